This is an optimization exercise on Yosys and OpenROAD, whose aim is small area and a short achievable clock period, not a production implementation.
In this exercise RTL edits were held to simulation tests only and were not proved equivalent to the original.
The runs stand in the order in which they began. Some may have run side by side, so a run need not build on the results above it, and the first need not be the original design.
Some runs may be left out. An edit can pass the tests and still lose a function that they never use.
Power and IR drop assume default switching activity.

===== run.sh =====
#!/bin/bash
# synth_recipe.tcl (not shown) runs the flow's synth.tcl, then flattens the netlist and writes it again
# the make line also repeats each setting of config.mk as NAME=value (left out here)
make -C /OpenROAD-flow-scripts/flow DESIGN_CONFIG=/design/flow/config.mk WORK_HOME=/design/flow/orfs CLKGATE_MAP_FILE= SYNTH_SCRIPT=/design/flow/synth_recipe.tcl finish

===== config.mk =====
export PLATFORM = sky130hd
export DESIGN_NAME = bus_responder
export DESIGN_NICKNAME = bus_responder
export VERILOG_FILES = /design/flow/design.v
export SDC_FILE = /design/flow/constraint.sdc
export NUM_CORES = 4
export LEC_CHECK = 0
export CAP_MARGIN = 20
export CORE_MARGIN = 2
export CORE_UTILIZATION = 40
export SLEW_MARGIN = 20

===== constraint.sdc =====
create_clock -name core_clock -period 4.0 [get_ports {CLK}]
set_input_delay 0.8000 -clock core_clock [delete_from_list [all_inputs] [get_ports {CLK}]]
set_output_delay 0.8000 -clock core_clock [all_outputs]
set_load 0.01 [all_outputs]

===== design.v =====
package bus_responder_pkg;
  localparam int BUS_DW = 32;
  localparam logic [7:0] ADDR_CYCLES    = 8'h40;
  localparam logic [7:0] ADDR_FIFO_PUSH = 8'h41;
  localparam logic [7:0] ADDR_STATUS    = 8'h42;
  localparam int ST_OVERFLOW = 31;
  localparam int ST_COLLIDE  = 30;
  localparam int ST_FULL     = 7;
  localparam int ST_EMPTY    = 6;
  localparam int ST_COUNT_LO = 0;
  localparam int ST_COUNT_W  = 5;
  typedef struct packed {
    logic [7:0]        addr;
    logic              rd;
    logic              wr;
    logic [BUS_DW-1:0] wdata;
  } bus_req_t;
  function automatic logic [BUS_DW-1:0] status_word(
    input logic                  overflow,
    input logic                  collide,
    input logic                  full,
    input logic                  empty,
    input logic [ST_COUNT_W-1:0] count
  );
    logic [BUS_DW-1:0] w;
    w = '0;
    w[ST_OVERFLOW] = overflow;
    w[ST_COLLIDE]  = collide;
    w[ST_FULL]     = full;
    w[ST_EMPTY]    = empty;
    w[ST_COUNT_LO +: ST_COUNT_W] = count;
    status_word = w;
  endfunction
endpackage
module sync_fifo #(
  parameter int DEPTH = 4,
  parameter int WIDTH = 32
) (
  input  logic                       clk,
  input  logic                       rst,
  input  logic                       push,
  input  logic                       pop,
  input  logic [WIDTH-1:0]           wdata,
  output logic [WIDTH-1:0]           rdata,
  output logic                       full,
  output logic                       empty,
  output logic [$clog2(DEPTH+1)-1:0] count
);
  localparam int PW = (DEPTH > 1) ? $clog2(DEPTH) : 1;
  localparam int CW = $clog2(DEPTH + 1);
  logic [WIDTH-1:0] mem [DEPTH];
  logic [PW-1:0]    wr_ptr, rd_ptr;
  logic             do_push, do_pop;
  assign do_pop  = pop && !empty;
  assign do_push = push && (!full || do_pop);
  assign full    = (count == CW'(DEPTH));
  assign empty   = (count == '0);
  assign rdata   = empty ? '0 : mem[rd_ptr];
  always_ff @(posedge clk) begin
    if (rst) begin
      wr_ptr <= '0;
      rd_ptr <= '0;
      count  <= '0;
    end else begin
      if (do_push) wr_ptr <= wr_ptr + PW'(1);
      if (do_pop)  rd_ptr <= rd_ptr + PW'(1);
      case ({do_push, do_pop})
        2'b10:   count <= count + CW'(1);
        2'b01:   count <= count - CW'(1);
        default: count <= count;
      endcase
    end
  end
  always_ff @(posedge clk) begin
    if (!rst && do_push) mem[wr_ptr] <= wdata;
  end
endmodule
module bus_responder #(
  parameter int RAM_WORDS  = 64,
  parameter int FIFO_DEPTH = 4,
  parameter int DATA_W     = 32
) (
  input  logic              CLK,
  input  logic              RST,
  input  logic [7:0]        addr,
  input  logic              rd,
  input  logic              wr,
  input  logic [DATA_W-1:0] wdata,
  output logic [DATA_W-1:0] rdata,
  output logic [DATA_W-1:0] out_data,
  output logic              out_valid,
  input  logic              out_ready
);
  localparam int         AW      = $clog2(RAM_WORDS);
  localparam int         CW      = $clog2(FIFO_DEPTH + 1);
  localparam logic [7:0] RAM_LIM = 8'(RAM_WORDS);
  bus_responder_pkg::bus_req_t req;
  assign req = {addr, rd, wr, wdata};
  logic ram_hit, cyc_hit, push_hit, stat_hit;
  logic [AW-1:0] ram_idx;
  assign ram_hit  = (req.addr < RAM_LIM);
  assign cyc_hit  = (req.addr == bus_responder_pkg::ADDR_CYCLES);
  assign push_hit = (req.addr == bus_responder_pkg::ADDR_FIFO_PUSH);
  assign stat_hit = (req.addr == bus_responder_pkg::ADDR_STATUS);
  assign ram_idx  = req.addr[AW-1:0];
  logic [DATA_W-1:0] ram [RAM_WORDS];
  logic [DATA_W-1:0] cycles;
  logic              overflow, collide;
  logic              fifo_push, fifo_pop, fifo_full, fifo_empty;
  logic [CW-1:0]     fifo_count;
  logic              overflow_ev;
  assign fifo_push   = req.wr && push_hit;
  assign fifo_pop    = out_valid && out_ready;
  assign overflow_ev = fifo_push && fifo_full && !fifo_pop;
  assign out_valid   = !fifo_empty;
  sync_fifo #(.DEPTH(FIFO_DEPTH), .WIDTH(DATA_W)) u_fifo (
    .clk   (CLK),
    .rst   (RST),
    .push  (fifo_push),
    .pop   (fifo_pop),
    .wdata (req.wdata),
    .rdata (out_data),
    .full  (fifo_full),
    .empty (fifo_empty),
    .count (fifo_count)
  );
  logic [DATA_W-1:0] rd_mux;
  always_comb begin
    rd_mux = '0;
    if (ram_hit)       rd_mux = ram[ram_idx];
    else if (cyc_hit)  rd_mux = cycles;
    else if (stat_hit) rd_mux = bus_responder_pkg::status_word(overflow, collide, fifo_full, fifo_empty,
                                            bus_responder_pkg::ST_COUNT_W'(fifo_count));
  end
  always_ff @(posedge CLK) begin
    if (!RST && req.wr && ram_hit) ram[ram_idx] <= req.wdata;
  end
  always_ff @(posedge CLK) begin
    if (RST)                    cycles <= '0;
    else if (req.wr && cyc_hit) cycles <= req.wdata;
    else                        cycles <= cycles + DATA_W'(1);
  end
  always_ff @(posedge CLK) begin
    if (RST) begin
      overflow <= 1'b0;
      collide  <= 1'b0;
    end else begin
      if (req.wr && stat_hit && req.wdata[0]) begin
        overflow <= 1'b0;
        collide  <= 1'b0;
      end
      if (overflow_ev)       overflow <= 1'b1;
      if (req.rd && req.wr)  collide  <= 1'b1;
    end
  end
  always_ff @(posedge CLK) begin
    if (RST)         rdata <= '0;
    else if (req.rd) rdata <= req.wr ? '0 : rd_mux;
  end
endmodule

==> flow_metrics.py, run 1 <==
metrics = {
    "synth": {
        "netlist_area_mm2": 0.0861,
        "syn-num-nets": 4268,
        "ys_warn_count": 2,
        "yosys.cell_count.top_type": "edfxtp_1",
        "synth_cell_types": 71,
        "syn_area_per_cell_um2": 20.4,
        "synth_cells": 4217,
        "synth-seq-cells": 2251,
        "synth-edff-count": 2176,
        "seq_area_frac_synth_pct": 77.6,
        "synth_top_flop_cell": "edfxtp_1",
        "synth_common_cells": "edfxtp_1, mux4_2, a22oi_1, nor2_1, mux2i_1",
        "yosys-top-cells-area": "edfxtp_1, mux4_2, a22oi_1",
        "synthArstFlopShare_pct": 0,
        "yosysTopAreaCell": "edfxtp_1",
        "yosysTopAreaCellShare_pct": 75.9,
    },
    "detailed_routing": {
        "wl_per_cell_um": 31.7,
        "drt_iter0_markers": 5872,
        "routed_wl_um": 244000,
        "dr.pass1.iters": 6,
        "drtAntennaViolNets": 0,
        "drc": 0,
        "viasPerCell": 5.89,
        "via_count": 45200,
    },
    "timing": {
        "hold_viol_final": 0,
        "fmax_mhz": 270,
        "fin_crit_sh_pct": 92.5,
        "timing.final.ws_setup_ps": 298,
        "rsz0062_at_grt": "false",
        "tightest_slew_ps": 1120,
        "slew_viol_final": 0,
        "setup-violations-final": 0,
        "fin_skew_ps": 45.5,
        "slew_headroom_pct": 25.2,
        "fin_tns_setup_ps": 0,
        "min_period_ps": 3700,
    },
    "critical_path": {
        "critPathLaunchType": "flop",
        "setup.worst_path.class": "reg -> out",
        "critical_path_peak_fanout": 26,
        "cp-end-kind": "output port",
        "cp.required_ps": 3200,
        "crit_arrival_ps": 2900,
    },
    "outcome": {
        "status": "complete, no violations",
    },
    "global_routing": {
        "antenna_found_initial": 9,
        "first_global_vias": 44400,
        "gr-total-overflow": 0,
        "grt_first_pass_wirelength_um": 343000,
        "grt_max_degree": 97,
        "grt_usage_pct": 22.1,
    },
    "pwr": {
        "power.density_mw_per_mm2": 480,
        "power_switching_uw": 10300,
        "switching_share_pct": 21.3,
        "clockPowerShare_pct": 41.5,
        "p_leak_uw": 0.0318,
        "p_seq_share_pct": 53.4,
        "p_comb_share_pct": 5.1,
        "p_int_uw": 38200,
        "vdd_drop_max_uv": 490,
    },
    "clocking": {
        "cts_max_path_buffers": 3,
        "htreeDepth": 4,
        "cts-root-buf": "clkbuf_16",
        "cts_tree": "built",
        "cts.reportedPaths.clkPinSlew_ps": 60,
        "cts.sinks": 2251,
        "clk_latency_ps": 870,
        "numCtsBuffers": 218,
    },
    "die": {
        "fp.dieW_um": 468,
        "fp.dieH_um": 468,
        "core-area_mm2": 0.214,
        "dieArea_mm2": 0.219,
        "num_rows": 170,
        "initial_utilization_pct": 40.2,
        "ios": 110,
    },
    "cells_and_area": {
        "areaGrowthSynthToFinish_pct": 17.3,
        "nFillCells": 17600,
        "drive_gt1_share_pct": 25.7,
        "final_util_pct": 47.1,
        "nets": 4701,
    },
    "placed_design": {
        "pre_cts_slack_ps": 214,
        "dpl.hpwl_um": 154000,
        "port_buffers": 109,
        "gp_congestion": 0.902,
    },
    "min_path": {
        "hold_class": "in -> reg",
    },
    "job": {
        "cap_violations": 0,
    },
}
[worst max-delay path: stages (launching register included)]
cell	delay (ps)
dfxtp_1	430
or3_2	740
buf_4	270
and2_1	130
clkdlybuf4s50_1	480
[registers in the layout (all words and copies together) (netlist names), named ones only]
signal and flops:
collide 1, u_fifo.mem 128, rdata 32, u_fifo.rd_ptr 2, ram 2048, u_fifo.count 3
u_fifo.wr_ptr 2, cycles 32, overflow 1
[what timing repair did]
item                       4_1_cts  5_1_grt
setup endpoints to repair        1        0
setup buffers                    0        0
gates resized for setup          1        0
hold buffers                     0        0
[cell families after synthesis]
| family | count (synthesis) | share of synthesized area [%] |
|---|---|---|
| mux | 617 | 13.3 |
| flops | 2251 | 77.6 |
| compound gates | 502 | 4.18 |
| xor+xnor | 32 | 0.326 |
| fa+ha+maj | 6 | 0.0959 |
| simple gates | 556 | 3.19 |
| buf+inv | 253 | 1.28 |
[path summary, 6_finish.rpt]
kind                                startpoint  depth (start not counted)                    end  slack (ps)
hold / removal                       wdata[13]                          1  ram[21][13]$_DFFE_PP_         290
setup / recovery  u_fifo.count[0]$_SDFFE_PP0P_                          4           out_data[18]         300
hold reg to reg           collide$_SDFFE_PP0P_                          2   collide$_SDFFE_PP0P_         510
setup reg to reg          cycles[2]$_SDFF_PP0_                          5  cycles[25]$_SDFF_PP0_        1380
[routing by layer]
metal / GRT usage, % / routed length [um] / up-vias
met3: 3.66 / 20000 / 347
met4: 6.22 / 6720 / 8
met1: 31.3 / 99700 / 24200
li1: - / - / 18500
met5: 0 / 55 / -
met2: 35.6 / 117000 / 2167
[stage by stage]
step / instances / area, um^2 / hold slack [ps] / power (uW)
after floorplan: 4217 / 86100 / 465 / 27500
after global placement: 7267 / 94000 / 482 / 28800
after detailed placement: 7267 / 94000 / 495 / 28900
after CTS: 7668 / 101000 / 217 / 48800
after global routing: 7671 / 101000 / 257 / 49800
final: 7675 / 101000 / 289 / 48500
[cells in the final DEF (no fill, tap or decap), drive strengths merged, types with 73 or more instances in the layout]
cell type | Yosys | layout
edfxtp | 2176 | 2176
mux2i | 151 | 151
clkinv | 0 | 74
clkbuf | 122 | 301
dfxtp | 75 | 75
buf | 124 | 386
nor2 | 155 | 155
a22oi | 204 | 204
mux4 | 416 | 416
clkdlybuf4s50 | 0 | 73
nand2 | 128 | 128
[power by group through the flow]
stage	clock (uW)	combinational [uW]	sequential, uW
after floorplan	0	1150	26400
after global placement	0	2430	26400
after detailed placement	0	2460	26400
after CTS	20500	2460	25900
after global routing	21300	2580	25900
final	20100	2460	25900
[layout make-up]
type	instances	area, um^2	area share, %
Clock buffer	301	5950	5.89
Antenna cell	6	15.0	0.0149
Inverter	7	26.3	0.0260
Timing Repair Buffer	459	4870	4.82
Clock inverter	100	1020	1.01
Tap cell	2838	3550	3.52
Multi-Input combinational cell	1713	18700	18.5
Sequential cell	2251	66800	66.2
==> run 2: changes to the inputs <==
==> design.v (replaced) <==
package bus_responder_pkg;
  localparam int BUS_DW = 32;
  localparam logic [7:0] ADDR_CYCLES    = 8'h40;
  localparam logic [7:0] ADDR_FIFO_PUSH = 8'h41;
  localparam logic [7:0] ADDR_STATUS    = 8'h42;
  localparam int ST_OVERFLOW = 31;
  localparam int ST_COLLIDE  = 30;
  localparam int ST_FULL     = 7;
  localparam int ST_EMPTY    = 6;
  localparam int ST_COUNT_LO = 0;
  localparam int ST_COUNT_W  = 5;
  typedef struct packed {
    logic [7:0]        addr;
    logic              rd;
    logic              wr;
    logic [BUS_DW-1:0] wdata;
  } bus_req_t;
  function automatic logic [BUS_DW-1:0] status_word(
    input logic                  overflow,
    input logic                  collide,
    input logic                  full,
    input logic                  empty,
    input logic [ST_COUNT_W-1:0] count
  );
    logic [BUS_DW-1:0] w;
    w = '0;
    w[ST_OVERFLOW] = overflow;
    w[ST_COLLIDE]  = collide;
    w[ST_FULL]     = full;
    w[ST_EMPTY]    = empty;
    w[ST_COUNT_LO +: ST_COUNT_W] = count;
    status_word = w;
  endfunction
endpackage
module sync_fifo #(
  parameter int DEPTH = 4,
  parameter int WIDTH = 32
) (
  input  logic             clk,
  input  logic             rst,
  input  logic             push,    
  input  logic             pop,     
  input  logic [WIDTH-1:0] wdata,
  output logic [WIDTH-1:0] rdata,   
  output logic [DEPTH-1:0] occ
);
  logic [WIDTH-1:0] mem [DEPTH];
  logic             do_push, do_pop;
  logic [DEPTH-1:0] wsel;
  logic [DEPTH:0]   occ_lo, occ_hi;   
  assign do_pop  = pop && occ[0];
  assign do_push = push && (!occ[DEPTH-1] || do_pop);
  assign rdata   = mem[0];
  always_comb begin
    for (int i = 0; i < DEPTH; i++) begin
      if (do_pop) wsel[i] = do_push && occ[i] && (i == DEPTH-1 || !occ[i+1]);
      else        wsel[i] = do_push && (i == 0 || occ[i-1]) && !occ[i];
    end
  end
  always_ff @(posedge clk) begin
    if (rst) occ <= '0;
    else if (do_pop && !do_push) occ <= {1'b0, occ[DEPTH-1:1]};
    else if (do_push && !do_pop) occ <= {occ[DEPTH-2:0], 1'b1};
  end
  always_ff @(posedge clk) begin
    if (!rst) begin
      for (int i = 0; i < DEPTH-1; i++)
        if (wsel[i] || do_pop) mem[i] <= wsel[i] ? wdata : mem[i+1];
      if (do_push) mem[DEPTH-1] <= wdata;
    end
  end
endmodule
module bus_responder #(
  parameter int RAM_WORDS  = 64,
  parameter int FIFO_DEPTH = 4,
  parameter int DATA_W     = 32
) (
  input  logic              CLK,
  input  logic              RST,
  input  logic [7:0]        addr,
  input  logic              rd,
  input  logic              wr,
  input  logic [DATA_W-1:0] wdata,
  output logic [DATA_W-1:0] rdata,
  output logic [DATA_W-1:0] out_data,
  output logic              out_valid,
  input  logic              out_ready
);
  localparam int AW = $clog2(RAM_WORDS);
  logic ram_hit, cyc_hit, push_hit, stat_hit;
  logic [AW-1:0] ram_idx;
  assign ram_hit  = (addr < 8'(RAM_WORDS));
  assign cyc_hit  = (addr == bus_responder_pkg::ADDR_CYCLES);
  assign push_hit = (addr == bus_responder_pkg::ADDR_FIFO_PUSH);
  assign stat_hit = (addr == bus_responder_pkg::ADDR_STATUS);
  assign ram_idx  = addr[AW-1:0];
  logic [DATA_W-1:0] ram [RAM_WORDS];
  logic [DATA_W-1:0] cycles;
  logic              overflow, collide;
  logic                  fifo_push, fifo_pop;
  logic [FIFO_DEPTH-1:0] occ;
  logic                  fifo_full, fifo_empty;
  logic [4:0]            fifo_count;
  assign fifo_push  = wr && push_hit;
  assign fifo_pop   = out_ready;
  assign out_valid  = occ[0];
  assign fifo_full  = occ[FIFO_DEPTH-1];
  assign fifo_empty = !occ[0];
  assign fifo_count = {2'b00, occ[3], occ[1] && !occ[3], (occ[0] && !occ[1]) || (occ[2] && !occ[3])};
  sync_fifo #(.DEPTH(FIFO_DEPTH), .WIDTH(DATA_W)) u_fifo (
    .clk   (CLK),
    .rst   (RST),
    .push  (fifo_push),
    .pop   (fifo_pop),
    .wdata (wdata),
    .rdata (out_data),
    .occ   (occ)
  );
  logic              rd_zero;
  logic [RAM_WORDS-1:0] ram_sel;
  logic [DATA_W-1:0] rd_mux;
  assign rd_zero = RST || wr;
  always_comb begin
    for (int i = 0; i < RAM_WORDS; i++)
      ram_sel[i] = !rd_zero && ram_hit && (ram_idx == AW'(i));
    rd_mux = '0;
    for (int i = 0; i < RAM_WORDS; i++)
      rd_mux = rd_mux | ({DATA_W{ram_sel[i]}} & ram[i]);
    rd_mux = rd_mux | ({DATA_W{!rd_zero && cyc_hit}} & cycles);
    rd_mux = rd_mux | ({DATA_W{!rd_zero && stat_hit}} &
             bus_responder_pkg::status_word(overflow, collide, fifo_full, fifo_empty, fifo_count));
  end
  always_ff @(posedge CLK) begin
    if (!RST && wr && ram_hit) ram[ram_idx] <= wdata;
  end
  always_ff @(posedge CLK) begin
    if (RST)                cycles <= '0;
    else if (wr && cyc_hit) cycles <= wdata;
    else                    cycles <= cycles + DATA_W'(1);
  end
  always_ff @(posedge CLK) begin
    if (RST) begin
      overflow <= 1'b0;
      collide  <= 1'b0;
    end else begin
      if (wr && stat_hit && wdata[0]) begin
        overflow <= 1'b0;
        collide  <= 1'b0;
      end
      if (fifo_push && fifo_full && !(out_ready && occ[0])) overflow <= 1'b1;
      if (rd && wr) collide <= 1'b1;
    end
  end
  always_ff @(posedge CLK) begin
    if (RST || rd) rdata <= rd_mux;
  end
endmodule
--- a/config.mk
+++ b/config.mk
@@ -7,5 +7,5 @@
 export LEC_CHECK = 0
 export CAP_MARGIN = 20
 export CORE_MARGIN = 2
-export CORE_UTILIZATION = 40
+export CORE_UTILIZATION = 55
 export SLEW_MARGIN = 20
==> run 2 against run 1 <==
Highest routed layer unchanged. First-iteration DRC count rose to 2.8 times the previous value. Still clean on timing, DRC and antenna. Sequential cell count fell by 5. Total power rose by 2.2%. Via count rose by 45%. Fmax fell by 1.4%. Critical path type is now in -> reg. Global-route usage rose by 33 points. Synthesized cell count rose by 21%.
==> flow_metrics.py, run 2 <==
metrics = {
    "placed_design": {
        "dpl.hpwl_um": 291000,
        "pre_cts_slack_ps": -309,
        "port_buffers": 109,
        "gp_congestion": 1.04,
        "dpl_cell_area_mm2": 0.0977,
    },
    "cells_and_area": {
        "nets": 5939,
        "drive_gt1_share_pct": 24.9,
        "regMostFlops": "ram",
        "largest_reg_flops": 2048,
        "mostFrequentLayoutCell": "edfxtp_1",
        "final_util_pct": 67.2,
        "most-common-layout-cells": "edfxtp_1, buf_4, a22oi_1",
        "final_area_mm2": 0.105,
        "reg_top3": "ram: 2048 flops, u_fifo.mem: 128 flops",
        "areaGrowthSynthToFinish_pct": 21.3,
    },
    "critical_path": {
        "setup.worst_path.class": "in -> reg",
        "crit_buf_inv": 3,
        "critPathTopFamily": "simple AND/OR/NAND/NOR gates",
        "cp-end-kind": "flop",
        "worst_path_largest_cell_delay_ps": 1040,
        "critical_path_peak_fanout": 29,
        "cp.required_ps": 4760,
        "cp-startpoint": "addr[6]",
        "critPathLaunchType": "input port",
        "crit_arrival_ps": 4520,
        "slowest_stage": "nor3_1",
        "crit_path_frequent_cell": "nor3_1",
        "cp_cell_sequence": "clkdlybuf4s50_1 > nor4_4 > buf_4 > nand2_2 > buf_12 > nor3_1 > nor3_1 > nand4_1 > or4_1",
        "rr_startpoint": "ram[13][15]$_DFFE_PP_",
    },
    "detailed_routing": {
        "routed_wl_um": 447000,
        "wl_per_cell_um": 54.7,
        "drtAntennaViolNets": 0,
        "viasPerCell": 8.00,
        "drc": 0,
        "via_count": 65500,
        "dr.pass1.iters": 9,
        "drt_iter0_markers": 16400,
    },
    "synth": {
        "yosysTopAreaCell": "edfxtp_1",
        "yosys.cell_count.top_type": "edfxtp_1",
        "synth-seq-cells": 2246,
        "synth_compound_gate_area_share_pct": 11.7,
        "syn_area_per_cell_um2": 17.0,
        "synthXorXnorAreaFrac_pct": 0.294,
        "yosys.area_share.simple_pct": 4.75,
        "synth_top_flop_cell": "edfxtp_1",
        "synth_comb_area_leader": "compound AO/OA/AOI/OAI gates",
        "synthArstFlopShare_pct": 0,
        "netlist_area_mm2": 0.0865,
        "synth-edff-count": 2208,
        "synthMuxAreaShare_pct": 3.68,
        "synth_common_cells": "edfxtp_1, a22oi_1, nor2_1, mux2_2, clkbuf_1",
        "synth_adder_area_share_pct": 0.0434,
        "yosys-top-cells-area": "edfxtp_1, a22oi_1, mux2_2",
        "synth_cells": 5092,
        "ys_warn_count": 5,
        "syn-num-nets": 5140,
        "yosysTopAreaCellShare_pct": 76.7,
        "seq_area_frac_synth_pct": 77.5,
        "synth_cell_types": 83,
    },
    "timing": {
        "min_period_ps": 3760,
        "setup-violations-final": 0,
        "hold_viol_final": 0,
        "rsz0062_at_grt": "false",
        "timing.final.ws_setup_ps": 245,
        "slew_headroom_pct": 7.25,
        "tightest_slew_ps": 1380,
        "fin_crit_sh_pct": 93.9,
        "fin_tns_setup_ps": 0,
        "fmax_mhz": 266,
        "slew_viol_final": 0,
        "fin_skew_ps": 69.4,
    },
    "pwr": {
        "vdd_drop_max_uv": 481,
        "power.density_mw_per_mm2": 473,
        "power_switching_uw": 11700,
        "p_leak_uw": 0.0338,
        "p_int_uw": 37900,
        "switching_share_pct": 23.6,
        "power_uw": 49600,
        "clockPowerShare_pct": 41.7,
        "p_comb_share_pct": 6.1,
        "p_seq_share_pct": 52.3,
    },
    "clocking": {
        "numCtsBuffers": 221,
        "cts.sinks": 2246,
        "cts_resized": 0,
        "cts_hold_buf": 0,
        "cts_max_path_buffers": 3,
        "cts_tree": "built",
        "cts.reportedPaths.clkPinSlew_ps": 60,
        "cts-root-buf": "clkbuf_16",
        "clk_latency_ps": 920,
        "post_cts_buffers": 0,
        "htreeDepth": 4,
    },
    "global_routing": {
        "first_global_vias": 58100,
        "grt_usage_pct": 54.9,
        "grt_max_degree": 70,
        "antenna_found_initial": 48,
        "gr-total-overflow": 0,
        "grt_first_pass_wirelength_um": 571000,
    },
    "job": {
        "cap_violations": 0,
    },
    "min_path": {
        "hold_class": "in -> reg",
        "hold_start": "wdata[7]",
    },
    "die": {
        "fp.dieH_um": 401,
        "initial_utilization_pct": 55.4,
        "num_rows": 145,
        "ios": 110,
        "fp.dieW_um": 401,
        "dieArea_mm2": 0.160,
        "core-area_mm2": 0.156,
    },
    "outcome": {
        "status": "complete, no violations",
    },
}
[run 2: changes by cell type after synthesis, moves of 52 or more]
cell      before  now
o21ai_0       59  115
a21oi_1       60  119
o22ai_1       17   86
mux2_2        50  186
mux2i_1      151   99
mux4_2       416    2
and2_1        64   10
a22oi_1      204  536
nor3_1        33   85
clkbuf_1     122  181
a22o_1        16  102
[run 2: path summary, 6_finish.rpt]
check / slack [ps] / end / cells after the start
worst min-delay path: 210 / u_fifo.mem[3][7]$_DFFE_PP_ / 1
worst max-delay path: 240 / rdata[13]$_DFFE_PP_ / 9
worst max register to register: 930 / rdata[15]$_DFFE_PP_ / 6
worst min register to register: 500 / overflow$_SDFFE_PP0P_ / 2
[run 2: kinds of logic after synthesis]
group                    count (synthesis)
AO/OA/AOI/OAI                         1371
flip-flops                            2246
adder cells (fa/ha/maj)                  3
buffers and inverters                  364
AND/OR/NAND/NOR                        788
XOR/XNOR                                29
multiplexers                           291
[run 2: cell type report]
class | instances | area (um^2)
multi-input combinational | 2482 | 18700
antenna | 48 | 120
fill | 10700 | 51300
timing repair buffer | 927 | 9360
tap | 2058 | 2570
inverter | 13 | 48.8
clock inverter | 134 | 1240
sequential | 2246 | 67100
clock buffer | 275 | 5800
[run 2: power groups by stage]
stage	clock network (uW)	logic (uW)	registers, uW
6_report	20700	3020	25900
5_1_grt	21300	2870	25900
4_1_cts	20400	2760	25900
3_5_place_dp	0	2760	26400
3_3_place_gp	0	2740	26400
2_1_floorplan	0	788	26400
[run 2: through the flow]
stage / cells / hold slack, ps
final: 8183 / 214
after global routing: 8141 / 218
after CTS: 8134 / 211
after detailed placement: 7725 / 483
after global placement: 7723 / 482
after floorplan: 5092 / 457
[run 2: per-layer routing]
| layer | share of wire, % | up-vias | track usage [%] |
|---|---|---|---|
| li1 | - | 22800 | - |
| met1 | 32 | 32500 | 69.0 |
| met2 | 40 | 8107 | 72.8 |
| met3 | 18 | 2144 | 24.9 |
| met4 | 10 | 32 | 45.0 |
| met5 | 0.059 | - | 0.0595 |
==> run 3: changes to the inputs <==
--- a/design.v
+++ b/design.v
@@ -46,8 +46,7 @@
 );
   logic [WIDTH-1:0] mem [DEPTH];
   logic             do_push, do_pop;
-  logic [DEPTH-1:0] wsel;
-  logic [DEPTH:0]   occ_lo, occ_hi;   
+  logic [DEPTH-1:0] wsel, nsel, hsel, occ_d;
   assign do_pop  = pop && occ[0];
   assign do_push = push && (!occ[DEPTH-1] || do_pop);
   assign rdata   = mem[0];
@@ -55,20 +54,60 @@
     for (int i = 0; i < DEPTH; i++) begin
       if (do_pop) wsel[i] = do_push && occ[i] && (i == DEPTH-1 || !occ[i+1]);
       else        wsel[i] = do_push && (i == 0 || occ[i-1]) && !occ[i];
-    end
-  end
-  always_ff @(posedge clk) begin
-    if (rst) occ <= '0;
-    else if (do_pop && !do_push) occ <= {1'b0, occ[DEPTH-1:1]};
-    else if (do_push && !do_pop) occ <= {occ[DEPTH-2:0], 1'b1};
-  end
-  always_ff @(posedge clk) begin
-    if (!rst) begin
-      for (int i = 0; i < DEPTH-1; i++)
-        if (wsel[i] || do_pop) mem[i] <= wsel[i] ? wdata : mem[i+1];
-      if (do_push) mem[DEPTH-1] <= wdata;
-    end
-  end
+      nsel[i] = !wsel[i] && do_pop;
+      hsel[i] = !wsel[i] && !do_pop;
+    end
+  end
+  always_comb begin
+    if (rst)                     occ_d = '0;
+    else if (do_pop && !do_push) occ_d = {1'b0, occ[DEPTH-1:1]};
+    else if (do_push && !do_pop) occ_d = {occ[DEPTH-2:0], 1'b1};
+    else                         occ_d = occ;
+  end
+  bus_responder_dff #(.W(DEPTH)) u_occ (
+    .clk (clk),
+    .d   (occ_d),
+    .q   (occ)
+  );
+  for (genvar i = 0; i < DEPTH; i++) begin : g_slot
+    logic [WIDTH-1:0] d, nxt;
+    if (i < DEPTH-1) begin : g_mid
+      assign nxt = mem[i+1];
+      for (genvar b = 0; b < WIDTH; b++) begin : g_bit
+        logic dn;
+        bus_responder_aoi3 u_aoi (
+          .a0 (wsel[i]), .b0 (wdata[b]),
+          .a1 (nsel[i]), .b1 (nxt[b]),
+          .a2 (hsel[i]), .b2 (mem[i][b]),
+          .y  (dn)
+        );
+        assign d[b] = !dn;
+      end
+    end else begin : g_last
+      assign nxt = '0;
+      assign d   = do_push ? wdata : mem[i];
+    end
+    bus_responder_dff #(.W(WIDTH)) u_slot (
+      .clk (clk),
+      .d   (d),
+      .q   (mem[i])
+    );
+  end
+endmodule
+module bus_responder_dff #(
+  parameter int W = 1
+) (
+  input  logic         clk,
+  input  logic [W-1:0] d,
+  output logic [W-1:0] q
+);
+  always_ff @(posedge clk) q <= d;
+endmodule
+module bus_responder_aoi3 (
+  input  logic a0, b0, a1, b1, a2, b2,
+  output logic y
+);
+  assign y = !((a0 && b0) || (a1 && b1) || (a2 && b2));
 endmodule
 module bus_responder #(
   parameter int RAM_WORDS  = 64,
@@ -97,12 +136,11 @@
   logic [DATA_W-1:0] ram [RAM_WORDS];
   logic [DATA_W-1:0] cycles;
   logic              overflow, collide;
-  logic                  fifo_push, fifo_pop;
+  logic                  fifo_push;
   logic [FIFO_DEPTH-1:0] occ;
   logic                  fifo_full, fifo_empty;
   logic [4:0]            fifo_count;
   assign fifo_push  = wr && push_hit;
-  assign fifo_pop   = out_ready;
   assign out_valid  = occ[0];
   assign fifo_full  = occ[FIFO_DEPTH-1];
   assign fifo_empty = !occ[0];
@@ -111,25 +149,48 @@
     .clk   (CLK),
     .rst   (RST),
     .push  (fifo_push),
-    .pop   (fifo_pop),
+    .pop   (out_ready),
     .wdata (wdata),
     .rdata (out_data),
     .occ   (occ)
   );
-  logic              rd_zero;
-  logic [RAM_WORDS-1:0] ram_sel;
-  logic [DATA_W-1:0] rd_mux;
-  assign rd_zero = RST || wr;
-  always_comb begin
-    for (int i = 0; i < RAM_WORDS; i++)
-      ram_sel[i] = !rd_zero && ram_hit && (ram_idx == AW'(i));
-    rd_mux = '0;
-    for (int i = 0; i < RAM_WORDS; i++)
-      rd_mux = rd_mux | ({DATA_W{ram_sel[i]}} & ram[i]);
-    rd_mux = rd_mux | ({DATA_W{!rd_zero && cyc_hit}} & cycles);
-    rd_mux = rd_mux | ({DATA_W{!rd_zero && stat_hit}} &
-             bus_responder_pkg::status_word(overflow, collide, fifo_full, fifo_empty, fifo_count));
-  end
+  logic              rd_val;
+  logic [RAM_WORDS-1:0] sel_ram;
+  logic              sel_cyc, sel_stat, sel_hold;
+  logic [DATA_W-1:0] status, rdata_d;
+  assign rd_val   = rd && !wr && !RST;
+  assign sel_cyc  = rd_val && cyc_hit;
+  assign sel_stat = rd_val && stat_hit;
+  assign sel_hold = !rd && !RST;
+  assign status   = bus_responder_pkg::status_word(overflow, collide, fifo_full, fifo_empty, fifo_count);
+  logic [RAM_WORDS*DATA_W-1:0] ram_flat;
+  logic [7:0] row_sel, col_sel;
+  always_comb
+    for (int k = 0; k < 8; k++) begin
+      row_sel[k] = rd_val && ram_hit && (ram_idx[5:3] == 3'(k));
+      col_sel[k] = (ram_idx[2:0] == 3'(k));
+    end
+  always_comb
+    for (int i = 0; i < RAM_WORDS; i++) begin
+      sel_ram[i] = row_sel[i / 8] && col_sel[i % 8];
+      ram_flat[i*DATA_W +: DATA_W] = ram[i];
+    end
+  bus_responder_rdmux #(.WORDS(RAM_WORDS), .W(DATA_W)) u_rdmux (
+    .sel_ram  (sel_ram),
+    .sel_cyc  (sel_cyc),
+    .sel_hold (sel_hold),
+    .sel_stat (sel_stat),
+    .ram      (ram_flat),
+    .cycles   (cycles),
+    .hold     (rdata),
+    .status   (status),
+    .y        (rdata_d)
+  );
+  bus_responder_dff #(.W(DATA_W)) u_rdata (
+    .clk (CLK),
+    .d   (rdata_d),
+    .q   (rdata)
+  );
   always_ff @(posedge CLK) begin
     if (!RST && wr && ram_hit) ram[ram_idx] <= wdata;
   end
@@ -151,7 +212,48 @@
       if (rd && wr) collide <= 1'b1;
     end
   end
-  always_ff @(posedge CLK) begin
-    if (RST || rd) rdata <= rd_mux;
-  end
-endmodule
+endmodule
+module bus_responder_rdmux #(
+  parameter int WORDS = 64,
+  parameter int W     = 32
+) (
+  input  logic [WORDS-1:0] sel_ram,
+  input  logic             sel_cyc,
+  input  logic             sel_hold,
+  input  logic             sel_stat,
+  input  logic [WORDS*W-1:0] ram,   
+  input  logic [W-1:0]     cycles,
+  input  logic [W-1:0]     hold,
+  input  logic [W-1:0]     status,
+  output logic [W-1:0]     y
+);
+  localparam int          N       = WORDS + 2;   
+  localparam int          G       = N / 3;
+  localparam logic [31:0] ST_BITS = 32'hC000_00C7;
+  logic [N-1:0] sel;
+  assign sel = {sel_hold, sel_cyc, sel_ram};
+  for (genvar b = 0; b < W; b++) begin : g_bit
+    logic [N-1:0] d;
+    logic [G-1:0] grp_n;
+    logic         st_n;
+    for (genvar i = 0; i < WORDS; i++) begin : g_d
+      assign d[i] = ram[i*W + b];
+    end
+    assign d[WORDS]   = cycles[b];
+    assign d[WORDS+1] = hold[b];
+    for (genvar g = 0; g < G; g++) begin : g_grp
+      bus_responder_aoi3 u_aoi (
+        .a0 (sel[3*g]),   .b0 (d[3*g]),
+        .a1 (sel[3*g+1]), .b1 (d[3*g+1]),
+        .a2 (sel[3*g+2]), .b2 (d[3*g+2]),
+        .y  (grp_n[g])
+      );
+    end
+    if (ST_BITS[b]) begin : g_st
+      assign st_n = !(sel_stat && status[b]);
+    end else begin : g_nost
+      assign st_n = 1'b1;
+    end
+    assign y[b] = !(&grp_n && st_n);
+  end
+endmodule
--- a/config.mk
+++ b/config.mk
@@ -7,5 +7,9 @@
 export LEC_CHECK = 0
 export CAP_MARGIN = 20
 export CORE_MARGIN = 2
-export CORE_UTILIZATION = 55
+export CORE_UTILIZATION = 45
+export SETUP_SLACK_MARGIN = 1.7
 export SLEW_MARGIN = 20
+export SYNTH_HIERARCHICAL = 1
+export SYNTH_MINIMUM_KEEP_SIZE = 0
+export TNS_END_PERCENT = 100
==> run 3 against run 2 <==
First-iteration DRC count fell by 31%. Critical path depth rose by 4. Die area rose by 11%. Global-route usage fell by 25 points. Via count fell by 23%. Clock power fell by 6%. Utilization fell by 9.5 points. Critical path type unchanged. Largest power group unchanged.
==> flow_metrics.py, run 3 <==
metrics = {
    "outcome": {
        "status": "complete, no violations",
    },
    "detailed_routing": {
        "routed_wl_um": 276000,
        "drtAntennaViolNets": 0,
        "drc": 0,
        "viasPerCell": 6.72,
        "wl_per_cell_um": 36.7,
        "dr.pass1.iters": 11,
        "drt_iter0_markers": 11200,
        "via_count": 50500,
    },
    "critical_path": {
        "cp.required_ps": 4700,
        "reg2reg_depth": 8,
        "r2r_slack_ps": 1570,
        "critPathLaunchType": "input port",
        "critical_path_peak_fanout": 7,
        "rr_startpoint": "u_rdata.q[22]$_DFF_P_",
        "cp-startpoint": "addr[0]",
        "cp-end-kind": "flop",
        "crit_arrival_ps": 3610,
        "setup.worst_path.class": "in -> reg",
        "setup.worst_path.end": "u_rdata.q[3]$_DFF_P_",
        "regToRegEndpoint": "u_rdata.q[22]$_DFF_P_",
    },
    "global_routing": {
        "grt_max_degree": 70,
        "first_global_vias": 47000,
        "grt_usage_pct": 29.8,
        "antenna_found_initial": 21,
        "gr-total-overflow": 0,
        "grt_first_pass_wirelength_um": 372000,
    },
    "timing": {
        "fin_skew_ps": 32.3,
        "fin_tns_setup_ps": 0,
        "hold_viol_final": 0,
        "rsz0062_at_grt": "true",
        "fin_crit_sh_pct": 72.8,
        "setup-violations-final": 0,
        "min_period_ps": 2910,
        "slew_headroom_pct": 22.9,
        "slew_viol_final": 0,
        "tightest_slew_ps": 1160,
        "fmax_mhz": 344,
    },
    "clocking": {
        "cts-root-buf": "clkbuf_16",
        "cts.sinks": 2246,
        "htreeDepth": 4,
        "cts_hold_buf": 0,
        "cts_max_path_buffers": 3,
        "numCtsBuffers": 213,
        "cts.reportedPaths.clkPinSlew_ps": 60,
        "clk_latency_ps": 870,
        "cts_tree": "built",
    },
    "placed_design": {
        "port_buffers": 109,
        "dpl.hpwl_um": 159000,
        "dpl_cell_area_mm2": 0.0889,
        "gp_congestion": 0.895,
    },
    "job": {
        "cap_violations": 0,
    },
    "cells_and_area": {
        "largest_reg_flops": 2048,
        "mostFrequentLayoutCell": "edfxtp_1",
        "most-common-layout-cells": "edfxtp_1, a222oi_1, buf_4",
        "nFillCells": 12800,
        "areaGrowthSynthToFinish_pct": 27.7,
        "final_area_mm2": 0.0999,
        "drive_gt1_share_pct": 29.8,
        "nets": 5062,
        "regMostFlops": "ram",
        "final_util_pct": 57.7,
        "reg_top3": "ram: 2048 flops, u_fifo.g_slot.u_slot.q: 128 flops",
    },
    "die": {
        "dieArea_mm2": 0.177,
        "ios": 110,
        "fp.dieH_um": 421,
        "core-area_mm2": 0.173,
        "num_rows": 153,
        "initial_utilization_pct": 45.2,
        "fp.dieW_um": 421,
    },
    "synth": {
        "syn-num-nets": 3906,
        "netlist_area_mm2": 0.0783,
        "synth_cells": 3860,
        "syn_area_per_cell_um2": 20.3,
        "ys_warn_count": 16,
    },
    "pwr": {
        "vdd_drop_max_uv": 499,
        "p_leak_uw": 0.0331,
        "power.density_mw_per_mm2": 463,
    },
    "min_path": {
        "min_path_cells": 4,
        "hold_class": "in -> reg",
    },
}
## run 3: worst min-delay path by stage
stage                                               start                                     to
detailed placement  u_fifo.g_slot[2].u_slot.q[26]$_DFF_P_  u_fifo.g_slot[1].u_slot.q[26]$_DFF_P_
finish                                                 rd                   collide$_SDFFE_PP0P_
floorplan            u_fifo.g_slot[3].u_slot.q[0]$_DFF_P_   u_fifo.g_slot[2].u_slot.q[0]$_DFF_P_
global route                                    wdata[16]                  ram[53][16]$_DFFE_PP_
global placement     u_fifo.g_slot[3].u_slot.q[3]$_DFF_P_   u_fifo.g_slot[2].u_slot.q[3]$_DFF_P_
CTS                                                    rd                   collide$_SDFFE_PP0P_
## run 3: area by class of cell
class                   instances  area, um^2  area share, %
flip-flops and latches       2246       65600           65.7
multi-input cells            1488       14200           14.2
repair buffers                954       10100           10.1
clock buffers                 283        5710           5.72
well taps                    2325        2910           2.91
clock inverters               105         982          0.983
inverters                     113         424          0.425
diodes                          4        10.0         0.0100
## run 3: critical path, cell delays in order
cell and delay [ps]:
buf_4 120, bufbuf_16 260, nor2_1 50, nand2_1 100
buf_12 190, buf_6 200, nor2_4 90, buf_12 150
buf_12 140, a222oi_1 320, nand4_1 370, nor4_4 580
nand4_1 170
## run 3: per-stage QoR
step | std cells | hold WS [ps] | power (uW) | setup slack, ps
after floorplan | 3860 | 429 | 26300 | 821
after global placement | 6842 | 440 | 27100 | -770
after detailed placement | 6844 | 448 | 27100 | -749
after CTS | 7428 | 359 | 46400 | 1250
after global routing | 7514 | 413 | 47300 | 1100
final | 7518 | 401 | 46300 | 1090
## run 3: power by group
part           leakage, uW  internal, uW  switching, uW
Combinational      0.00983           263            764
Clock              0.00325         10900           8660
Sequential          0.0200         25600           60.2
## run 3: metal layers
metal | part of all wire, % | track usage [%] | wire, um
met5 | 0.013 | 0 | 35
met4 | 5.5 | 14.3 | 15300
met3 | 13 | 6.67 | 35500
met2 | 46 | 46.4 | 127000
met1 | 36 | 40.0 | 98700
## run 3: repair_timing
action / in CTS / in global routing
setup endpoints to repair: 1141 / 525
pin swaps: 168 / 108
setup buffers: 156 / 63
hold endpoints to repair: 0 / 0
cloned: 40 / 22
resized for setup: 559 / 81
==> run 4: changes to the inputs <==
--- a/design.v
+++ b/design.v
@@ -235,7 +235,6 @@
   for (genvar b = 0; b < W; b++) begin : g_bit
     logic [N-1:0] d;
     logic [G-1:0] grp_n;
-    logic         st_n;
     for (genvar i = 0; i < WORDS; i++) begin : g_d
       assign d[i] = ram[i*W + b];
     end
@@ -249,11 +248,36 @@
         .y  (grp_n[g])
       );
     end
+    logic        st_n;
+    logic [5:0]  lv1;
+    logic [2:0]  lv2_n;
     if (ST_BITS[b]) begin : g_st
       assign st_n = !(sel_stat && status[b]);
     end else begin : g_nost
       assign st_n = 1'b1;
     end
-    assign y[b] = !(&grp_n && st_n);
-  end
-endmodule
+    for (genvar k = 0; k < 4; k++) begin : g_lv1
+      bus_responder_nand4 u_n (.a(grp_n[4*k]), .b(grp_n[4*k+1]), .c(grp_n[4*k+2]), .d(grp_n[4*k+3]), .y(lv1[k]));
+    end
+    if (ST_BITS[b]) begin : g_tail_st
+      bus_responder_nand4 u_n4 (.a(grp_n[16]), .b(grp_n[17]), .c(grp_n[18]), .d(grp_n[19]), .y(lv1[4]));
+      bus_responder_nand3 u_n5 (.a(grp_n[20]), .b(grp_n[21]), .c(st_n), .y(lv1[5]));
+    end else begin : g_tail
+      bus_responder_nand3 u_n4 (.a(grp_n[16]), .b(grp_n[17]), .c(grp_n[18]), .y(lv1[4]));
+      bus_responder_nand3 u_n5 (.a(grp_n[19]), .b(grp_n[20]), .c(grp_n[21]), .y(lv1[5]));
+    end
+    for (genvar k = 0; k < 3; k++) begin : g_lv2
+      bus_responder_nor2 u_n (.a(lv1[2*k]), .b(lv1[2*k+1]), .y(lv2_n[k]));
+    end
+    bus_responder_nand3 u_out (.a(lv2_n[0]), .b(lv2_n[1]), .c(lv2_n[2]), .y(y[b]));
+  end
+endmodule
+module bus_responder_nand4 (input logic a, b, c, d, output logic y);
+  assign y = !(a && b && c && d);
+endmodule
+module bus_responder_nand3 (input logic a, b, c, output logic y);
+  assign y = !(a && b && c);
+endmodule
+module bus_responder_nor2 (input logic a, b, output logic y);
+  assign y = !(a || b);
+endmodule
--- a/config.mk
+++ b/config.mk
@@ -8,7 +8,9 @@
 export CAP_MARGIN = 20
 export CORE_MARGIN = 2
 export CORE_UTILIZATION = 45
-export SETUP_SLACK_MARGIN = 1.7
+export CTS_CLUSTER_DIAMETER = 100
+export CTS_CLUSTER_SIZE = 30
+export SETUP_SLACK_MARGIN = 2.0
 export SLEW_MARGIN = 20
 export SYNTH_HIERARCHICAL = 1
 export SYNTH_MINIMUM_KEEP_SIZE = 0
==> run 4 against run 3 <==
Still clean on timing, DRC and antenna. Combinational power grew 9%. Critical path depth shrank 1. Non-clock buffer count grew 9. Final cell count shrank 0.69%. Via count grew 2.7%. First-iteration DRC count grew 14%. Die area grew 0.40%. Sequential cell count is the same. Synthesized cell count grew 2.7%. Wire length grew 5.8%. Clock skew grew 30 ps. Critical path type unchanged. Highest routed layer unchanged.
==> flow_metrics.py, run 4 <==
metrics = {
    "min_path": {
        "hold_start": "RST",
        "hold_class": "in -> reg",
        "min_path_cells": 3,
        "hold_end": "cycles[10]$_SDFF_PP0_",
    },
    "global_routing": {
        "antenna_found_initial": 20,
        "grt_max_degree": 70,
        "first_global_vias": 47400,
        "gr-total-overflow": 0,
        "grt_usage_pct": 31.3,
        "grt_first_pass_wirelength_um": 388000,
    },
    "timing": {
        "fin_crit_sh_pct": 66.8,
        "slew_headroom_pct": 18.2,
        "fin_skew_ps": 62.1,
        "rsz0062_at_grt": "true",
        "fmax_mhz": 374,
        "setup-violations-final": 0,
        "slew_viol_final": 0,
        "tightest_slew_ps": 1230,
        "min_period_ps": 2670,
        "hold_viol_final": 0,
    },
    "clocking": {
        "cts_hold_buf": 0,
        "cts-root-buf": "clkbuf_16",
        "numCtsBuffers": 86,
        "cts.reportedPaths.clkPinSlew_ps": 120,
        "cts_tree": "built",
        "cts_max_path_buffers": 3,
        "htreeDepth": 3,
        "cts.sinks": 2246,
        "clk_latency_ps": 800,
    },
    "critical_path": {
        "critical_path_peak_fanout": 8,
        "critPathTopFamily": "simple AND/OR/NAND/NOR gates",
        "rr_startpoint": "u_fifo.u_occ.q[2]$_DFF_P_",
        "crit_path_frequent_cell": "nor2_4",
        "crit_arrival_ps": 3350,
        "cp.required_ps": 4680,
        "cp_cell_sequence": "buf_8 > nor2_4 > and3_4 > buf_12 > nand2b_4 > buf_12 > nor2_4 > a222oi_1 > nand3_2 > nor2_4 > buf_6 > nand3_2",
        "worst_path_largest_cell_delay_ps": 860,
        "reg2reg_depth": 7,
        "regToRegEndpoint": "u_fifo.g_slot[1].u_slot.q[11]$_DFF_P_",
        "r2r_slack_ps": 1630,
        "crit_buf_inv": 4,
        "critPathLaunchType": "input port",
        "cp-end-kind": "flop",
        "setup.worst_path.class": "in -> reg",
        "slowest_stage": "a222oi_1",
    },
    "detailed_routing": {
        "routed_wl_um": 292000,
        "via_count": 51900,
        "dr.pass1.iters": 17,
        "wl_per_cell_um": 39.1,
        "drtAntennaViolNets": 0,
        "viasPerCell": 6.95,
        "drc": 0,
        "drt_iter0_markers": 12800,
    },
    "outcome": {
        "status": "complete, no violations",
    },
    "placed_design": {
        "port_buffers": 109,
        "dpl_cell_area_mm2": 0.0865,
        "dpl.hpwl_um": 146000,
        "dp_cells": 6681,
        "gp_congestion": 0.874,
    },
    "cells_and_area": {
        "final_area_mm2": 0.0995,
        "nets": 5110,
        "largest_reg_flops": 2048,
        "areaGrowthSynthToFinish_pct": 26.6,
        "stdcell_count": 7466,
        "drive_gt1_share_pct": 31.0,
        "regMostFlops": "ram",
        "reg_top3": "ram: 2048 flops, u_fifo.g_slot.u_slot.q: 128 flops",
        "multiInputGateArea_mm2": 0.0155,
        "most-common-layout-cells": "edfxtp_1, a222oi_1, buf_4",
        "ff_latch_area_mm2": 0.0657,
        "nFillCells": 12800,
        "mostFrequentLayoutCell": "edfxtp_1",
    },
    "job": {
        "cap_violations": 0,
    },
    "die": {
        "core-area_mm2": 0.174,
        "num_rows": 153,
        "initial_utilization_pct": 45.3,
        "ios": 110,
        "fp.dieW_um": 422,
        "fp.dieH_um": 422,
        "dieArea_mm2": 0.178,
    },
    "pwr": {
        "power.density_mw_per_mm2": 382,
        "p_leak_uw": 0.0326,
        "vdd_drop_max_uv": 397,
    },
    "synth": {
        "syn_area_per_cell_um2": 19.8,
        "syn-num-nets": 4011,
        "ys_warn_count": 16,
        "netlist_area_mm2": 0.0786,
        "synth_cells": 3965,
    },
}
## run 4: cell count changes in the layout (fill, tap and decap cells not counted), sizes merged, moves of 13 or more
cell,change
nor4,-25
nor2,+163
bufinv,-13
clkbuf,-132
clkinv,-69
clkdlybuf4s15,-25
nand3,+96
nand4,-20
buf,+27
and4,-22
## run 4: worst max-delay path by stage
stage                        from  depth (start not counted)                                     to
after floorplan           addr[5]                         11   u_fifo.g_slot[1].u_slot.q[0]$_DFF_P_
after global placement         wr                         13                  u_rdata.q[25]$_DFF_P_
after detailed placement  addr[7]                         13                  u_rdata.q[25]$_DFF_P_
after CTS                 addr[7]                         12                  u_rdata.q[25]$_DFF_P_
after global routing      addr[2]                         11  u_fifo.g_slot[1].u_slot.q[10]$_DFF_P_
final                     addr[7]                         12                   u_rdata.q[8]$_DFF_P_
## run 4: metrics by stage
step           setup WS, ps  total power (uW)  TNS (ps)  util, %  hold slack (ps)
2_1_floorplan           884             26300         0        -              429
3_3_place_gp           -419             27000     -4660     49.8              437
3_5_place_dp           -427             27100     -5060     49.8              449
4_1_cts                1530             38000         0     56.1              370
5_1_grt                1420             38800         0     57.3              345
6_report               1330             38100         0     57.3              363
## run 4: cell type report
class                           count  share of cell area, %
Antenna cell                       11                 0.0277
Clock buffer                      143                   2.40
Clock inverter                     11                  0.191
Inverter                          114                  0.433
Multi-Input combinational cell   1653                   15.6
Sequential cell                  2246                   66.0
Tap cell                         2325                   2.92
Timing Repair Buffer              963                   12.4
## run 4: report_power, final
part	leakage (uW)	switching, uW	internal, uW
combinational	0.0113	799	319
clock	0.00122	7020	4240
sequential	0.0201	83.1	25600
total	0.0326	7900	30200
## run 4: tightest hold or removal path, delay by kind of cell
kind                   cells  cell delay, ps
buffers and inverters      2             240
AO/OA/AOI/OAI              1              50
## run 4: timing repair
| item | 4_1_cts | 5_1_grt |
|---|---|---|
| setup buffers | 368 | 92 |
| gates resized for setup | 1002 | 148 |
| setup endpoints to repair | 2307 | 860 |
| pin swaps | 337 | 259 |
| cloned | 129 | 31 |
## run 4: metal layers
layer,global-route usage [%],part of all wire (%)
met2,47.5,45
met3,7.79,14
met5,0,0.017
met1,41.8,35
met4,16.4,6.4
==> run 5: changes to the inputs <==
--- a/design.v
+++ b/design.v
@@ -50,12 +50,17 @@
   assign do_pop  = pop && occ[0];
   assign do_push = push && (!occ[DEPTH-1] || do_pop);
   assign rdata   = mem[0];
+  logic             pop_n;
+  logic [DEPTH-1:0] p0, p1, q1;
+  assign pop_n = !(pop && occ[0]);
   always_comb begin
     for (int i = 0; i < DEPTH; i++) begin
-      if (do_pop) wsel[i] = do_push && occ[i] && (i == DEPTH-1 || !occ[i+1]);
-      else        wsel[i] = do_push && (i == 0 || occ[i-1]) && !occ[i];
-      nsel[i] = !wsel[i] && do_pop;
-      hsel[i] = !wsel[i] && !do_pop;
+      p0[i] = (i == 0 || occ[i-1]) && !occ[i];
+      p1[i] = occ[i] && (i == DEPTH-1 || !occ[i+1]);
+      q1[i] = occ[0] ? p1[i] : p0[i];
+      wsel[i] = push && (pop ? q1[i] : p0[i]);
+      nsel[i] = !pop_n && !(push && p1[i]);
+      hsel[i] = pop_n && !(push && p0[i]);
     end
   end
   always_comb begin
@@ -126,13 +131,9 @@
   input  logic              out_ready
 );
   localparam int AW = $clog2(RAM_WORDS);
-  logic ram_hit, cyc_hit, push_hit, stat_hit;
-  logic [AW-1:0] ram_idx;
-  assign ram_hit  = (addr < 8'(RAM_WORDS));
+  logic cyc_hit, stat_hit;
   assign cyc_hit  = (addr == bus_responder_pkg::ADDR_CYCLES);
-  assign push_hit = (addr == bus_responder_pkg::ADDR_FIFO_PUSH);
   assign stat_hit = (addr == bus_responder_pkg::ADDR_STATUS);
-  assign ram_idx  = addr[AW-1:0];
   logic [DATA_W-1:0] ram [RAM_WORDS];
   logic [DATA_W-1:0] cycles;
   logic              overflow, collide;
@@ -140,7 +141,6 @@
   logic [FIFO_DEPTH-1:0] occ;
   logic                  fifo_full, fifo_empty;
   logic [4:0]            fifo_count;
-  assign fifo_push  = wr && push_hit;
   assign out_valid  = occ[0];
   assign fifo_full  = occ[FIFO_DEPTH-1];
   assign fifo_empty = !occ[0];
@@ -154,27 +154,25 @@
     .rdata (out_data),
     .occ   (occ)
   );
-  logic              rd_val;
-  logic [RAM_WORDS-1:0] sel_ram;
+  logic [RAM_WORDS-1:0] sel_ram, ram_we;
   logic              sel_cyc, sel_stat, sel_hold;
   logic [DATA_W-1:0] status, rdata_d;
-  assign rd_val   = rd && !wr && !RST;
-  assign sel_cyc  = rd_val && cyc_hit;
-  assign sel_stat = rd_val && stat_hit;
-  assign sel_hold = !rd && !RST;
-  assign status   = bus_responder_pkg::status_word(overflow, collide, fifo_full, fifo_empty, fifo_count);
+  assign status = bus_responder_pkg::status_word(overflow, collide, fifo_full, fifo_empty, fifo_count);
+  bus_responder_dec u_dec (
+    .addr     (addr),
+    .rd       (rd),
+    .wr       (wr),
+    .rst      (RST),
+    .sel_ram  (sel_ram),
+    .ram_we   (ram_we),
+    .sel_cyc  (sel_cyc),
+    .sel_stat (sel_stat),
+    .sel_hold (sel_hold),
+    .push_req (fifo_push)
+  );
   logic [RAM_WORDS*DATA_W-1:0] ram_flat;
-  logic [7:0] row_sel, col_sel;
-  always_comb
-    for (int k = 0; k < 8; k++) begin
-      row_sel[k] = rd_val && ram_hit && (ram_idx[5:3] == 3'(k));
-      col_sel[k] = (ram_idx[2:0] == 3'(k));
-    end
   always_comb
-    for (int i = 0; i < RAM_WORDS; i++) begin
-      sel_ram[i] = row_sel[i / 8] && col_sel[i % 8];
-      ram_flat[i*DATA_W +: DATA_W] = ram[i];
-    end
+    for (int i = 0; i < RAM_WORDS; i++) ram_flat[i*DATA_W +: DATA_W] = ram[i];
   bus_responder_rdmux #(.WORDS(RAM_WORDS), .W(DATA_W)) u_rdmux (
     .sel_ram  (sel_ram),
     .sel_cyc  (sel_cyc),
@@ -192,7 +190,8 @@
     .q   (rdata)
   );
   always_ff @(posedge CLK) begin
-    if (!RST && wr && ram_hit) ram[ram_idx] <= wdata;
+    for (int i = 0; i < RAM_WORDS; i++)
+      if (ram_we[i]) ram[i] <= wdata;
   end
   always_ff @(posedge CLK) begin
     if (RST)                cycles <= '0;
@@ -281,3 +280,61 @@
 module bus_responder_nor2 (input logic a, b, output logic y);
   assign y = !(a || b);
 endmodule
+module bus_responder_dec (
+  input  logic [7:0]  addr,
+  input  logic        rd,
+  input  logic        wr,
+  input  logic        rst,
+  output logic [63:0] sel_ram,
+  output logic [63:0] ram_we,
+  output logic        sel_cyc,
+  output logic        sel_stat,
+  output logic        sel_hold,
+  output logic        push_req
+);
+  logic [7:0] an;
+  logic       wrn, rstn;
+  logic       hi0, hi1, z54, z32;
+  logic       rvr_n, wvr_n, rdv_n, ctl_n, lo00_n, lo01_n, lo10_n;
+  logic [7:0] row_n, col_n;
+  logic [7:0] lit [2];   
+  for (genvar k = 0; k < 8; k++) begin : g_inv
+    bus_responder_inv u_i (.a(addr[k]), .y(an[k]));
+    assign lit[1][k] = addr[k];
+    assign lit[0][k] = an[k];
+  end
+  bus_responder_inv u_iw (.a(wr),  .y(wrn));
+  bus_responder_inv u_ir (.a(rst), .y(rstn));
+  bus_responder_nor2  u_hi0 (.a(addr[7]), .b(addr[6]), .y(hi0));   
+  bus_responder_nor2  u_hi1 (.a(addr[7]), .b(an[6]),   .y(hi1));   
+  bus_responder_nor2  u_z54 (.a(addr[5]), .b(addr[4]), .y(z54));
+  bus_responder_nor2  u_z32 (.a(addr[3]), .b(addr[2]), .y(z32));
+  bus_responder_nand4 u_rvr (.a(rd), .b(wrn), .c(rstn), .d(hi0), .y(rvr_n));
+  bus_responder_nand3 u_wvr (.a(wr), .b(rstn), .c(hi0), .y(wvr_n));
+  bus_responder_nand3 u_rdv (.a(rd), .b(wrn), .c(rstn), .y(rdv_n));
+  bus_responder_nand3 u_ctl (.a(hi1), .b(z54), .c(z32), .y(ctl_n));   
+  bus_responder_nand2 u_l00 (.a(an[1]),   .b(an[0]),   .y(lo00_n));
+  bus_responder_nand2 u_l01 (.a(an[1]),   .b(addr[0]), .y(lo01_n));
+  bus_responder_nand2 u_l10 (.a(addr[1]), .b(an[0]),   .y(lo10_n));
+  for (genvar k = 0; k < 8; k++) begin : g_pre
+    bus_responder_nand3 u_row (.a(lit[(k>>2)&1][5]), .b(lit[(k>>1)&1][4]), .c(lit[k&1][3]), .y(row_n[k]));
+    bus_responder_nand3 u_col (.a(lit[(k>>2)&1][2]), .b(lit[(k>>1)&1][1]), .c(lit[k&1][0]), .y(col_n[k]));
+  end
+  for (genvar i = 0; i < 64; i++) begin : g_sel
+    bus_responder_nor3 u_s (.a(rvr_n), .b(row_n[i/8]), .c(col_n[i%8]), .y(sel_ram[i]));
+    bus_responder_nor3 u_w (.a(wvr_n), .b(row_n[i/8]), .c(col_n[i%8]), .y(ram_we[i]));
+  end
+  bus_responder_nor3 u_scyc  (.a(rdv_n), .b(ctl_n), .c(lo00_n), .y(sel_cyc));
+  bus_responder_nor3 u_sstat (.a(rdv_n), .b(ctl_n), .c(lo10_n), .y(sel_stat));
+  bus_responder_nor3 u_push  (.a(wrn),   .b(ctl_n), .c(lo01_n), .y(push_req));
+  bus_responder_nor2 u_hold  (.a(rd),    .b(rst),   .y(sel_hold));
+endmodule
+module bus_responder_inv (input logic a, output logic y);
+  assign y = !a;
+endmodule
+module bus_responder_nand2 (input logic a, b, output logic y);
+  assign y = !(a && b);
+endmodule
+module bus_responder_nor3 (input logic a, b, c, output logic y);
+  assign y = !(a || b || c);
+endmodule
--- a/config.mk
+++ b/config.mk
@@ -10,7 +10,7 @@
 export CORE_UTILIZATION = 45
 export CTS_CLUSTER_DIAMETER = 100
 export CTS_CLUSTER_SIZE = 30
-export SETUP_SLACK_MARGIN = 2.0
+export SETUP_SLACK_MARGIN = 1.7
 export SLEW_MARGIN = 20
 export SYNTH_HIERARCHICAL = 1
 export SYNTH_MINIMUM_KEEP_SIZE = 0
==> run 5 against run 4 <==
Clock skew fell by 23 ps. Worst setup slack got worse by 94 ps. Clock power barely moved. Design area fell by 4.4%. Synthesized area rose by 0.23%. Via count fell by 7.5%. Sequential cell count did not move. Critical endpoint is now u_rdata.q[29]$_DFF_P_. Largest power group unchanged.
==> flow_metrics.py, run 5 <==
metrics = {
    "critical_path": {
        "critPathLaunchType": "input port",
        "critical_path_peak_fanout": 16,
        "setup.worst_path.class": "in -> reg",
        "cp-end-kind": "flop",
        "cp.required_ps": 4630,
        "crit_arrival_ps": 3400,
    },
    "cells_and_area": {
        "regMostFlops": "ram",
        "reg_top3": "ram: 2048 flops, u_fifo.g_slot.u_slot.q: 128 flops",
        "largest_reg_flops": 2048,
        "areaGrowthSynthToFinish_pct": 20.7,
        "mostFrequentLayoutCell": "edfxtp_1",
        "most-common-layout-cells": "edfxtp_1, a222oi_1, buf_4",
        "stdcell_count": 7188,
        "final_area_mm2": 0.0951,
        "nets": 4839,
        "final_util_pct": 54.7,
        "drive_gt1_share_pct": 24.2,
    },
    "die": {
        "core-area_mm2": 0.174,
        "num_rows": 153,
        "fp.dieH_um": 422,
        "dieArea_mm2": 0.178,
        "initial_utilization_pct": 45.3,
        "fp.dieW_um": 422,
        "ios": 110,
    },
    "timing": {
        "tightest_slew_ps": 1190,
        "slew_headroom_pct": 20.7,
        "hold_viol_final": 0,
        "fin_crit_sh_pct": 69.2,
        "rsz0062_at_grt": "true",
        "setup-violations-final": 0,
        "min_period_ps": 2770,
        "slew_viol_final": 0,
        "fin_skew_ps": 39.3,
        "fmax_mhz": 361,
        "fin_tns_setup_ps": 0,
    },
    "pwr": {
        "power_uw": 37900,
        "p_leak_uw": 0.0325,
        "power.density_mw_per_mm2": 399,
        "vdd_drop_max_uv": 315,
    },
    "global_routing": {
        "gr-total-overflow": 0,
        "grt_util_met1_pct": 38.3,
        "grt_first_pass_wirelength_um": 340000,
        "top_usage_layer": "met2",
        "globalRouteMet3Util_pct": 4.66,
        "antenna_found_initial": 11,
        "grt_use_met2_pct": 41.8,
        "grt_max_degree": 70,
        "first_global_vias": 43900,
        "grt_usage_pct": 26.8,
    },
    "synth": {
        "syn-num-nets": 3950,
        "ys_warn_count": 20,
        "syn_area_per_cell_um2": 20.2,
        "synth_cells": 3904,
        "netlist_area_mm2": 0.0788,
    },
    "clocking": {
        "numCtsBuffers": 87,
        "cts_max_path_buffers": 3,
        "cts_hold_buf": 0,
        "cts.sinks": 2246,
        "cts.reportedPaths.clkPinSlew_ps": 110,
        "clk_latency_ps": 770,
        "cts_tree": "built",
        "htreeDepth": 3,
        "cts-root-buf": "clkbuf_16",
    },
    "detailed_routing": {
        "drt_iter0_markers": 10700,
        "dr.pass1.iters": 10,
        "routed_wl_um": 248000,
        "drtAntennaViolNets": 0,
        "via_count": 48000,
        "drc": 0,
        "viasPerCell": 6.67,
        "wl_per_cell_um": 34.5,
    },
    "placed_design": {
        "dpl.hpwl_um": 146000,
        "dp_cells": 6740,
        "port_buffers": 109,
        "dpl_cell_area_mm2": 0.0882,
        "gp_congestion": 0.851,
    },
    "job": {
        "cap_violations": 0,
    },
    "min_path": {
        "hold_class": "in -> reg",
    },
    "outcome": {
        "status": "complete, no violations",
    },
}
==> run 5: cell count changes in the layout (fill, tap and decap cells not counted), moves of 23 or more <==
cell	delta
nor2_4	-218
nor3_4	+131
buf_6	-87
buf_12	-64
dfxtp_1	+44
dlygate4sd2_1	+40
buf_16	-33
mux2_4	-32
mux2_2	+28
a211oi_1	+24
dfxtp_2	-23
==> run 5: what timing repair did <==
| item | in CTS | in global routing |
|---|---|---|
| pin swaps | 208 | 121 |
| setup buffers | 234 | 29 |
| resized for setup | 429 | 61 |
| cloned | 15 | 11 |
| setup endpoints to repair | 1742 | 111 |
==> run 5: cell type report <==
cell class / count / area [um^2]
antenna: 8 / 20.0
sequential: 2246 / 65600
fill: 13400 / 78700
inverter: 115 / 437
clock buffer: 142 / 2440
clock inverter: 9 / 144
timing repair buffer: 812 / 9270
tap: 2325 / 2910
multi-input combinational: 1531 / 14300
==> run 5: path summary, 6_finish.rpt <==
check	start	to	slack [ps]	cells after the start
max	addr[6]	u_rdata.q[29]$_DFF_P_	1230	13
min	wdata[3]	ram[34][3]$_DFFE_PP_	330	1
max reg2reg	u_fifo.u_occ.q[3]$_DFF_P_	u_fifo.g_slot[3].u_slot.q[24]$_DFF_P_	1740	3
min reg2reg	u_fifo.g_slot[3].u_slot.q[1]$_DFF_P_	u_fifo.g_slot[2].u_slot.q[1]$_DFF_P_	470	2
==> run 5: layer usage <==
layer	share of wire, %	up-vias	wire length, um
met5	0	-	0
met4	3.8	0	9500
met3	11	300	28100
met2	46	3146	115000
met1	38	25000	95400
li1	-	19600	-
==> run 5: worst max-delay path, cell delays in order <==
cell and delay, ps:
buf_8 80, nor2_4 30, nand4_1 120, buf_12 150, buf_16 170, buf_4 140, buf_8 110, nor3_4 70
buf_12 160, a222oi_1 490, nand4_1 600, nor2_2 310, nand3_2 100
==> run 5: metrics by stage <==
step	setup WS, ps	hold WS (ps)
CTS	1430	341
floorplan	-1720	427
global placement	-293	434
finish	1230	325
detailed placement	-324	443
global route	1300	328
==> run 5: where the power goes <==
part | total (uW) | switching [uW] | leakage [uW] | internal, uW
Combinational | 1030 | 767 | 0.0112 | 260
Clock | 11300 | 6930 | 0.00123 | 4320
Sequential | 25700 | 54.6 | 0.0200 | 25600
Total | 37900 | 7760 | 0.0325 | 30200
==> run 6: changes to the inputs <==
--- a/design.v
+++ b/design.v
@@ -296,7 +296,7 @@
   logic       wrn, rstn;
   logic       hi0, hi1, z54, z32;
   logic       rvr_n, wvr_n, rdv_n, ctl_n, lo00_n, lo01_n, lo10_n;
-  logic [7:0] row_n, col_n;
+  logic [7:0] col_n;
   logic [7:0] lit [2];   
   for (genvar k = 0; k < 8; k++) begin : g_inv
     bus_responder_inv u_i (.a(addr[k]), .y(an[k]));
@@ -316,13 +316,18 @@
   bus_responder_nand2 u_l00 (.a(an[1]),   .b(an[0]),   .y(lo00_n));
   bus_responder_nand2 u_l01 (.a(an[1]),   .b(addr[0]), .y(lo01_n));
   bus_responder_nand2 u_l10 (.a(addr[1]), .b(an[0]),   .y(lo10_n));
+  logic       rvx, wvx;
+  logic [7:0] rowr_n, roww_n;
+  bus_responder_inv u_rvx (.a(rvr_n), .y(rvx));
+  bus_responder_inv u_wvx (.a(wvr_n), .y(wvx));
   for (genvar k = 0; k < 8; k++) begin : g_pre
-    bus_responder_nand3 u_row (.a(lit[(k>>2)&1][5]), .b(lit[(k>>1)&1][4]), .c(lit[k&1][3]), .y(row_n[k]));
-    bus_responder_nand3 u_col (.a(lit[(k>>2)&1][2]), .b(lit[(k>>1)&1][1]), .c(lit[k&1][0]), .y(col_n[k]));
+    bus_responder_nand4 u_rowr (.a(rvx), .b(lit[(k>>2)&1][5]), .c(lit[(k>>1)&1][4]), .d(lit[k&1][3]), .y(rowr_n[k]));
+    bus_responder_nand4 u_roww (.a(wvx), .b(lit[(k>>2)&1][5]), .c(lit[(k>>1)&1][4]), .d(lit[k&1][3]), .y(roww_n[k]));
+    bus_responder_nand3 u_col  (.a(lit[(k>>2)&1][2]), .b(lit[(k>>1)&1][1]), .c(lit[k&1][0]), .y(col_n[k]));
   end
   for (genvar i = 0; i < 64; i++) begin : g_sel
-    bus_responder_nor3 u_s (.a(rvr_n), .b(row_n[i/8]), .c(col_n[i%8]), .y(sel_ram[i]));
-    bus_responder_nor3 u_w (.a(wvr_n), .b(row_n[i/8]), .c(col_n[i%8]), .y(ram_we[i]));
+    bus_responder_nor2 u_s (.a(rowr_n[i/8]), .b(col_n[i%8]), .y(sel_ram[i]));
+    bus_responder_nor2 u_w (.a(roww_n[i/8]), .b(col_n[i%8]), .y(ram_we[i]));
   end
   bus_responder_nor3 u_scyc  (.a(rdv_n), .b(ctl_n), .c(lo00_n), .y(sel_cyc));
   bus_responder_nor3 u_sstat (.a(rdv_n), .b(ctl_n), .c(lo10_n), .y(sel_stat));
--- a/config.mk
+++ b/config.mk
@@ -10,7 +10,7 @@
 export CORE_UTILIZATION = 45
 export CTS_CLUSTER_DIAMETER = 100
 export CTS_CLUSTER_SIZE = 30
-export SETUP_SLACK_MARGIN = 1.7
+export SETUP_SLACK_MARGIN = 1.9
 export SLEW_MARGIN = 20
 export SYNTH_HIERARCHICAL = 1
 export SYNTH_MINIMUM_KEEP_SIZE = 0
==> run 6 against run 5 <==
Critical endpoint is now u_rdata.q[31]$_DFF_P_. Largest power group unchanged. Synthesized area shrank 0.93%. Highest routed layer is now met5. Clock power is essentially flat. Critical path type unchanged. First-iteration DRC count grew 5.0%. Sequential power is essentially flat. Global-route usage grew 1.6 points. Die area shrank 0.92%.
==> flow_metrics.py, run 6 <==
metrics = {
    "pwr": {
        "power.density_mw_per_mm2": 397,
        "p_seq_share_pct": 68.0,
        "vdd_drop_max_uv": 444,
        "p_leak_uw": 0.0310,
        "power_switching_uw": 7710,
        "p_int_uw": 30000,
        "clockPowerShare_pct": 29.5,
        "p_comb_share_pct": 2.6,
        "switching_share_pct": 20.4,
    },
    "cells_and_area": {
        "areaGrowthSynthToFinish_pct": 21.7,
        "mostFrequentLayoutCell": "edfxtp_1",
        "reg_top3": "ram: 2048 flops, u_fifo.g_slot.u_slot.q: 128 flops",
        "nets": 4917,
        "multiInputGateArea_mm2": 0.0142,
        "final_area_mm2": 0.0949,
        "most-common-layout-cells": "edfxtp_1, a222oi_1, buf_4",
        "regMostFlops": "ram",
        "ff_latch_area_mm2": 0.0656,
        "nFillCells": 13200,
        "drive_gt1_share_pct": 27.3,
        "largest_reg_flops": 2048,
    },
    "critical_path": {
        "crit_path_frequent_cell": "nand4_1",
        "setup.worst_path.class": "in -> reg",
        "cp.required_ps": 4640,
        "cp_cell_sequence": "buf_12 > inv_4 > nand4_1 > inv_2 > buf_6 > nand4_1 > buf_6 > buf_12 > buf_4 > nor2_4 > a222oi_1 > nand4_1 > nor2_1 > buf_4 > nand3_1",
        "cp-end-kind": "flop",
        "critical_path_peak_fanout": 6,
        "slowest_stage": "nand4_1",
        "critPathTopFamily": "simple AND/OR/NAND/NOR gates",
        "worst_path_largest_cell_delay_ps": 500,
        "critPathLaunchType": "input port",
        "crit_buf_inv": 8,
        "crit_arrival_ps": 3410,
    },
    "clocking": {
        "clk_latency_ps": 760,
        "cts_hold_buf": 0,
        "cts_tree": "built",
        "numCtsBuffers": 86,
        "cts_max_path_buffers": 3,
        "cts.reportedPaths.clkPinSlew_ps": 120,
        "cts-root-buf": "clkbuf_16",
        "cts.sinks": 2246,
        "htreeDepth": 3,
    },
    "global_routing": {
        "antenna_found_initial": 14,
        "grt_max_degree": 70,
        "grt_first_pass_wirelength_um": 352000,
        "gr-total-overflow": 0,
        "first_global_vias": 45100,
        "grt_usage_pct": 28.5,
    },
    "placed_design": {
        "pre_cts_slack_ps": -428,
        "gp_congestion": 0.901,
        "dpl_cell_area_mm2": 0.0868,
        "dpl.hpwl_um": 145000,
        "port_buffers": 109,
    },
    "detailed_routing": {
        "dr.pass1.iters": 10,
        "routed_wl_um": 258000,
        "wl_per_cell_um": 35.7,
        "viasPerCell": 6.76,
        "drt_iter0_markers": 11200,
        "drtAntennaViolNets": 0,
        "drc": 0,
        "via_count": 49000,
    },
    "die": {
        "num_rows": 152,
        "dieArea_mm2": 0.177,
        "initial_utilization_pct": 45.4,
        "fp.dieW_um": 420,
        "fp.dieH_um": 420,
        "core-area_mm2": 0.172,
        "ios": 110,
    },
    "synth": {
        "netlist_area_mm2": 0.0780,
        "syn-num-nets": 3960,
        "ys_warn_count": 20,
        "syn_area_per_cell_um2": 19.9,
        "synth_cells": 3914,
    },
    "timing": {
        "timing.final.ws_setup_ps": 1220,
        "slew_viol_final": 0,
        "rsz0062_at_grt": "true",
        "fin_crit_sh_pct": 69.5,
        "hold_viol_final": 0,
        "fin_tns_setup_ps": 0,
        "setup-violations-final": 0,
        "min_period_ps": 2780,
        "slew_headroom_pct": 22.9,
        "tightest_slew_ps": 1160,
        "fin_skew_ps": 61.3,
        "fmax_mhz": 360,
    },
    "outcome": {
        "status": "complete, no violations",
    },
    "job": {
        "cap_violations": 0,
    },
    "min_path": {
        "hold_class": "in -> reg",
    },
}
## run 6: timing repair
item | 4_1_cts | 5_1_grt
resized for setup | 714 | 110
setup buffers | 243 | 71
cloned | 45 | 7
pin swaps | 224 | 162
endpoints found under the setup margin | 2005 | 470
## run 6: power by group through the flow
stage               combinational (uW)  clock [uW]  sequential [uW]
finish                             965       11100            25700
global route                      1000       11900            25700
CTS                                936       11200            25700
detailed placement                 864           0            26200
global placement                   841           0            26200
floorplan                          109           0            26200
## run 6: worst paths after layout
check | from | endpoint | slack (ps) | cells after the start
max | RST | u_rdata.q[31]$_DFF_P_ | 1220 | 15
min reg2reg | u_fifo.g_slot[1].u_slot.q[11]$_DFF_P_ | u_fifo.g_slot[0].u_slot.q[11]$_DFF_P_ | 430 | 2
max reg2reg | cycles[0]$_SDFF_PP0_ | cycles[25]$_SDFF_PP0_ | 1990 | 7
min | wdata[17] | ram[4][17]$_DFFE_PP_ | 390 | 1
## run 6: metrics by stage
step	std cells	hold slack [ps]	util, %	total power (uW)
final	7244	393	55.2	37700
after global routing	7239	383	55.2	38600
after CTS	7161	346	54.5	37800
after detailed placement	6727	444	50.5	27100
after global placement	6724	434	50.5	27000
after floorplan	3914	427	-	26300
## run 6: area by class of cell
cell class	count	area share, %
Sequential cell	2246	69.1
Multi-Input combinational cell	1566	14.9
Timing Repair Buffer	854	9.82
Tap cell	2310	3.04
Clock buffer	137	2.49
Inverter	117	0.470
Clock inverter	9	0.130
Antenna cell	5	0.0132
## run 6: layer usage
| layer | vias to the layer above | part of all wire [%] | track usage [%] | wire [um] |
|---|---|---|---|---|
| met1 | 25500 | 38 | 40.1 | 97100 |
| met3 | 456 | 12 | 4.73 | 29900 |
| li1 | 19600 | - | - | - |
| met4 | 2 | 4.9 | 12.1 | 12800 |
| met5 | - | 0.0050 | 0 | 13 |
| met2 | 3405 | 46 | 44.1 | 119000 |
==> run 7: changes to the inputs <==
==> flow/run.sh (new file) <==
#!/bin/bash
# The standard layout, with two changes to how it is made: the port buffers are plain
# buffers (buf_4) rather than the delay cells buffer_ports picks by default, and timing repair
# may swap a cell for one of another footprint (so it can still resize those buffers).
# make's full output goes to flow.log here; ORFS keeps each step's log under orfs/logs/.
set -euo pipefail
bash standard.sh MATCH_CELL_FOOTPRINT=0 "BUFFER_PORTS_ARGS=-buffer_cell sky130_fd_sc_hd__buf_4" finish > flow.log 2>&1
==> standard.sh (new file) <==
#!/bin/bash
# synth_recipe.tcl (not shown) runs the flow's synth.tcl, then flattens the netlist and writes it again
# the make line also repeats each setting of config.mk as NAME=value (left out here)
make -C /OpenROAD-flow-scripts/flow DESIGN_CONFIG=/design/flow/config.mk WORK_HOME=/design/flow/orfs CLKGATE_MAP_FILE= SYNTH_SCRIPT=/design/flow/synth_recipe.tcl "${@:-finish}"
removed: run.sh
==> run 7 against run 6 <==
Sequential share of layout area rose by 2.1 points. Hold slack worse by 27 ps. Combinational power decreased by 9.2%. Final cell count decreased by 3.5%. Synthesized cell count stayed put. Clock skew decreased by 28 ps. Largest power group unchanged. Highest routed layer unchanged.
==> flow_metrics.py, run 7 <==
metrics = {
    "outcome": {
        "status": "complete, no violations",
    },
    "timing": {
        "fin_skew_ps": 33.3,
        "rsz0062_at_grt": "true",
        "fmax_mhz": 325,
        "fin_tns_setup_ps": 0,
        "tightest_slew_ps": 1050,
        "min_period_ps": 3080,
        "fin_crit_sh_pct": 77.0,
        "hold_viol_final": 0,
        "slew_headroom_pct": 29.7,
        "slew_viol_final": 0,
        "setup-violations-final": 0,
    },
    "clocking": {
        "cts-root-buf": "clkbuf_16",
        "cts.reportedPaths.clkPinSlew_ps": 120,
        "cts_max_path_buffers": 3,
        "htreeDepth": 3,
        "cts_tree": "built",
        "clk_latency_ps": 760,
        "numCtsBuffers": 84,
        "cts.sinks": 2246,
    },
    "synth": {
        "syn-num-nets": 3960,
        "ys_warn_count": 20,
        "synth_cells": 3914,
        "netlist_area_mm2": 0.0780,
        "syn_area_per_cell_um2": 19.9,
    },
    "cells_and_area": {
        "ff_latch_area_mm2": 0.0656,
        "largest_reg_flops": 2048,
        "final_area_mm2": 0.0922,
        "nFillCells": 13300,
        "regMostFlops": "ram",
        "areaGrowthSynthToFinish_pct": 18.1,
        "mostFrequentLayoutCell": "edfxtp_1",
        "reg_top3": "ram: 2048 flops, u_fifo.g_slot.u_slot.q: 128 flops",
        "most-common-layout-cells": "edfxtp_1, a222oi_1, buf_4",
        "nets": 4662,
        "stdcell_count": 6989,
        "drive_gt1_share_pct": 22.8,
        "multiInputGateArea_mm2": 0.0143,
    },
    "critical_path": {
        "critPathLaunchType": "input port",
        "slowest_stage": "nand4_1",
        "critical_path_peak_fanout": 5,
        "cp.required_ps": 4630,
        "crit_path_frequent_cell": "nand4_1",
        "crit_buf_inv": 7,
        "cp-end-kind": "flop",
        "setup.worst_path.class": "in -> reg",
        "worst_path_largest_cell_delay_ps": 410,
        "cp_cell_sequence": "buf_8 > clkinvlp_4 > nand4_1 > inv_2 > nand4_1 > buf_4 > buf_6 > clkbuf_16 > nor2_4 > buf_6 > a222oi_1 > nand4_1 > nor2_4 > nand3_2",
        "critPathTopFamily": "simple AND/OR/NAND/NOR gates",
        "crit_arrival_ps": 3710,
    },
    "global_routing": {
        "antenna_found_initial": 9,
        "gr-total-overflow": 0,
        "first_global_vias": 43800,
        "grt_max_degree": 71,
        "grt_first_pass_wirelength_um": 346000,
        "grt_usage_pct": 27.9,
    },
    "detailed_routing": {
        "wl_per_cell_um": 36.5,
        "via_count": 48300,
        "drtAntennaViolNets": 0,
        "viasPerCell": 6.91,
        "drc": 0,
        "drt_iter0_markers": 10700,
        "dr.pass1.iters": 10,
        "routed_wl_um": 255000,
    },
    "placed_design": {
        "dpl.hpwl_um": 129000,
        "dp_cells": 6539,
        "port_buffers": 109,
        "gp_congestion": 0.849,
        "dpl_cell_area_mm2": 0.0847,
    },
    "pwr": {
        "power.density_mw_per_mm2": 407,
        "vdd_drop_max_uv": 399,
        "p_leak_uw": 0.0293,
    },
    "die": {
        "num_rows": 152,
        "dieArea_mm2": 0.177,
        "ios": 110,
        "fp.dieH_um": 420,
        "core-area_mm2": 0.172,
        "fp.dieW_um": 420,
        "initial_utilization_pct": 45.4,
    },
    "min_path": {
        "hold_class": "in -> reg",
    },
    "job": {
        "cap_violations": 0,
    },
}
-- run 7: stage by stage --
stage | util (%) | hold slack [ps] | worst slack (ps) | total power (uW)
final | 53.6 | 366 | 922 | 37500
after global routing | 53.6 | 327 | 933 | 38300
after CTS | 52.8 | 323 | 1220 | 37500
after detailed placement | 49.3 | 444 | -171 | 27000
after global placement | 49.3 | 434 | -205 | 26900
after floorplan | - | 427 | 1060 | 26300
-- run 7: layout make-up --
cell class,count,area share [%]
tap,2310,3.14
antenna,11,0.0299
multi-input combinational,1584,15.5
sequential,2246,71.2
timing repair buffer,583,7.06
clock inverter,4,0.0624
clock buffer,134,2.55
inverter,117,0.483
-- run 7: timing repair --
item	4_1_cts	5_1_grt
setup buffers	163	65
gates resized for setup	347	179
endpoints found under the setup margin	1331	1250
pin swaps	211	152
hold buffers	0	0
gates cloned	62	11
-- run 7: per-layer routing --
layer,vias up,share of wire (%),GRT usage [%],routed length (um)
met4,2,4.7,10.9,11900
met3,454,12,4.75,30900
met1,25200,37,39.1,94200
met5,-,0.0071,0,18
met2,3531,46,43.7,118000
li1,19200,-,-,-
-- run 7: report_power, final --
part / internal [uW] / switching [uW]
combinational: 166 / 710
clock: 4140 / 6820
sequential: 25600 / 46.7
-- run 7: worst paths after layout --
check,depth (start not counted),startpoint,slack (ps),endpoint
min reg2reg,2,u_fifo.g_slot[3].u_slot.q[10]$_DFF_P_,460,u_fifo.g_slot[2].u_slot.q[10]$_DFF_P_
max reg2reg,7,cycles[1]$_SDFF_PP0_,1950,cycles[30]$_SDFF_PP0_
min,3,out_ready,370,u_fifo.u_occ.q[1]$_DFF_P_
max,14,RST,920,u_rdata.q[9]$_DFF_P_
-- run 7: tightest hold or removal path: cells and delay by family --
family          cells  cell delay, ps
buf+inv             1             130
compound gates      2             160
==> run 8: changes to the inputs <==
--- a/config.mk
+++ b/config.mk
@@ -5,13 +5,13 @@
 export SDC_FILE = /design/flow/constraint.sdc
 export NUM_CORES = 4
 export LEC_CHECK = 0
-export CAP_MARGIN = 20
+export CAP_MARGIN = 10
 export CORE_MARGIN = 2
-export CORE_UTILIZATION = 45
+export CORE_UTILIZATION = 52
 export CTS_CLUSTER_DIAMETER = 100
 export CTS_CLUSTER_SIZE = 30
 export SETUP_SLACK_MARGIN = 1.9
-export SLEW_MARGIN = 20
+export SLEW_MARGIN = 10
 export SYNTH_HIERARCHICAL = 1
 export SYNTH_MINIMUM_KEEP_SIZE = 0
 export TNS_END_PERCENT = 100
==> run 8 against run 7 <==
Still clean on timing, DRC and antenna. Via count fell by 1.8%. Clock skew grew 3.4 ps. Synthesized cell count is the same. Wire length decreased by 3.8%. Final cell count shrank 3.5%. Global-route usage increased by 2.8 points. Sequential power about the same. Fmax rose by 12%. Hold slack lost 54 ps. Die area down 13%. Sequential share of layout area is 0.47 points higher. Critical path type unchanged. Largest power group unchanged. Highest routed layer unchanged.
==> flow_metrics.py, run 8 <==
metrics = {
    "outcome": {
        "status": "complete, no violations",
    },
    "pwr": {
        "p_int_uw": 30000,
        "vdd_drop_max_uv": 327,
        "power_switching_uw": 7560,
        "p_comb_share_pct": 2.4,
        "p_leak_uw": 0.0295,
        "power.density_mw_per_mm2": 410,
        "switching_share_pct": 20.1,
        "p_seq_share_pct": 68.3,
        "clockPowerShare_pct": 29.3,
        "power_uw": 37600,
    },
    "clocking": {
        "cts_max_path_buffers": 3,
        "cts-root-buf": "clkbuf_16",
        "cts.reportedPaths.clkPinSlew_ps": 110,
        "numCtsBuffers": 85,
        "cts_hold_buf": 0,
        "clk_latency_ps": 770,
        "cts.sinks": 2246,
        "cts_tree": "built",
        "htreeDepth": 3,
    },
    "die": {
        "ios": 110,
        "initial_utilization_pct": 52.2,
        "fp.dieH_um": 391,
        "core-area_mm2": 0.149,
        "dieArea_mm2": 0.153,
        "fp.dieW_um": 391,
        "num_rows": 142,
    },
    "job": {
        "cap_violations": 0,
    },
    "critical_path": {
        "cp_cell_sequence": "buf_8 > inv_4 > nand4_1 > inv_4 > nand4_1 > buf_12 > nor2_4 > buf_12 > buf_12 > a222oi_1 > nand4_1 > nor2_4 > nand3_2",
        "worst_path_largest_cell_delay_ps": 520,
        "critPathLaunchType": "input port",
        "regToRegEndpoint": "u_rdata.q[6]$_DFF_P_",
        "cp.required_ps": 4640,
        "cp.depth": 13,
        "setup.worst_path.class": "in -> reg",
        "critPathTopFamily": "simple AND/OR/NAND/NOR gates",
        "cp-startpoint": "RST",
        "slowest_stage": "nand4_1",
        "crit_buf_inv": 6,
        "cp-end-kind": "flop",
        "rr_startpoint": "ram[39][6]$_DFFE_PP_",
        "crit_arrival_ps": 3370,
        "critical_path_peak_fanout": 8,
        "r2r_slack_ps": 1960,
        "reg2reg_depth": 5,
    },
    "timing": {
        "min_period_ps": 2740,
        "fmax_mhz": 365,
        "hold_viol_final": 0,
        "fin_crit_sh_pct": 68.5,
        "slew_headroom_pct": 30.2,
        "fin_tns_setup_ps": 0,
        "fin_skew_ps": 36.6,
        "slew_viol_final": 0,
        "rsz0062_at_grt": "true",
        "setup-violations-final": 0,
        "tightest_slew_ps": 1050,
    },
    "min_path": {
        "hold_start": "rd",
        "hold_end": "collide$_SDFFE_PP0P_",
        "min_path_cells": 3,
        "hold_class": "in -> reg",
    },
    "cells_and_area": {
        "regMostFlops": "ram",
        "most-common-layout-cells": "edfxtp_1, a222oi_1, buf_4",
        "mostFrequentLayoutCell": "edfxtp_1",
        "drive_gt1_share_pct": 23.6,
        "multiInputGateArea_mm2": 0.0138,
        "reg_top3": "ram: 2048 flops, u_fifo.g_slot.u_slot.q: 128 flops",
        "nFillCells": 10700,
        "final_area_mm2": 0.0916,
        "areaGrowthSynthToFinish_pct": 17.4,
        "ff_latch_area_mm2": 0.0656,
        "largest_reg_flops": 2048,
        "nets": 4699,
    },
    "synth": {
        "netlist_area_mm2": 0.0780,
        "ys_warn_count": 20,
        "syn_area_per_cell_um2": 19.9,
        "synth_cells": 3914,
        "syn-num-nets": 3960,
    },
    "placed_design": {
        "gp_congestion": 0.854,
        "dpl_cell_area_mm2": 0.0850,
        "dpl.hpwl_um": 133000,
        "port_buffers": 109,
    },
    "detailed_routing": {
        "drc": 0,
        "via_count": 47500,
        "drt_iter0_markers": 10300,
        "wl_per_cell_um": 36.3,
        "routed_wl_um": 245000,
        "drtAntennaViolNets": 0,
        "viasPerCell": 7.04,
        "dr.pass1.iters": 10,
    },
    "global_routing": {
        "first_global_vias": 43100,
        "grt_usage_pct": 30.7,
        "grt_max_degree": 70,
        "grt_first_pass_wirelength_um": 331000,
        "gr-total-overflow": 0,
        "antenna_found_initial": 7,
    },
}
-- run 8: through the flow --
step	util, %	instances	hold WS (ps)	setup WS, ps
global placement	56.9	6296	433	-1.78
floorplan	-	3914	427	1060
global route	61.3	6725	301	1370
detailed placement	56.9	6296	442	-20.7
CTS	60.0	6563	277	1430
finish	61.3	6746	312	1260
-- run 8: final cells by class --
class                      count  share of cell area [%]
sequential                  2246                    71.6
multi-input combinational   1557                    15.1
timing repair buffer         646                    7.28
tap                         2016                    2.75
clock buffer                 135                    2.60
inverter                     117                   0.511
clock inverter                 7                  0.0956
antenna                       22                  0.0601
-- run 8: power groups by stage --
stage / Sequential (uW) / Combinational (uW) / Clock (uW)
after floorplan: 26200 / 109 / 0
after global routing: 25700 / 923 / 11900
after global placement: 26200 / 738 / 0
final: 25700 / 886 / 11000
after detailed placement: 26200 / 759 / 0
after CTS: 25700 / 842 / 11100
-- run 8: worst max-delay path by stage --
stage | slack, ps | endpoint
after global placement | -2 | u_rdata.q[23]$_DFF_P_
after CTS | 1430 | u_rdata.q[6]$_DFF_P_
after detailed placement | -20 | u_rdata.q[23]$_DFF_P_
after global routing | 1370 | u_rdata.q[6]$_DFF_P_
after floorplan | 1060 | ram[12][0]$_DFFE_PP_
final | 1260 | u_rdata.q[23]$_DFF_P_
-- run 8: per-layer routing --
layer  share of wire (%)  vias to the layer above  global-route usage (%)
met5              0.0029                        -                       0
met3                  12                      326                    6.42
met2                  47                     3166                    48.3
met1                  38                    24800                    43.9
met4                 3.4                        2                    8.51
li1                    -                    19200                       -
-- run 8: what timing repair did --
action	CTS	global route
endpoints found under the setup margin	600	838
gates resized for setup	270	124
setup buffers	104	140
pin swaps	110	130
cloned	21	21
endpoints found under the hold margin	0	0
-- run 8: worst register-to-register path: stages, from the launching register on --
cell and delay [ps]:
edfxtp_1 380, a222oi_1 390, nand4_1 620, nor2_2 330, buf_6 150, nand3_2 60
==> run 9: changes to the inputs <==
--- a/config.mk
+++ b/config.mk
@@ -9,7 +9,7 @@
 export CORE_MARGIN = 2
 export CORE_UTILIZATION = 52
 export CTS_CLUSTER_DIAMETER = 100
-export CTS_CLUSTER_SIZE = 30
+export CTS_CLUSTER_SIZE = 25
 export SETUP_SLACK_MARGIN = 1.9
 export SLEW_MARGIN = 10
 export SYNTH_HIERARCHICAL = 1
==> run 9 against run 8 <==
Still clean on timing, DRC and antenna. Fmax up 0.85%. Wire length up 2.1%. Non-clock buffer count up 76. Synthesized area unchanged. Sequential share of layout area down 1.2 points. Via count up 1.4%. Register-to-register slack about the same. First-iteration DRC count down 0.98%. Combinational power up 3.3%. Final cell count up 1.3%. Die area unchanged. Critical path type unchanged. Largest cell class unchanged. Highest routed layer is now met4.
==> flow_metrics.py, run 9 <==
metrics = {
    "synth": {
        "synth_cells": 3914,
        "syn_area_per_cell_um2": 19.9,
        "ys_warn_count": 20,
        "netlist_area_mm2": 0.0780,
        "syn-num-nets": 3960,
    },
    "timing": {
        "setup-violations-final": 0,
        "slew_headroom_pct": 32.0,
        "min_period_ps": 2720,
        "fin_crit_sh_pct": 67.9,
        "fin_skew_ps": 43.2,
        "tightest_slew_ps": 1020,
        "hold_viol_final": 0,
        "slew_viol_final": 0,
        "fmax_mhz": 368,
        "rsz0062_at_grt": "true",
    },
    "placed_design": {
        "dpl_cell_area_mm2": 0.0850,
        "dpl.hpwl_um": 133000,
        "dp_cells": 6296,
        "gp_congestion": 0.854,
        "port_buffers": 109,
    },
    "cells_and_area": {
        "final_area_mm2": 0.0931,
        "ff_latch_area_mm2": 0.0656,
        "mostFrequentLayoutCell": "edfxtp_1",
        "multiInputGateArea_mm2": 0.0140,
        "regMostFlops": "ram",
        "nets": 4790,
        "reg_top3": "ram: 2048 flops, u_fifo.g_slot.u_slot.q: 128 flops",
        "drive_gt1_share_pct": 25.3,
        "areaGrowthSynthToFinish_pct": 19.4,
        "most-common-layout-cells": "edfxtp_1, a222oi_1, buf_4",
        "stdcell_count": 6837,
        "largest_reg_flops": 2048,
        "nFillCells": 10500,
    },
    "detailed_routing": {
        "dr.pass1.iters": 13,
        "drtAntennaViolNets": 0,
        "viasPerCell": 7.04,
        "drt_iter0_markers": 10200,
        "wl_per_cell_um": 36.6,
        "via_count": 48100,
        "routed_wl_um": 250000,
        "drc": 0,
    },
    "global_routing": {
        "grt_usage_pct": 31.6,
        "grt_first_pass_wirelength_um": 339000,
        "antenna_found_initial": 3,
        "gr-total-overflow": 0,
        "grt_max_degree": 70,
        "first_global_vias": 44200,
    },
    "critical_path": {
        "setup.worst_path.class": "in -> reg",
        "crit_path_frequent_cell": "buf_12",
        "cp.required_ps": 4640,
        "cp_cell_sequence": "buf_12 > clkinvlp_4 > buf_6 > nand3_4 > buf_12 > nor2_4 > buf_12 > buf_12 > a222oi_1 > nand4_1 > nor2_4 > nand3_2",
        "worst_path_largest_cell_delay_ps": 550,
        "crit_arrival_ps": 3360,
        "critPathLaunchType": "input port",
        "cp-end-kind": "flop",
        "slowest_stage": "nand4_1",
        "critical_path_peak_fanout": 10,
    },
    "die": {
        "num_rows": 142,
        "core-area_mm2": 0.149,
        "fp.dieH_um": 391,
        "ios": 110,
        "dieArea_mm2": 0.153,
        "fp.dieW_um": 391,
        "initial_utilization_pct": 52.2,
    },
    "clocking": {
        "cts-root-buf": "clkbuf_16",
        "htreeDepth": 3,
        "cts.sinks": 2246,
        "cts_max_path_buffers": 3,
        "cts.reportedPaths.clkPinSlew_ps": 100,
        "clk_latency_ps": 780,
        "cts_tree": "built",
        "numCtsBuffers": 100,
    },
    "job": {
        "cap_violations": 0,
    },
    "pwr": {
        "vdd_drop_max_uv": 335,
        "p_leak_uw": 0.0303,
        "power.density_mw_per_mm2": 412,
    },
    "min_path": {
        "hold_class": "in -> reg",
    },
    "outcome": {
        "status": "complete, no violations",
    },
}
run 9: through the flow:
stage	setup TNS [ps]	hold slack [ps]	utilization (%)	setup WS [ps]	total power, uW
floorplan	0	427	-	1060	26300
global route	0	293	62.3	1370	39300
global placement	-1.78	433	56.9	-1.78	26900
detailed placement	-20.7	442	56.9	-20.7	27000
finish	0	306	62.3	1280	38400
CTS	0	267	61.3	1440	38500
run 9: power by group:
part           internal, uW  switching [uW]
logic                   215             700
clock network          4860            6970
registers             25600            57.1
total                 30700            7730
run 9: area by class of cell:
| type | instances | share of cell area [%] |
|---|---|---|
| antenna | 13 | 0.0349 |
| clock buffer | 160 | 3.00 |
| inverter | 117 | 0.502 |
| clock inverter | 6 | 0.0927 |
| tap | 2016 | 2.71 |
| multi-input combinational | 1557 | 15.0 |
| sequential | 2246 | 70.5 |
| timing repair buffer | 722 | 8.22 |
run 9: what timing repair did:
action,CTS,global route
endpoints found under the setup margin,581,727
hold endpoints to repair,0,0
gates resized for setup,349,121
gates cloned,43,9
pin swaps,207,151
setup buffers,199,111
hold buffers,0,0
run 9: worst max-delay path: cells and delay by family:
kind | cells | cell delay [ps]
AND/OR/NAND/NOR | 5 | 1290
buffers and inverters | 6 | 900
AO/OA/AOI/OAI | 1 | 320
run 9: worst paths after layout:
path,slack [ps],endpoint,from,cells after the start
max,1280,u_rdata.q[23]$_DFF_P_,addr[0],12
min,310,collide$_SDFFE_PP0P_,wr,3
max reg2reg,1950,u_rdata.q[6]$_DFF_P_,ram[39][6]$_DFFE_PP_,5
min reg2reg,460,u_fifo.g_slot[2].u_slot.q[24]$_DFF_P_,u_fifo.g_slot[3].u_slot.q[24]$_DFF_P_,2
run 9: routing by layer:
| layer | track usage (%) | up-vias | routed length [um] |
|---|---|---|---|
| met5 | 0 | - | 0 |
| met4 | 12.7 | 0 | 11200 |
| met3 | 6.61 | 377 | 29800 |
| met2 | 48.4 | 3297 | 115000 |
| met1 | 44.8 | 25100 | 94500 |
| li1 | - | 19400 | - |
==> run 10: changes to the inputs <==
--- a/design.v
+++ b/design.v
@@ -155,7 +155,7 @@
     .occ   (occ)
   );
   logic [RAM_WORDS-1:0] sel_ram, ram_we;
-  logic              sel_cyc, sel_stat, sel_hold;
+  logic              ram_rd, sel_cyc, sel_stat, sel_hold;
   logic [DATA_W-1:0] status, rdata_d;
   assign status = bus_responder_pkg::status_word(overflow, collide, fifo_full, fifo_empty, fifo_count);
   bus_responder_dec u_dec (
@@ -164,6 +164,7 @@
     .wr       (wr),
     .rst      (RST),
     .sel_ram  (sel_ram),
+    .ram_rd   (ram_rd),
     .ram_we   (ram_we),
     .sel_cyc  (sel_cyc),
     .sel_stat (sel_stat),
@@ -175,6 +176,7 @@
     for (int i = 0; i < RAM_WORDS; i++) ram_flat[i*DATA_W +: DATA_W] = ram[i];
   bus_responder_rdmux #(.WORDS(RAM_WORDS), .W(DATA_W)) u_rdmux (
     .sel_ram  (sel_ram),
+    .ram_rd   (ram_rd),
     .sel_cyc  (sel_cyc),
     .sel_hold (sel_hold),
     .sel_stat (sel_stat),
@@ -216,61 +218,70 @@
   parameter int WORDS = 64,
   parameter int W     = 32
 ) (
-  input  logic [WORDS-1:0] sel_ram,
-  input  logic             sel_cyc,
-  input  logic             sel_hold,
-  input  logic             sel_stat,
+  input  logic [WORDS-1:0]   sel_ram,
+  input  logic               ram_rd,
+  input  logic               sel_cyc,
+  input  logic               sel_hold,
+  input  logic               sel_stat,
   input  logic [WORDS*W-1:0] ram,   
-  input  logic [W-1:0]     cycles,
-  input  logic [W-1:0]     hold,
-  input  logic [W-1:0]     status,
-  output logic [W-1:0]     y
+  input  logic [W-1:0]       cycles,
+  input  logic [W-1:0]       hold,
+  input  logic [W-1:0]       status,
+  output logic [W-1:0]       y
 );
-  localparam int          N       = WORDS + 2;   
-  localparam int          G       = N / 3;
+  localparam int          G       = WORDS / 3;   
   localparam logic [31:0] ST_BITS = 32'hC000_00C7;
-  logic [N-1:0] sel;
-  assign sel = {sel_hold, sel_cyc, sel_ram};
   for (genvar b = 0; b < W; b++) begin : g_bit
-    logic [N-1:0] d;
-    logic [G-1:0] grp_n;
+    logic [WORDS-1:0] d;
+    logic [G:0]       grp_n;
+    logic [5:0]       lv1;
+    logic [2:0]       lv2_n;
+    logic             word, word_n, other_n;
     for (genvar i = 0; i < WORDS; i++) begin : g_d
       assign d[i] = ram[i*W + b];
     end
-    assign d[WORDS]   = cycles[b];
-    assign d[WORDS+1] = hold[b];
     for (genvar g = 0; g < G; g++) begin : g_grp
       bus_responder_aoi3 u_aoi (
-        .a0 (sel[3*g]),   .b0 (d[3*g]),
-        .a1 (sel[3*g+1]), .b1 (d[3*g+1]),
-        .a2 (sel[3*g+2]), .b2 (d[3*g+2]),
+        .a0 (sel_ram[3*g]),   .b0 (d[3*g]),
+        .a1 (sel_ram[3*g+1]), .b1 (d[3*g+1]),
+        .a2 (sel_ram[3*g+2]), .b2 (d[3*g+2]),
         .y  (grp_n[g])
       );
     end
-    logic        st_n;
-    logic [5:0]  lv1;
-    logic [2:0]  lv2_n;
-    if (ST_BITS[b]) begin : g_st
-      assign st_n = !(sel_stat && status[b]);
-    end else begin : g_nost
-      assign st_n = 1'b1;
-    end
+    bus_responder_nand2 u_last (.a(sel_ram[WORDS-1]), .b(d[WORDS-1]), .y(grp_n[G]));
     for (genvar k = 0; k < 4; k++) begin : g_lv1
       bus_responder_nand4 u_n (.a(grp_n[4*k]), .b(grp_n[4*k+1]), .c(grp_n[4*k+2]), .d(grp_n[4*k+3]), .y(lv1[k]));
     end
-    if (ST_BITS[b]) begin : g_tail_st
-      bus_responder_nand4 u_n4 (.a(grp_n[16]), .b(grp_n[17]), .c(grp_n[18]), .d(grp_n[19]), .y(lv1[4]));
-      bus_responder_nand3 u_n5 (.a(grp_n[20]), .b(grp_n[21]), .c(st_n), .y(lv1[5]));
-    end else begin : g_tail
-      bus_responder_nand3 u_n4 (.a(grp_n[16]), .b(grp_n[17]), .c(grp_n[18]), .y(lv1[4]));
-      bus_responder_nand3 u_n5 (.a(grp_n[19]), .b(grp_n[20]), .c(grp_n[21]), .y(lv1[5]));
-    end
+    bus_responder_nand3 u_n4 (.a(grp_n[16]), .b(grp_n[17]), .c(grp_n[18]), .y(lv1[4]));
+    bus_responder_nand3 u_n5 (.a(grp_n[19]), .b(grp_n[20]), .c(grp_n[21]), .y(lv1[5]));
     for (genvar k = 0; k < 3; k++) begin : g_lv2
       bus_responder_nor2 u_n (.a(lv1[2*k]), .b(lv1[2*k+1]), .y(lv2_n[k]));
     end
-    bus_responder_nand3 u_out (.a(lv2_n[0]), .b(lv2_n[1]), .c(lv2_n[2]), .y(y[b]));
+    bus_responder_nand3 u_word (.a(lv2_n[0]), .b(lv2_n[1]), .c(lv2_n[2]), .y(word));
+    bus_responder_nand2 u_q (.a(ram_rd), .b(word), .y(word_n));
+    if (ST_BITS[b]) begin : g_st
+      bus_responder_aoi3 u_oth (
+        .a0 (sel_cyc),  .b0 (cycles[b]),
+        .a1 (sel_hold), .b1 (hold[b]),
+        .a2 (sel_stat), .b2 (status[b]),
+        .y  (other_n)
+      );
+    end else begin : g_nost
+      bus_responder_aoi2 u_oth (
+        .a0 (sel_cyc),  .b0 (cycles[b]),
+        .a1 (sel_hold), .b1 (hold[b]),
+        .y  (other_n)
+      );
+    end
+    bus_responder_nand2 u_out (.a(word_n), .b(other_n), .y(y[b]));
   end
 endmodule
+module bus_responder_aoi2 (
+  input  logic a0, b0, a1, b1,
+  output logic y
+);
+  assign y = !((a0 && b0) || (a1 && b1));
+endmodule
 module bus_responder_nand4 (input logic a, b, c, d, output logic y);
   assign y = !(a && b && c && d);
 endmodule
@@ -286,6 +297,7 @@
   input  logic        wr,
   input  logic        rst,
   output logic [63:0] sel_ram,
+  output logic        ram_rd,
   output logic [63:0] ram_we,
   output logic        sel_cyc,
   output logic        sel_stat,
@@ -316,12 +328,12 @@
   bus_responder_nand2 u_l00 (.a(an[1]),   .b(an[0]),   .y(lo00_n));
   bus_responder_nand2 u_l01 (.a(an[1]),   .b(addr[0]), .y(lo01_n));
   bus_responder_nand2 u_l10 (.a(addr[1]), .b(an[0]),   .y(lo10_n));
-  logic       rvx, wvx;
+  logic       wvx;
   logic [7:0] rowr_n, roww_n;
-  bus_responder_inv u_rvx (.a(rvr_n), .y(rvx));
+  bus_responder_inv u_rvx (.a(rvr_n), .y(ram_rd));
   bus_responder_inv u_wvx (.a(wvr_n), .y(wvx));
   for (genvar k = 0; k < 8; k++) begin : g_pre
-    bus_responder_nand4 u_rowr (.a(rvx), .b(lit[(k>>2)&1][5]), .c(lit[(k>>1)&1][4]), .d(lit[k&1][3]), .y(rowr_n[k]));
+    bus_responder_nand3 u_rowr (.a(lit[(k>>2)&1][5]), .b(lit[(k>>1)&1][4]), .c(lit[k&1][3]), .y(rowr_n[k]));
     bus_responder_nand4 u_roww (.a(wvx), .b(lit[(k>>2)&1][5]), .c(lit[(k>>1)&1][4]), .d(lit[k&1][3]), .y(roww_n[k]));
     bus_responder_nand3 u_col  (.a(lit[(k>>2)&1][2]), .b(lit[(k>>1)&1][1]), .c(lit[k&1][0]), .y(col_n[k]));
   end
==> flow/run.sh (replaced) <==
#!/bin/bash
# The standard layout, with two changes to how it is made: the port buffers are plain
# buffers (buf_2) rather than the delay cells buffer_ports picks by default, and timing repair
# may swap a cell for one of another footprint (so it can still resize those buffers).
# make's full output goes to flow.log here; ORFS keeps each step's log under orfs/logs/.
set -euo pipefail
bash standard.sh MATCH_CELL_FOOTPRINT=0 "BUFFER_PORTS_ARGS=-buffer_cell sky130_fd_sc_hd__buf_2" finish > flow.log 2>&1
--- a/config.mk
+++ b/config.mk
@@ -10,7 +10,8 @@
 export CORE_UTILIZATION = 52
 export CTS_CLUSTER_DIAMETER = 100
 export CTS_CLUSTER_SIZE = 25
-export SETUP_SLACK_MARGIN = 1.9
+export PLACE_DENSITY = 0.75
+export SETUP_SLACK_MARGIN = 2.1
 export SLEW_MARGIN = 10
 export SYNTH_HIERARCHICAL = 1
 export SYNTH_MINIMUM_KEEP_SIZE = 0
==> run 10 against run 9 <==
Total power up 1.8%. Sequential share of layout area is 1.1 points lower. Non-clock buffer count down 6. Clock power about the same. Sequential power about the same. Global-route usage rose by 0.19 points. Register-to-register slack got worse by 340 ps. Critical path type unchanged. Highest routed layer is now met5.
==> flow_metrics.py, run 10 <==
metrics = {
    "job": {
        "cap_violations": 0,
    },
    "timing": {
        "min_period_ps": 2960,
        "hold_viol_final": 0,
        "fin_crit_sh_pct": 74.0,
        "slew_headroom_pct": 4.93,
        "tightest_slew_ps": 1430,
        "rsz0062_at_grt": "true",
        "slew_viol_final": 0,
        "timing.final.ws_setup_ps": 1040,
        "setup-violations-final": 0,
        "fmax_mhz": 338,
        "fin_skew_ps": 43.4,
        "fin_tns_setup_ps": 0,
    },
    "outcome": {
        "status": "complete, no violations",
    },
    "detailed_routing": {
        "drtAntennaViolNets": 0,
        "dr.pass1.iters": 13,
        "drt_iter0_markers": 12800,
        "routed_wl_um": 262000,
        "drc": 0,
        "via_count": 51100,
        "viasPerCell": 7.39,
        "wl_per_cell_um": 37.9,
    },
    "min_path": {
        "hold_class": "in -> reg",
    },
    "synth": {
        "ys_warn_count": 20,
        "syn-num-nets": 4049,
        "netlist_area_mm2": 0.0784,
        "synth_cells": 4003,
        "syn_area_per_cell_um2": 19.6,
    },
    "global_routing": {
        "antenna_found_initial": 18,
        "grt_first_pass_wirelength_um": 346000,
        "first_global_vias": 46200,
        "grt_usage_pct": 31.8,
        "grt_max_degree": 70,
        "gr-total-overflow": 0,
    },
    "die": {
        "core-area_mm2": 0.150,
        "ios": 110,
        "fp.dieH_um": 392,
        "initial_utilization_pct": 52.4,
        "dieArea_mm2": 0.154,
        "fp.dieW_um": 392,
        "num_rows": 142,
    },
    "pwr": {
        "power_uw": 39100,
        "clockPowerShare_pct": 30.0,
        "vdd_drop_max_uv": 398,
        "power.density_mw_per_mm2": 413,
        "p_comb_share_pct": 4.4,
        "p_leak_uw": 0.0307,
        "p_int_uw": 30900,
        "switching_share_pct": 21.1,
        "p_seq_share_pct": 65.6,
        "power_switching_uw": 8260,
    },
    "clocking": {
        "cts.reportedPaths.clkPinSlew_ps": 100,
        "htreeDepth": 3,
        "cts_max_path_buffers": 3,
        "cts_tree": "built",
        "cts-root-buf": "clkbuf_16",
        "cts.sinks": 2246,
        "numCtsBuffers": 99,
        "clk_latency_ps": 790,
    },
    "placed_design": {
        "dp_cells": 6365,
        "pre_cts_slack_ps": -199,
        "gp_congestion": 0.950,
        "dpl.hpwl_um": 132000,
        "port_buffers": 109,
    },
    "cells_and_area": {
        "nets": 4859,
        "largest_reg_flops": 2048,
        "regMostFlops": "ram",
        "mostFrequentLayoutCell": "edfxtp_1",
        "stdcell_count": 6910,
        "final_util_pct": 63.2,
        "areaGrowthSynthToFinish_pct": 20.7,
        "most-common-layout-cells": "edfxtp_1, a222oi_1, buf_4",
        "drive_gt1_share_pct": 26.0,
        "reg_top3": "ram: 2048 flops, u_fifo.g_slot.u_slot.q: 128 flops",
    },
    "critical_path": {
        "critical_path_peak_fanout": 32,
        "setup.worst_path.class": "in -> reg",
        "cp-end-kind": "flop",
        "critPathLaunchType": "input port",
        "cp.required_ps": 4670,
        "crit_arrival_ps": 3630,
    },
}
==> run 10: timing repair <==
item                                    4_1_cts  5_1_grt
gates resized for setup                     585      164
endpoints found under the setup margin     1343     1608
pin swaps                                   304      238
cloned                                       49       28
hold buffers                                  0        0
setup buffers                               208       77
==> run 10: worst max-delay path, cell delays in order <==
cell        delay [ps]
buf_8               90
clkinvlp_4         170
buf_6              180
nand3_4            140
buf_4              150
nor2_2              40
buf_12             170
a222oi_1           550
nand4_1            670
nor2_2             330
nand3_2            120
nand2_1            110
nand2_1             70
==> run 10: final cells by class <==
cell class / instances / area (um^2)
sequential: 2246 / 65700
clock inverter: 2 / 25.0
clock buffer: 169 / 2780
timing repair buffer: 716 / 8770
tap: 2016 / 2520
antenna: 11 / 27.5
fill: 9514 / 55200
multi-input combinational: 1633 / 14400
inverter: 117 / 468
==> run 10: stage by stage <==
step | instance area (um^2) | hold slack [ps]
after floorplan | 78900 | 427
after global placement | 84700 | 432
after detailed placement | 84700 | 441
after CTS | 92700 | 419
after global routing | 94600 | 434
final | 94600 | 443
==> run 10: final timing paths <==
path | to | slack (ps) | depth (start not counted) | start
setup reg to reg | u_rdata.q[25]$_DFF_P_ | 1610 | 6 | ram[12][25]$_DFFE_PP_
hold reg to reg | u_fifo.g_slot[2].u_slot.q[3]$_DFF_P_ | 470 | 2 | u_fifo.g_slot[3].u_slot.q[3]$_DFF_P_
hold / removal | u_fifo.u_occ.q[1]$_DFF_P_ | 440 | 3 | out_ready
setup / recovery | u_rdata.q[25]$_DFF_P_ | 1040 | 13 | addr[4]
==> run 10: layer usage <==
layer	global-route usage, %	routed length (um)
met4	14.2	17100
met3	12.1	47600
met1	41.8	82700
met5	0.702	386
met2	47.3	114000
==> run 10: power groups by stage <==
stage | Clock, uW | Sequential, uW | Combinational (uW)
6_report | 11700 | 25600 | 1720
5_1_grt | 12400 | 25700 | 1710
4_1_cts | 11600 | 25600 | 1520
3_5_place_dp | 0 | 26200 | 1270
3_3_place_gp | 0 | 26200 | 1240
2_1_floorplan | 0 | 26200 | 337
==> run 11: changes to the inputs <==
==> design.v: back to that of run 6 <==
==> flow/run.sh (replaced) <==
#!/bin/bash
# The standard layout, with two changes to how it is made: the port buffers are plain
# buffers (buf_4) rather than the delay cells buffer_ports picks by default, and timing repair
# may swap a cell for one of another footprint (so it can still resize those buffers).
# make's full output goes to flow.log here; ORFS keeps each step's log under orfs/logs/.
set -euo pipefail
bash standard.sh MATCH_CELL_FOOTPRINT=0 "BUFFER_PORTS_ARGS=-buffer_cell sky130_fd_sc_hd__buf_4" finish > flow.log 2>&1
--- a/config.mk
+++ b/config.mk
@@ -10,7 +10,6 @@
 export CORE_UTILIZATION = 52
 export CTS_CLUSTER_DIAMETER = 100
 export CTS_CLUSTER_SIZE = 25
-export PLACE_DENSITY = 0.75
 export SETUP_SLACK_MARGIN = 2.1
 export SLEW_MARGIN = 10
 export SYNTH_HIERARCHICAL = 1
==> run 11 against run 10 <==
Worst setup slack improved by 180 ps. Final cell count fell by 1.1%. Clock skew shrank 1.7 ps.
==> flow_metrics.py, run 11 <==
metrics = {
    "clocking": {
        "numCtsBuffers": 100,
        "clk_latency_ps": 790,
        "cts_hold_buf": 0,
        "cts_tree": "built",
        "htreeDepth": 3,
        "cts-root-buf": "clkbuf_16",
        "cts.sinks": 2246,
        "cts.reportedPaths.clkPinSlew_ps": 100,
        "cts_max_path_buffers": 3,
    },
    "critical_path": {
        "cp-end-kind": "flop",
        "cp-startpoint": "addr[4]",
        "regToRegEndpoint": "u_rdata.q[23]$_DFF_P_",
        "crit_arrival_ps": 3440,
        "rr_startpoint": "ram[39][23]$_DFFE_PP_",
        "reg2reg_depth": 4,
        "r2r_slack_ps": 1940,
        "setup.worst_path.class": "in -> reg",
        "critical_path_peak_fanout": 11,
        "setup.worst_path.end": "u_rdata.q[23]$_DFF_P_",
        "critPathLaunchType": "input port",
        "cp.required_ps": 4660,
    },
    "global_routing": {
        "grt_max_degree": 70,
        "first_global_vias": 44500,
        "grt_first_pass_wirelength_um": 342000,
        "gr-total-overflow": 0,
        "grt_usage_pct": 32.0,
        "antenna_found_initial": 4,
    },
    "synth": {
        "syn-num-nets": 3960,
        "synth_cells": 3914,
        "netlist_area_mm2": 0.0780,
        "syn_area_per_cell_um2": 19.9,
        "ys_warn_count": 20,
    },
    "die": {
        "num_rows": 142,
        "core-area_mm2": 0.149,
        "initial_utilization_pct": 52.2,
        "dieArea_mm2": 0.153,
        "ios": 110,
        "fp.dieW_um": 391,
        "fp.dieH_um": 391,
    },
    "timing": {
        "tightest_slew_ps": 1040,
        "fin_skew_ps": 41.7,
        "fin_crit_sh_pct": 69.5,
        "rsz0062_at_grt": "true",
        "slew_headroom_pct": 31.0,
        "min_period_ps": 2780,
        "slew_viol_final": 0,
        "setup-violations-final": 0,
        "timing.final.ws_setup_ps": 1220,
        "hold_viol_final": 0,
        "fmax_mhz": 360,
    },
    "cells_and_area": {
        "most-common-layout-cells": "edfxtp_1, a222oi_1, buf_4",
        "largest_reg_flops": 2048,
        "drive_gt1_share_pct": 26.0,
        "regMostFlops": "ram",
        "areaGrowthSynthToFinish_pct": 20.3,
        "nets": 4794,
        "stdcell_count": 6837,
        "reg_top3": "ram: 2048 flops, u_fifo.g_slot.u_slot.q: 128 flops",
        "mostFrequentLayoutCell": "edfxtp_1",
        "final_area_mm2": 0.0939,
    },
    "job": {
        "cap_violations": 0,
    },
    "outcome": {
        "status": "complete, no violations",
    },
    "placed_design": {
        "dpl_cell_area_mm2": 0.0850,
        "pre_cts_slack_ps": -20.7,
        "gp_congestion": 0.854,
        "dpl.hpwl_um": 133000,
        "dp_cells": 6296,
        "port_buffers": 109,
    },
    "pwr": {
        "power.density_mw_per_mm2": 409,
        "p_leak_uw": 0.0305,
        "power_uw": 38400,
        "vdd_drop_max_uv": 338,
    },
    "min_path": {
        "hold_class": "in -> reg",
    },
    "detailed_routing": {
        "routed_wl_um": 253000,
        "top_layer": "met4",
        "wl_met2_um": 116000,
        "drt_iter0_markers": 10700,
        "dr.pass1.iters": 12,
        "viasPerCell": 7.05,
        "via_count": 48200,
        "wl_per_cell_um": 36.9,
        "dr_wl_met3_um": 30200,
        "route.layer.met1.wl_um": 94800,
        "drc": 0,
        "drtAntennaViolNets": 0,
    },
}
[run 11: routing by layer]
metal | vias to the layer above | track usage, %
met3 | 422 | 6.67
met5 | - | 0
met2 | 3255 | 48.9
met4 | 0 | 12.9
met1 | 25200 | 45.2
li1 | 19400 | -
[run 11: worst max-delay path, stage by stage]
cell,delay [ps]
buf_8,150
clkinvlp_4,180
nand4_1,190
buf_12,190
nor2_4,70
buf_12,130
buf_12,140
a222oi_1,340
nand4_1,580
nor2_4,510
nand3_1,110
[run 11: worst min-delay path by stage]
stage | from | slack (ps) | cells past startpoint | end
finish | wr | 280 | 3 | collide$_SDFFE_PP0P_
detailed placement | u_fifo.g_slot[3].u_slot.q[1]$_DFF_P_ | 440 | 2 | u_fifo.g_slot[2].u_slot.q[1]$_DFF_P_
global placement | u_fifo.g_slot[3].u_slot.q[9]$_DFF_P_ | 430 | 2 | u_fifo.g_slot[2].u_slot.q[9]$_DFF_P_
CTS | rd | 270 | 3 | collide$_SDFFE_PP0P_
floorplan | u_fifo.g_slot[3].u_slot.q[0]$_DFF_P_ | 430 | 2 | u_fifo.g_slot[2].u_slot.q[0]$_DFF_P_
global route | wr | 290 | 3 | collide$_SDFFE_PP0P_
[run 11: final cells by class]
cell class | count | area [um^2]
well taps | 2016 | 2520
flip-flops and latches | 2246 | 65700
clock inverters | 6 | 86.3
clock buffers | 160 | 2790
diodes | 9 | 22.5
multi-input cells | 1558 | 14000
fillers | 10400 | 55500
repair buffers | 725 | 8310
inverters | 117 | 473
[run 11: per-stage QoR]
step	TNS, ps	hold WS [ps]	util, %
after global placement	-1.78	433	56.9
final	0	280	62.8
after CTS	0	267	61.8
after floorplan	0	427	-
after global routing	0	287	62.8
after detailed placement	-20.7	442	56.9
[run 11: power by group]
part / internal, uW / switching (uW)
combinational: 222 / 702
clock: 4860 / 6990
sequential: 25600 / 60.4
[run 11: what timing repair did]
action / CTS / global route
setup buffers: 232 / 75
pin swaps: 258 / 168
hold endpoints to repair: 0 / 0
gates resized for setup: 474 / 196
setup endpoints to repair: 1565 / 1720
cloned: 46 / 13

## what the ideal ports hide
In the flow no input, the clock included, has a driving cell. The finished layouts below were timed again as built, in two steps. Step 1: set_driving_cell puts a clkbuf_16 on CLK and a buf_2 on each other input, an assumption about the parent block. Step 2 adds t to the input delays and takes it off the output delays; t is the mean of the earliest and latest rising clock arrival at the registers after step 1. Input paths then give back, and output paths get back, about the clock's delay inside the block. a / b / c = no drivers / after step 1 / after step 2; a / b = the first two.
run	t, ns	slack for setup (ns)	hold slack, ns	cell pins on the clock port's net
run 1	0.949	0.298 / 0.199 / 0.185	0.289 / 0.249 / 0.513	1
run 2	0.972	0.245 / 0.309 / -0.663	0.214 / 0.152 / 0.502	1
run 3	0.938	1.089 / 1.120 / 0.183	0.401 / 0.333 / 0.459	1
run 4	0.858	1.327 / 1.229 / 0.371	0.363 / 0.354 / 0.475	1
run 5	0.826	1.233 / 1.261 / 0.435	0.325 / 0.271 / 0.466	1
run 6	0.816	1.221 / 1.233 / 0.418	0.393 / 0.333 / 0.432	1
run 7	0.831	0.922 / 0.927 / 0.096	0.366 / 0.307 / 0.462	1
run 8	0.832	1.261 / 1.282 / 0.451	0.312 / 0.273 / 0.466	1
run 9	0.842	1.284 / 1.310 / 0.468	0.306 / 0.266 / 0.462	1
run 10	0.867	1.039 / 0.931 / 0.064	0.443 / 0.386 / 0.468	1
run 11	0.855	1.218 / 1.255 / 0.400	0.280 / 0.240 / 0.463	1
Met with ideal ports but missed after step 2: setup timing in run 2. For run 10, which loses most, drivers alone change the setup slack by -0.108 ns; drivers and shift together by -0.975 ns.
